This is an optimization exercise on Yosys and OpenROAD, whose aim is small area, a short achievable clock period and few clock cycles, not a production implementation.
Only simulation tests tie the RTL to the original design; equivalence was not proved.
Runs are listed by start time; runs that overlapped did not see each other's results, and the first one shown may already differ from the original design.
Not every run is shown, and edits may drop behaviour that the tests do not exercise.
Power and IR drop assume default switching activity.

--- flow/design.v ---
`default_nettype none
package rc4_pkg;
    localparam int MAX_MSG_LEN = 32;                    
    localparam int KEY_BYTES   = 3;                     
    typedef logic [7:0]  byte_t;                        
    typedef logic [7:0]  sbox_addr_t;                   
    typedef logic [23:0] rc4_key_t;                     
    typedef logic [$clog2(MAX_MSG_LEN)-1:0] msg_idx_t;  
    typedef struct packed {
        logic  last;                                    
        byte_t data;                                    
    } ks_beat_t;
    typedef struct packed {
        msg_idx_t index;                                
        byte_t    data;                                 
    } ct_write_t;
    typedef struct packed {
        msg_idx_t index;                                
        byte_t    data;                                 
    } pt_beat_t;
    typedef enum logic [3:0] {
        IDLE,                                           
        FILL,                                           
        KSA_RD_I,                                       
        KSA_RD_J,                                       
        KSA_WR_I,                                       
        KSA_WR_J,                                       
        PRGA_RD_I,
        PRGA_RD_J,
        PRGA_WR_I,
        PRGA_WR_J,
        PRGA_RD_K,                                      
        PRGA_PUSH,                                      
        DONE                                            
    } ks_state_e;
endpackage
`default_nettype wire
`default_nettype none
module s_box_ram (
    input  logic                 clk,
    input  rc4_pkg::sbox_addr_t  addr,       
    input  rc4_pkg::byte_t       wdata,
    input  logic                 wren,
    output rc4_pkg::byte_t       rdata       
);
    localparam int DEPTH = 256;                               
    rc4_pkg::byte_t mem [0:DEPTH-1];                            
    always_ff @(posedge clk) begin
        if (wren) begin
            mem[addr] <= wdata;                      
        end
        rdata <= mem[addr];                          
    end
endmodule
`default_nettype wire
`default_nettype none
module rc4_keystream #(
    parameter int MSG_LEN = 32                       
) (
    input  logic               clk,
    input  logic               reset_n,
    input  logic               start,                
    input  rc4_pkg::rc4_key_t  secret_key,           
    input  logic               full,                 
    output logic               ks_push,
    output rc4_pkg::ks_beat_t  ks_wdata
);
    rc4_pkg::ks_state_e   state;
    rc4_pkg::sbox_addr_t  i;                                  
    rc4_pkg::sbox_addr_t  j;                                  
    rc4_pkg::byte_t       si;                                 
    rc4_pkg::byte_t       sj;                                 
    logic [1:0]  key_sel;                            
    rc4_pkg::msg_idx_t    cnt;                                
    logic        last_byte;
    rc4_pkg::byte_t       key_byte;
    rc4_pkg::byte_t       j_next;
    rc4_pkg::sbox_addr_t  sb_addr;
    rc4_pkg::byte_t       sb_wdata;
    logic        sb_wren;
    rc4_pkg::byte_t       sb_rdata;
    s_box_ram u_s_box (
        .clk   (clk),
        .addr  (sb_addr),
        .wdata (sb_wdata),
        .wren  (sb_wren),
        .rdata (sb_rdata)
    );
    assign key_byte  = (key_sel == 2'd0) ? secret_key[23:16] :
                       (key_sel == 2'd1) ? secret_key[15:8] : secret_key[7:0];  
    assign last_byte = (cnt == rc4_pkg::msg_idx_t'(MSG_LEN - 1));
    assign j_next = j + sb_rdata + ((state == rc4_pkg::KSA_RD_J) ? key_byte : 8'd0);
    assign ks_push  = (state == rc4_pkg::PRGA_PUSH) && !full;
    assign ks_wdata = {last_byte, sb_rdata};                
    always_comb begin
        sb_addr  = i;
        sb_wdata = sb_rdata;
        sb_wren  = 1'b0;
        case (state)
            rc4_pkg::FILL: begin
                sb_wdata = i;                        
                sb_wren  = 1'b1;
            end
            rc4_pkg::KSA_RD_J, rc4_pkg::PRGA_RD_J: begin
                sb_addr = j_next;                    
            end
            rc4_pkg::KSA_WR_I, rc4_pkg::PRGA_WR_I: begin
                sb_wren = 1'b1;                      
            end
            rc4_pkg::KSA_WR_J, rc4_pkg::PRGA_WR_J: begin
                sb_addr  = j;
                sb_wdata = si;
                sb_wren  = 1'b1;
            end
            rc4_pkg::PRGA_RD_K, rc4_pkg::PRGA_PUSH: begin
                sb_addr = si + sj;                   
            end
            default: begin
                sb_addr = i;
            end
        endcase
    end
    always_ff @(posedge clk) begin
        if (!reset_n) begin
            state   <= rc4_pkg::IDLE;
            i       <= '0;
            j       <= '0;
            key_sel <= '0;
            cnt     <= '0;
        end else begin
            case (state)
                rc4_pkg::IDLE, rc4_pkg::DONE: begin
                    if (start) begin
                        state <= rc4_pkg::FILL;
                        i     <= '0;
                    end
                end
                rc4_pkg::FILL: begin
                    i <= i + 8'd1;
                    if (i == 8'hFF) begin
                        state   <= rc4_pkg::KSA_RD_I;         
                        j       <= '0;
                        key_sel <= '0;
                    end
                end
                rc4_pkg::KSA_RD_I: state <= rc4_pkg::KSA_RD_J;
                rc4_pkg::KSA_RD_J: begin
                    si    <= sb_rdata;
                    j     <= j_next;
                    state <= rc4_pkg::KSA_WR_I;
                end
                rc4_pkg::KSA_WR_I: begin
                    sj    <= sb_rdata;
                    state <= rc4_pkg::KSA_WR_J;
                end
                rc4_pkg::KSA_WR_J: begin
                    key_sel <= (key_sel == 2'(rc4_pkg::KEY_BYTES - 1)) ? 2'd0 : key_sel + 2'd1;
                    if (i == 8'hFF) begin
                        state <= rc4_pkg::PRGA_RD_I;
                        i     <= 8'd1;               
                        j     <= '0;
                        cnt   <= '0;
                    end else begin
                        i     <= i + 8'd1;
                        state <= rc4_pkg::KSA_RD_I;
                    end
                end
                rc4_pkg::PRGA_RD_I: state <= rc4_pkg::PRGA_RD_J;
                rc4_pkg::PRGA_RD_J: begin
                    si    <= sb_rdata;
                    j     <= j_next;
                    state <= rc4_pkg::PRGA_WR_I;
                end
                rc4_pkg::PRGA_WR_I: begin
                    sj    <= sb_rdata;
                    state <= rc4_pkg::PRGA_WR_J;
                end
                rc4_pkg::PRGA_WR_J: state <= rc4_pkg::PRGA_RD_K;
                rc4_pkg::PRGA_RD_K: state <= rc4_pkg::PRGA_PUSH;
                rc4_pkg::PRGA_PUSH: begin
                    if (!full) begin                 
                        cnt <= cnt + 1'b1;
                        i   <= i + 8'd1;
                        state <= last_byte ? rc4_pkg::DONE : rc4_pkg::PRGA_RD_I;
                    end
                end
                default: state <= rc4_pkg::IDLE;
            endcase
        end
    end
endmodule
`default_nettype wire
`default_nettype none
module keystream_fifo #(
    parameter int FIFO_DEPTH = 4
) (
    input  logic               clk,
    input  logic               reset_n,
    input  logic               push,
    input  rc4_pkg::ks_beat_t  wdata,
    input  logic               pop,
    output rc4_pkg::ks_beat_t  rdata,            
    output logic               full,
    output logic               empty
);
    localparam int PTR_W = (FIFO_DEPTH > 1) ? $clog2(FIFO_DEPTH) : 1;
    localparam int CNT_W = $clog2(FIFO_DEPTH + 1);
    logic [8:0]        mem [0:FIFO_DEPTH-1];   
    logic [PTR_W-1:0]  wr_ptr;
    logic [PTR_W-1:0]  rd_ptr;
    logic [CNT_W-1:0]  count;                    
    logic              do_push;
    logic              do_pop;
    function automatic logic [PTR_W-1:0] next_ptr(input logic [PTR_W-1:0] p);
        next_ptr = (p == PTR_W'(FIFO_DEPTH - 1)) ? '0 : p + 1'b1;  
    endfunction
    assign do_push = push && !full;              
    assign do_pop  = pop && !empty;
    assign full    = (count == CNT_W'(FIFO_DEPTH));
    assign empty   = (count == '0);
    assign rdata   = mem[rd_ptr];
    always_ff @(posedge clk) begin
        if (do_push) begin
            mem[wr_ptr] <= wdata;
        end
    end
    always_ff @(posedge clk) begin
        if (!reset_n) begin
            wr_ptr <= '0;
            rd_ptr <= '0;
            count  <= '0;
        end else begin
            if (do_push) wr_ptr <= next_ptr(wr_ptr);
            if (do_pop)  rd_ptr <= next_ptr(rd_ptr);
            case ({do_push, do_pop})
                2'b10:   count <= count + 1'b1;
                2'b01:   count <= count - 1'b1;
                default: count <= count;         
            endcase
        end
    end
endmodule
`default_nettype wire
`default_nettype none
module rc4_xor_stage (
    input  logic               clk,
    input  logic               reset_n,
    input  logic               start,            
    input  logic               ct_load,
    input  rc4_pkg::ct_write_t ct_in,
    input  logic               empty,            
    input  rc4_pkg::ks_beat_t  ks_rdata,         
    output logic               ks_pop,
    output logic               pt_valid,
    output rc4_pkg::pt_beat_t  pt_out,
    output logic               done
);
    rc4_pkg::byte_t     ct_mem [0:rc4_pkg::MAX_MSG_LEN-1];            
    rc4_pkg::msg_idx_t  rd_idx;                           
    rc4_pkg::msg_idx_t  idx_q;
    rc4_pkg::byte_t     ct_q;                             
    rc4_pkg::ks_beat_t  ks_q;                             
    logic      busy;                             
    logic      accept;
    assign accept = start && !busy;
    assign ks_pop = !empty;                      
    assign pt_out = {idx_q, ct_q ^ ks_q.data};              
    always_ff @(posedge clk) begin
        if (ct_load) begin
            ct_mem[ct_in.index] <= ct_in.data;
        end
        if (ks_pop) begin
            ct_q  <= ct_mem[rd_idx];
            ks_q  <= ks_rdata;
            idx_q <= rd_idx;
        end
    end
    always_ff @(posedge clk) begin
        if (!reset_n) begin
            rd_idx   <= '0;
            pt_valid <= 1'b0;
            done     <= 1'b0;
            busy     <= 1'b0;
        end else begin
            pt_valid <= ks_pop;                  
            if (accept) begin
                rd_idx <= '0;
                done   <= 1'b0;
                busy   <= 1'b1;
            end else begin
                if (ks_pop) rd_idx <= rd_idx + 1'b1;
                if (pt_valid && ks_q.last) begin
                    done <= 1'b1;                
                    busy <= 1'b0;
                end
            end
        end
    end
endmodule
`default_nettype wire
`default_nettype none
module rc4_decrypt_top #(
    parameter int MSG_LEN    = 32,               
    parameter int FIFO_DEPTH = 4                 
) (
    input  logic               clk,
    input  logic               reset_n,
    input  logic               start,
    input  logic [23:0]        secret_key,       
    input  logic               ct_load,
    input  logic [12:0]        ct_in,            
    output logic               pt_valid,
    output logic [12:0]        pt_out,           
    output logic               done
);
    logic      ks_push;
    rc4_pkg::ks_beat_t  ks_wdata;
    logic      ks_pop;
    rc4_pkg::ks_beat_t  ks_rdata;
    logic      ks_full;
    logic      ks_empty;
    rc4_keystream #(
        .MSG_LEN (MSG_LEN)
    ) u_keystream (
        .clk        (clk),
        .reset_n    (reset_n),
        .start      (start),
        .secret_key (secret_key),
        .full       (ks_full),
        .ks_push    (ks_push),
        .ks_wdata   (ks_wdata)
    );
    keystream_fifo #(
        .FIFO_DEPTH (FIFO_DEPTH)
    ) u_fifo (
        .clk     (clk),
        .reset_n (reset_n),
        .push    (ks_push),
        .wdata   (ks_wdata),
        .pop     (ks_pop),
        .rdata   (ks_rdata),
        .full    (ks_full),
        .empty   (ks_empty)
    );
    rc4_xor_stage u_xor (
        .clk      (clk),
        .reset_n  (reset_n),
        .start    (start),
        .ct_load  (ct_load),
        .ct_in    (ct_in),
        .empty    (ks_empty),
        .ks_rdata (ks_rdata),
        .ks_pop   (ks_pop),
        .pt_valid (pt_valid),
        .pt_out   (pt_out),
        .done     (done)
    );
endmodule
`default_nettype wire
--- flow/run.sh ---
#!/bin/bash
# synth_recipe.tcl (not shown) runs the flow's synth.tcl, then flattens the netlist and writes it again
# the make line also repeats each setting of config.mk as NAME=value (left out here)
make -C /OpenROAD-flow-scripts/flow DESIGN_CONFIG=/design/flow/config.mk WORK_HOME=/design/flow/orfs CLKGATE_MAP_FILE= SYNTH_SCRIPT=/design/flow/synth_recipe.tcl finish
--- flow/config.mk ---
export PLATFORM = sky130hd
export DESIGN_NAME = rc4_decrypt_top
export DESIGN_NICKNAME = rc4_decrypt_top
export VERILOG_FILES = /design/flow/design.v
export SDC_FILE = /design/flow/constraint.sdc
export NUM_CORES = 4
export LEC_CHECK = 0
export CAP_MARGIN = 20
export CORE_MARGIN = 2
export CORE_UTILIZATION = 40
export SLEW_MARGIN = 20
--- flow/constraint.sdc ---
create_clock -name core_clock -period 12.0 [get_ports {clk}]
set_input_delay 2.4000 -clock core_clock [delete_from_list [all_inputs] [get_ports {clk}]]
set_output_delay 2.4000 -clock core_clock [all_outputs]
set_load 0.01 [all_outputs]
==> metrics.csv, run 1 <==
stage,metric,value,unit
cts,CTS sink cnt,2428,
critical_path,cell repeated most along the worst path,fa_1,
global_routing,gr busiest metal,met2,
run,number of max-cap violations,0,
timing,clk_skew,74.8,ps
cts,Root Driver,clkbuf_16,
route,initial DRC count,9497,
floorplanning,Die Height,497,um
global_routing,vias in the first global route,56600,
place,Placement Setup Slack,2630,ps
timing,Max Clk Rate,115,MHz
critical_path,kind of critical path,in -> reg,
logic_synthesis,ranking of synthesized cells by area,"edfxtp_1 73%, nand2_1 5.6%, mux2i_1 3.5%",
critical_path,CP max stage cell,nand3_2,
global_routing,initial antenna violation count,13,
critical_path,CP Max Fanout,34,
place,post-detail-place hpwl,181000,um
cts,clock transition at the registers of the reported paths,60,ps
cts,# hold bufs at CTS,0,
min_path,min-delay worst type,reg -> reg,
route,DRC Markers,0,
logic_synthesis,post-synth top area share,73.5,%
place,gpl congestion,0.924,
global_routing,total track usage,23.5,%
logic_synthesis,Post-Syn Nets,6831,
route,vias per std cell,5.94,
finish,Area growth syn-to-layout,11.8,%
logic_synthesis,asr flop ratio synth,0,%
logic_synthesis,Post-synth EDFFs,2378,
timing,Final setup viols,0,
global_routing,largest net degree at the start of global routing,163,
floorplanning,Initial Util,40.3,%
floorplanning,IO Count,56,
finish,Final #Nets,6833,
cts,H-tree levels,4,
logic_synthesis,number of synthesized register bits,2428,
floorplanning,row count,180,
cts,PostCTS Resize Cnt,0,
floorplanning,die width,497,um
timing,post-route minimum period,8720,ps
logic_synthesis,Yosys warning total,4,
critical_path,CP max stage delay,770,ps
timing,Worst Max-Slew Pin Slew,1180,ps
critical_path,CP Launch Type,primary input,
timing,setup TNS,0,ps
logic_synthesis,Synth area leader,edfxtp_1,
global_routing,Global Route met3 Usage,5.68,%
timing,final-report hold violation count,0,
cts,post-CTS setup buffer count,0,
route,DR vias,60300,
logic_synthesis,Post-Syn Area,97200,um2
critical_path,crit path DAT,9480,ps
timing,Slew HR,21.3,%
timing,final slew viol count,0,
floorplanning,Die ar.,247000,um2
timing,Final WS setup,3280,ps
cts,worst skew pair latency,900,ps
route,Routed WL,299000,um
timing,crit share post-route,72.7,%
route,antenna-violating nets left,0,
global_routing,met1 Usage GRT,33.3,%
place,port buffer count,55,
power_and_ir_drop,maximum VDD drop,187,uV
power_and_ir_drop,Leakage Power,0.0369,uW
run_status,status,no timing/DRC/antenna violations,
cts,CTS Buf Count,237,
logic_synthesis,sequential area share after synthesis,74.5,%
critical_path,crit-path cells,clkdlybuf4s50_1 > mux2i_1 > o21ai_0 > nand2b_1 > fa_1 > inv_1 > ha_1 > fa_1 > a22oi_1 > nand3_2 > o211ai_4 > buf_4 > a21oi_1 > nor4_1 > o221ai_1 > a211oi_1 > a31o_2 > nand4_1,
route,DR pass1 iterations,6,
finish,most frequent cells in the layout,"2,378 x edfxtp_1, 1,433 x nand2_1, 608 x nand3_1, 355 x nor2_1, 339 x mux2i_1",
global_routing,first-pass GRT wire length,424000,um
cts,Longest Clk Path Bufs,3,
floorplanning,Core Area,241000,um2
logic_synthesis,Syn Area/Cell,14.4,um2
cts,TritonCTS clock tree,built,
route,DR WL/cell,29.4,um
finish,"commonest non-fill, non-tap cell in the layout",edfxtp_1,
logic_synthesis,Syn Inst Count,6753,
global_routing,gr ovfl total,0,
logic_synthesis,Synth Flop Type,edfxtp_1,
timing,RSZ-0062 raised after global routing,no,
power_and_ir_drop,Cell Pwr Density,221,nW/um2
critical_path,Crit. End Element,flop,
logic_synthesis,Yosys cell types,96,
global_routing,met2 usage,35.1,%
finish,proportion of layout cells with a drive suffix above 1,9.34,%
critical_path,Worst Path Required,12750,ps
-- synthesized netlist by cell type (9+ instances only) --
| master | n |
|---|---|
| nor2b_1 | 15 |
| mux2_2 | 10 |
| and4_1 | 10 |
| a311oi_1 | 23 |
| buf_1 | 36 |
| and2_1 | 14 |
| ha_1 | 27 |
| nand2_1 | 1445 |
| nand3_1 | 610 |
| buf_2 | 220 |
| buf_4 | 23 |
| clkbuf_1 | 133 |
| mux2i_1 | 339 |
| o22ai_1 | 139 |
| a31oi_1 | 74 |
| a21oi_1 | 193 |
| nor4_1 | 33 |
| inv_1 | 20 |
| fa_1 | 10 |
| xor2_1 | 21 |
| and3_1 | 57 |
| dfxtp_1 | 50 |
| nor3_1 | 23 |
| a21o_1 | 9 |
| a32oi_1 | 24 |
| nand4_1 | 98 |
| nor2_1 | 364 |
| a22oi_1 | 19 |
| edfxtp_1 | 2378 |
| mux4_2 | 108 |
| o21ai_0 | 60 |
-- critical path, delay by kind of cell --
family                     cells  cell delay (ps)
buffers and inverters          3             1190
and+or+nand+nor                4             1570
adders and majority gates      3             1250
AOI/OAI and AO/OA              7             2900
muxes                          1               70
-- kinds of logic (layout without fill, tap and decap cells) --
family / count (synthesis) / in the layout / share of synthesized area (%)
multiplexers: 457 / 457 / 6.11
other: 0 / 4 / 0
buffers and inverters: 440 / 644 / 2.13
adder cells (fa/ha/maj): 37 / 37 / 0.554
flip-flops: 2428 / 2428 / 74.5
AO/OA/AOI/OAI: 650 / 650 / 4.38
XOR/XNOR: 26 / 26 / 0.234
AND/OR/NAND/NOR: 2715 / 2715 / 12.1
-- layout make-up --
class | count | area (um2)
fill | 21000 | 132000
sequential | 2428 | 72400
multi-input combinational | 3885 | 22900
clock buffer | 285 | 6110
tap | 3185 | 3990
timing repair buffer | 182 | 1700
clock inverter | 156 | 1460
inverter | 21 | 78.8
antenna | 4 | 10.0
-- flip-flops by register name (all words and copies together), names as in the netlist, 5 cells and up --
signal and flops:
u_keystream.j 8, u_xor.ct_q 8, u_keystream.i 8, u_keystream.cnt 5, u_keystream.u_s_box.rdata 8, u_fifo.mem 36, u_xor.ks_q 9, u_xor.ct_mem 256
u_xor.rd_idx 5, u_keystream.si 8, u_xor.idx_q 5, u_keystream.sj 8, u_keystream.u_s_box.mem 2048
-- routing by layer --
| layer | part of all wire [%] | routed length [um] | vias to the layer above |
|---|---|---|---|
| met1 | 40 | 118000 | 30400 |
| met4 | 4.3 | 12800 | 0 |
| met5 | 0 | 0 | - |
| met2 | 44 | 132000 | 3880 |
| met3 | 12 | 35500 | 587 |
| li1 | - | - | 25400 |
-- metrics by stage --
| step | power (uW) | area [um2] | std cells | hold slack [ps] | util [%] |
|---|---|---|---|---|---|
| after global routing | 24700 | 109000 | 10100 | 479 | 45.1 |
| final | 24000 | 109000 | 10100 | 449 | 45.1 |
| after CTS | 24000 | 109000 | 10100 | 455 | 45.1 |
| after floorplan | 14700 | 97200 | 6753 | 406 | - |
| after detailed placement | 16800 | 101000 | 9699 | 442 | 41.9 |
| after global placement | 16800 | 101000 | 9698 | 431 | 41.9 |
-- power by group --
group          internal (uW)  leakage [uW]  switching (uW)  total, uW
Clock                   3990       0.00368            3290       7280
Sequential             10700        0.0219             157      10900
Combinational           1380        0.0113            4480       5860
Total                  16100        0.0369            7930      24000
-- worst paths after layout --
check                           slack, ps                  from                           end  cells past startpoint
worst min-delay path                  450    u_keystream.cnt[3]            u_keystream.cnt[3]                      1
worst min register to register        450    u_keystream.cnt[3]            u_keystream.cnt[3]                      1
worst max-delay path                 3280         secret_key[9]  u_keystream.u_s_box.rdata[6]                     18
worst max register to register       4180  u_keystream.state[2]  u_keystream.u_s_box.rdata[6]                     18
Testbench counts, summed over its fixed seeds: cycles 96,448.
==> run 2: changes to the inputs <==
==> flow/design.v (replaced) <==
`default_nettype none
package rc4_pkg;
    localparam int MAX_MSG_LEN = 32;                    
    localparam int KEY_BYTES   = 3;                     
    typedef logic [7:0]  byte_t;                        
    typedef logic [7:0]  sbox_addr_t;                   
    typedef logic [23:0] rc4_key_t;                     
    typedef logic [$clog2(MAX_MSG_LEN)-1:0] msg_idx_t;  
endpackage
`default_nettype wire
`default_nettype none
module s_box_ram (
    input  logic                 clk,
    input  logic                 init,       
    input  rc4_pkg::sbox_addr_t  q,          
    input  rc4_pkg::byte_t       a,          
    output rc4_pkg::byte_t       b,          
    output rc4_pkg::byte_t       r1_next,    
    input  rc4_pkg::sbox_addr_t  t,          
    output rc4_pkg::byte_t       zt,         
    output rc4_pkg::byte_t       r0          
);
    rc4_pkg::byte_t r [0:255];
    logic [255:0]   sel;
    always_comb begin
        for (int k = 0; k < 256; k++) sel[k] = (q == 8'(k));
    end
    assign b       = r[q];
    assign zt      = r[t];
    assign r0      = r[0];
    assign r1_next = sel[2] ? a : r[2];
    always_ff @(posedge clk) begin
        if (init) begin
            for (int k = 0; k < 256; k++) r[k] <= 8'(k - 1);
        end else begin
            r[0] <= b;
            for (int k = 1; k < 256; k++) r[k] <= sel[(k + 1) % 256] ? a : r[(k + 1) % 256];
        end
    end
endmodule
`default_nettype wire
`default_nettype none
module rc4_keystream (
    input  logic               clk,
    input  logic               init,                 
    input  logic               busy,
    input  rc4_pkg::rc4_key_t  secret_key,           
    output logic [8:0]         c,
    output logic               prga,                 
    output rc4_pkg::byte_t     zt                    
);
    rc4_pkg::byte_t       a_q;                       
    rc4_pkg::sbox_addr_t  f_q;                       
    logic [23:0]          key_q;                     
    rc4_pkg::byte_t       ami_q;                     
    rc4_pkg::sbox_addr_t  q;
    rc4_pkg::byte_t       b;
    rc4_pkg::byte_t       r1_next;
    rc4_pkg::byte_t       r0;
    logic                 ksa_last;
    assign q        = f_q + a_q + key_q[23:16];
    assign ksa_last = (c == 9'd255);
    assign prga     = busy && (c >= 9'd257) && (c <= 9'd288);
    s_box_ram u_s_box (
        .clk     (clk),
        .init    (init),
        .q       (q),
        .a       (a_q),
        .b       (b),
        .r1_next (r1_next),
        .t       (r0 + ami_q),                       
        .zt      (zt),
        .r0      (r0)
    );
    always_ff @(posedge clk) begin
        ami_q <= a_q - c[7:0];
        if (init) begin
            c     <= '0;
            a_q   <= 8'd0;
            f_q   <= 8'd1;
            key_q <= secret_key;
        end else begin
            if (busy) c <= c + 9'd1;
            if (ksa_last) begin
                a_q   <= 8'd0;                       
                f_q   <= 8'd1;
                key_q <= '0;                         
            end else begin
                a_q   <= r1_next;
                f_q   <= q - 8'd1;
                key_q <= {key_q[15:0], key_q[23:16]};
            end
        end
    end
endmodule
`default_nettype wire
`default_nettype none
module rc4_xor_stage (
    input  logic               clk,
    input  logic               reset_n,
    input  logic               init,
    input  logic               ct_load,
    input  logic [12:0]        ct_in,
    input  logic               zv,               
    input  rc4_pkg::byte_t     zt,
    output logic               pt_valid,
    output logic [12:0]        pt_out,
    output logic               last              
);
    rc4_pkg::byte_t     ct_mem [0:rc4_pkg::MAX_MSG_LEN-1];
    rc4_pkg::msg_idx_t  idx;
    assign last = zv && (idx == 5'd31);
    always_ff @(posedge clk) begin
        if (ct_load) ct_mem[ct_in[12:8]] <= ct_in[7:0];
        pt_out <= {idx, zt ^ ct_mem[idx]};
        if (init) idx <= '0;
        else if (zv) idx <= idx + 5'd1;
    end
    always_ff @(posedge clk) begin
        if (!reset_n) pt_valid <= 1'b0;
        else          pt_valid <= zv;
    end
endmodule
`default_nettype wire
`default_nettype none
module rc4_decrypt_top (
    input  logic               clk,
    input  logic               reset_n,
    input  logic               start,
    input  logic [23:0]        secret_key,       
    input  logic               ct_load,
    input  logic [12:0]        ct_in,            
    output logic               pt_valid,
    output logic [12:0]        pt_out,           
    output logic               done
);
    logic           busy;                        
    logic           zv;                          
    logic           init;
    logic           prga;
    logic           last;
    logic [8:0]     c;
    rc4_pkg::byte_t zt;
    assign init = start && !busy;
    rc4_keystream u_keystream (
        .clk        (clk),
        .init       (init),
        .busy       (busy),
        .secret_key (secret_key),
        .c          (c),
        .prga       (prga),
        .zt         (zt)
    );
    rc4_xor_stage u_xor (
        .clk      (clk),
        .reset_n  (reset_n),
        .init     (init),
        .ct_load  (ct_load),
        .ct_in    (ct_in),
        .zv       (zv),
        .zt       (zt),
        .pt_valid (pt_valid),
        .pt_out   (pt_out),
        .last     (last)
    );
    always_ff @(posedge clk) begin
        if (!reset_n) begin
            busy <= 1'b0;
            zv   <= 1'b0;
            done <= 1'b0;
        end else begin
            zv <= prga;
            if (init) begin
                busy <= 1'b1;
                done <= 1'b0;
            end else if (last) begin
                busy <= 1'b0;
                done <= 1'b1;
            end
        end
    end
endmodule
`default_nettype wire
==> run 2 against run 1 <==
Synthesized cell count is 130% higher. The flow now stops in global routing (5_1_grt). Synthesized area is 22% higher.
==> metrics.csv, run 2 <==
stage,metric,value,unit
run_status,status,did not finish,
run_status,Fail Step,global routing (5_1_grt),
run_status,Log Error,[ERROR GRT-0116] Global routing finished with congestion. Check the congestion regions in the DRC Viewer.,
global_routing,first-pass GRT wire length,2390000,um
logic_synthesis,sequential area share after synthesis,42.5,%
cts,post-CTS setup buffer count,0,
global_routing,largest net degree at the start of global routing,175,
cts,# hold bufs at CTS,0,
logic_synthesis,commonest cells in the netlist,"4,518 x nand2_1, 2,132 x dfxtp_1, 1,465 x nand3_1, 1,317 x a21oi_1, 1,034 x clkbuf_1",
logic_synthesis,Post-synth EDFFs,256,
global_routing,gr ovfl total,60200,
logic_synthesis,Synth Flop Type,dfxtp_1,
floorplanning,Initial Util,40.3,%
place,post-detail-place hpwl,1400000,um
cts,Root Driver,clkbuf_16,
floorplanning,row count,199,
logic_synthesis,ranking of synthesized cells by area,"dfxtp_1 36%, nand2_1 14%, edfxtp_1 6.5%",
cts,CTS Buf Count,275,
cts,CTS sink cnt,2388,
cts,H-tree levels,5,
logic_synthesis,post-synth top area share,36.0,%
cts,Longest Clk Path Bufs,4,
logic_synthesis,Post-Syn Nets,15400,
logic_synthesis,Yosys warning total,5,
logic_synthesis,Syn Area/Cell,7.72,um2
logic_synthesis,asr flop ratio synth,0,%
logic_synthesis,Yosys cell types,105,
floorplanning,Die Height,549,um
place,port buffer count,55,
floorplanning,die width,549,um
logic_synthesis,Syn Inst Count,15400,
logic_synthesis,Post-Syn Area,119000,um2
place,gpl congestion,2.05,
logic_synthesis,"count leader, synth",nand2_1,
logic_synthesis,Synth area leader,dfxtp_1,
global_routing,total track usage,123,%
place,DP Cell Count,19300,
logic_synthesis,number of synthesized register bits,2388,
cts,PostCTS Resize Cnt,0,
global_routing,vias in the first global route,185000,
floorplanning,IO Count,56,
[run 2: cell count changes after synthesis, sizes merged, moves of 854 or more]
cell,delta
nand3,+854
nand2,+3072
clkbuf,+902
dfxtp,+2082
edfxtp,-2122
a21oi,+1124
[run 2: how the worst min path moves through the flow]
| stage | start | end | slack (ps) | depth (start not counted) |
|---|---|---|---|---|
| after floorplan | u_xor.idx[4] | u_xor.pt_out[12] | 350 | 0 |
| after global placement | u_xor.idx[4] | u_xor.pt_out[12] | 360 | 0 |
| after detailed placement | u_xor.idx[4] | u_xor.pt_out[12] | 370 | 0 |
| after CTS | u_xor.idx[4] | u_xor.pt_out[12] | 390 | 0 |
[run 2: power by group through the flow]
stage          registers (uW)  logic (uW)  clock network [uW]
4_1_cts                 13200       40600                9290
2_1_floorplan           10100       13200                   0
3_5_place_dp            13300       40500                   0
3_3_place_gp            13400       40600                   0
[run 2: cells by family after synthesis]
| group | after synthesis | synth area share [%] |
|---|---|---|
| adders and majority gates | 41 | 0.496 |
| xor gates and xnor gates | 41 | 0.322 |
| buffers and inverters | 1376 | 4.63 |
| AOI/OAI and AO/OA | 3896 | 22.6 |
| muxes | 170 | 2.30 |
| DFF | 2388 | 42.5 |
| and+or+nand+nor | 7449 | 27.2 |
[run 2: stage by stage]
| stage | area (um2) | setup slack, ps | total power [uW] |
|---|---|---|---|
| 2_1_floorplan | 119000 | 6930 | 23300 |
| 3_3_place_gp | 132000 | 2890 | 54000 |
| 3_5_place_dp | 133000 | 3350 | 53800 |
| 4_1_cts | 143000 | 3350 | 63100 |
[run 2: routing by layer]
metal  GRT usage, %  GRT overflow
met5           99.0           816
met3            107          7046
met2            151         32400
met4            112          5802
met1            116         14100
Testbench counts for the RTL of run 2, summed over its fixed seeds: cycles 20,672.
==> run 3: changes to the inputs <==
==> flow/design.v (replaced) <==
`default_nettype none
package rc4_pkg;
    localparam int MAX_MSG_LEN = 32;                    
    localparam int KEY_BYTES   = 3;                     
    typedef logic [7:0]  byte_t;                        
    typedef logic [7:0]  sbox_addr_t;                   
    typedef logic [23:0] rc4_key_t;                     
    typedef logic [$clog2(MAX_MSG_LEN)-1:0] msg_idx_t;  
endpackage
`default_nettype wire
`default_nettype none
module s_box_ram (
    input  logic                 clk,
    input  logic                 init,       
    input  logic [15:0]          qroww,      
    input  logic [15:0]          qcolw,      
    input  logic [15:0]          qrowr,      
    input  logic [15:0]          qcolr,      
    input  rc4_pkg::byte_t       ah,         
    input  rc4_pkg::byte_t       al,         
    output rc4_pkg::byte_t       b_prev,     
    output rc4_pkg::byte_t       r2,         
    input  logic [15:0]          trow,       
    input  logic [15:0]          tcol,
    output rc4_pkg::byte_t       zt,         
    output rc4_pkg::byte_t       bb          
);
    rc4_pkg::byte_t r [1:255];
    logic [255:0]   wsel;                    
    rc4_pkg::byte_t rowb [0:15];             
    rc4_pkg::byte_t rowb_q [0:15];           
    rc4_pkg::byte_t rowz [0:15];
    rc4_pkg::byte_t rowz_q [0:15];
    logic [15:0]    trow_q;
    logic [15:0]    qrow_q;
    logic           qzero_q;                 
    rc4_pkg::byte_t bb_q;                    
    rc4_pkg::byte_t b_rows;
    always_comb begin
        for (int k = 0; k < 256; k++) wsel[k] = qroww[k / 16] & qcolw[k % 16];
    end
    always_comb begin
        for (int rr = 0; rr < 16; rr++) begin
            rowb[rr] = '0;
            rowz[rr] = '0;
            for (int cc = 0; cc < 16; cc++) begin
                if (rr * 16 + cc != 0) begin
                    rowb[rr] = rowb[rr] | (r[rr * 16 + cc] & {8{qcolr[cc]}});
                    rowz[rr] = rowz[rr] | (r[rr * 16 + cc] & {8{tcol[cc]}});
                end
            end
        end
        b_rows = '0;
        zt     = '0;
        for (int rr = 0; rr < 16; rr++) begin
            b_rows = b_rows | (rowb_q[rr] & {8{qrow_q[rr]}});
            zt     = zt     | (rowz_q[rr] & {8{trow_q[rr]}});
        end
    end
    assign b_prev = qzero_q ? bb_q : b_rows;
    assign r2     = r[2];
    assign bb     = bb_q;
    always_ff @(posedge clk) begin
        for (int rr = 0; rr < 16; rr++) begin
            rowb_q[rr] <= rowb[rr];
            rowz_q[rr] <= rowz[rr];
        end
        qrow_q <= qrowr;
        trow_q <= trow;
        if (init) begin
            qzero_q <= 1'b1;                     
            bb_q    <= 8'hFF;
        end else begin
            qzero_q <= qrowr[0] & qcolr[0];
            bb_q    <= b_prev;
        end
    end
    for (genvar k = 1; k < 256; k++) begin : g_pos
        for (genvar n = 0; n < 8; n++) begin : g_bit
            logic ax;
            logic nxt;
            assign ax = (((k - 1) >> n) & 1) ? ah[n] : al[n];
            if (k == 255) begin : g_last
                assign nxt = b_prev[n];
            end else begin : g_mid
                assign nxt = r[k + 1][n];
            end
            always_ff @(posedge clk) begin
                r[k][n] <= wsel[(k + 1) % 256] ? ax : nxt;
            end
        end
    end
endmodule
`default_nettype wire
`default_nettype none
module rc4_keystream (
    input  logic               clk,
    input  logic               go,                   
    input  logic               busy,                 
    input  logic               busy_next,            
    input  rc4_pkg::rc4_key_t  secret_key,
    output logic               prga,                 
    output rc4_pkg::byte_t     z                     
);
    logic [8:0]           c;
    rc4_pkg::byte_t       a_q;                       
    rc4_pkg::byte_t       ah_q, al_q;                
    logic                 init_q;                    
    logic [15:0]          qroww_q, qcolw_q;          
    logic                 is2_q;                     
    rc4_pkg::sbox_addr_t  q_q;                       
    rc4_pkg::sbox_addr_t  qk_q;                      
    logic [15:0]          qrow_q, qcol_q;            
    logic [23:0]          keym1_q;                   
    rc4_pkg::byte_t       ami_q;                     
    rc4_pkg::byte_t       a_next;
    rc4_pkg::sbox_addr_t  q_next;
    rc4_pkg::byte_t       b_prev;
    rc4_pkg::byte_t       bb;
    rc4_pkg::byte_t       r2;
    rc4_pkg::byte_t       zt;
    rc4_pkg::sbox_addr_t  u;                         
    logic [15:0]          trow_q, tcol_q;            
    rc4_pkg::byte_t       a1_q, a1_qq;               
    logic                 ui_q, ui_qq;               
    logic                 uj_q, uj_qq;               
    logic                 ksa_last;
    assign ksa_last = (c == 9'd255);
    assign prga     = busy && (c >= 9'd257) && (c <= 9'd288);
    assign a_next   = is2_q ? a_q : r2;
    assign q_next   = go ? secret_key[23:16] + 8'd1 : ksa_last ? 8'd1 : qk_q + a_next;
    assign u        = b_prev + ami_q;
    s_box_ram u_s_box (
        .clk     (clk),
        .init    (init_q),
        .qroww   (qroww_q),
        .qcolw   (qcolw_q),
        .qrowr   (qrow_q),
        .qcolr   (qcol_q),
        .ah      (ah_q),
        .al      (al_q),
        .b_prev  (b_prev),
        .r2      (r2),
        .trow    (trow_q),
        .tcol    (tcol_q),
        .zt      (zt),
        .bb      (bb)
    );
    assign z = ui_qq ? a1_qq : uj_qq ? bb : zt;
    always_ff @(posedge clk) begin
        ami_q <= a_q - c[7:0] - 8'd1;
        a1_q  <= a_q;
        ui_q  <= (u == 8'd0);
        uj_q  <= (u == q_q - 8'd1);
        a1_qq <= a1_q;
        ui_qq <= ui_q;
        uj_qq <= uj_q;
        q_q   <= q_next;
        qk_q  <= go ? secret_key[23:16] + secret_key[15:8] : ksa_last ? 8'd0 : qk_q + a_next + keym1_q[7:0];
        is2_q <= (q_next == 8'd2);
        for (int k = 0; k < 16; k++) begin
            trow_q[k] <= (u[7:4] == 4'(k));
            tcol_q[k] <= (u[3:0] == 4'(k));
            qrow_q[k] <= (q_next[7:4] == 4'(k));
            qcol_q[k] <= (q_next[3:0] == 4'(k));
            qroww_q[k] <= !busy_next || (q_next[7:4] == 4'(k));
            qcolw_q[k] <= !busy_next || (q_next[3:0] == 4'(k));
        end
        init_q <= !busy_next;
        if (go) begin
            keym1_q <= {secret_key[23:16] - 8'd1, secret_key[15:8] - 8'd1, secret_key[7:0] - 8'd1};
        end else if (ksa_last) begin
            keym1_q <= '1;                           
        end else begin
            keym1_q <= {keym1_q[15:0], keym1_q[23:16]};
        end
        if (go) begin
            c      <= '0;
            a_q    <= 8'd0;
        end else begin
            if (busy) c <= c + 9'd1;
            a_q    <= a_next;
        end
        if (!busy_next) begin
            ah_q <= 8'hFF;
            al_q <= 8'h00;
        end else if (go) begin
            ah_q <= 8'd0;
            al_q <= 8'd0;
        end else begin
            ah_q <= is2_q ? ah_q : r2;
            al_q <= is2_q ? al_q : r2;
        end
    end
endmodule
`default_nettype wire
`default_nettype none
module rc4_xor_stage (
    input  logic               clk,
    input  logic               reset_n,
    input  logic               init,
    input  logic               ct_load,
    input  logic [12:0]        ct_in,
    input  logic               zv,               
    input  rc4_pkg::byte_t     z,
    output logic               pt_valid,
    output logic [12:0]        pt_out,
    output logic               last              
);
    rc4_pkg::byte_t     ct_mem [0:rc4_pkg::MAX_MSG_LEN-1];
    rc4_pkg::msg_idx_t  idx;
    assign last = zv && (idx == 5'd31);
    always_ff @(posedge clk) begin
        if (ct_load) ct_mem[ct_in[12:8]] <= ct_in[7:0];
        pt_out <= {idx, z ^ ct_mem[idx]};
        if (init) idx <= '0;
        else if (zv) idx <= idx + 5'd1;
    end
    always_ff @(posedge clk) begin
        if (!reset_n) pt_valid <= 1'b0;
        else          pt_valid <= zv;
    end
endmodule
`default_nettype wire
`default_nettype none
module rc4_decrypt_top (
    input  logic               clk,
    input  logic               reset_n,
    input  logic               start,
    input  logic [23:0]        secret_key,       
    input  logic               ct_load,
    input  logic [12:0]        ct_in,            
    output logic               pt_valid,
    output logic [12:0]        pt_out,           
    output logic               done
);
    logic           busy;                        
    logic           zv1;                         
    logic           zv2;                         
    logic           zv;                          
    logic           go;                          
    logic           busy_next;
    logic           prga;
    logic           last;
    rc4_pkg::byte_t z;
    assign go        = start && !busy;
    assign busy_next = reset_n && (go || (busy && !last));
    rc4_keystream u_keystream (
        .clk        (clk),
        .go         (go),
        .busy_next  (busy_next),
        .busy       (busy),
        .secret_key (secret_key),
        .prga       (prga),
        .z          (z)
    );
    rc4_xor_stage u_xor (
        .clk      (clk),
        .reset_n  (reset_n),
        .init     (go),
        .ct_load  (ct_load),
        .ct_in    (ct_in),
        .zv       (zv),
        .z        (z),
        .pt_valid (pt_valid),
        .pt_out   (pt_out),
        .last     (last)
    );
    always_ff @(posedge clk) begin
        if (!reset_n) begin
            busy <= 1'b0;
            zv1  <= 1'b0;
            zv2  <= 1'b0;
            zv   <= 1'b0;
            done <= 1'b0;
        end else begin
            zv1  <= prga;
            zv2  <= zv1;
            zv   <= zv2;
            if (go) begin
                busy <= 1'b1;
                done <= 1'b0;
            end else if (last) begin
                busy <= 1'b0;
                done <= 1'b1;
            end
        end
    end
endmodule
`default_nettype wire
--- a/flow/config.mk
+++ b/flow/config.mk
@@ -9,3 +9,7 @@
 export CORE_MARGIN = 2
-export CORE_UTILIZATION = 40
+export CORE_UTILIZATION = 35
+export CTS_CLUSTER_DIAMETER = 100
+export CTS_CLUSTER_SIZE = 30
+export PLACE_DENSITY = 0.45
+export SETUP_SLACK_MARGIN = 5
 export SLEW_MARGIN = 20
==> run 3 against run 2 <==
The run now finishes clean. Synthesized cell count is 40% lower. Synthesized area decreased by 4.7%.
==> metrics.csv, run 3 <==
stage,metric,value,unit
logic_synthesis,commonest cells in the netlist,"2,565 x dfxtp_1, 2,048 x mux2_2, 1,042 x a22o_1, 1,037 x a221oi_1, 717 x clkbuf_1",
power_and_ir_drop,Leakage Power,0.0444,uW
place,port buffer count,55,
critical_path,Crit. End Element,flop,
cts,H-tree levels,3,
logic_synthesis,Post-Syn Area,113000,um2
global_routing,initial antenna violation count,73,
critical_path,worst path bufs/invs,1,
place,gpl congestion,0.955,
logic_synthesis,sequential area share after synthesis,52.2,%
floorplanning,row count,208,
route,DR pass1 iterations,9,
timing,Final setup viols,0,
logic_synthesis,Syn Area/Cell,12.3,um2
logic_synthesis,post-synth top area share,45.4,%
finish,max reg flops,2040,
cts,CTS Buf Count,125,
logic_synthesis,post-synthesis adder-cell area fraction,0.597,%
cts,TritonCTS clock tree,built,
floorplanning,Die Height,572,um
floorplanning,Initial Util,35.2,%
min_path,Worst Min Path Start,u_keystream.a1_q[7],
critical_path,cell repeated most along the worst path,nand2b_1,
cts,CTS sink cnt,2821,
timing,final-report hold violation count,0,
cts,# hold bufs at CTS,0,
logic_synthesis,simple-gate portion of the synthesized area,3.81,%
cts,PostCTS Resize Cnt,0,
cts,clock transition at the registers of the reported paths,120,ps
logic_synthesis,Synth area leader,dfxtp_1,
finish,"commonest non-fill, non-tap cell in the layout",dfxtp_1,
timing,Slew HR,16.2,%
cts,Longest Clk Path Bufs,4,
power_and_ir_drop,switching pwr,15100,uW
min_path,hold path endpoint,u_keystream.a1_qq[7],
route,antenna-violating nets left,0,
power_and_ir_drop,Switching Share,44.9,%
logic_synthesis,number of synthesized register bits,2821,
timing,clk_skew,53.8,ps
timing,Max Clk Rate,229,MHz
finish,Final Cell Area,122000,um2
logic_synthesis,Yosys cell types,63,
place,Post-DP Area,118000,um2
min_path,min-delay worst type,reg -> reg,
place,post-detail-place hpwl,331000,um
critical_path,family with the most delay on the worst path,simple AND/OR/NAND/NOR gates,
timing,Worst Max-Slew Pin Slew,1260,ps
logic_synthesis,main combinational cell family by area after synthesis,multiplexers,
logic_synthesis,Yosys warning total,9,
finish,most frequent cells in the layout,"2,498 x dfxtp_1, 2,048 x mux2_2, 1,042 x a22o_1, 1,037 x a221oi_1, 301 x nand2_1",
power_and_ir_drop,Int Pwr,18500,uW
power_and_ir_drop,maximum VDD drop,210,uV
power_and_ir_drop,Sequential Power Share,45.6,%
logic_synthesis,mux contribution to synthesized area,22.2,%
critical_path,crit-path cells,clkdlybuf4s50_1 > nand2b_1 > nand2b_1 > nor2_1 > a32oi_1 > o21ai_0,
critical_path,worst r2r path cells,12,
cts,Root Driver,clkbuf_16,
timing,worst hold slack,335,ps
route,DRC Markers,0,
critical_path,CP Max Fanout,20,
logic_synthesis,Post-synth EDFFs,256,
timing,post-route minimum period,4360,ps
critical_path,crit path DAT,5160,ps
timing,setup TNS,0,ps
logic_synthesis,Compound-Gate Fraction of Synth Area,17.7,%
floorplanning,IO Count,56,
floorplanning,Die ar.,328000,um2
timing,final slew viol count,0,
critical_path,Worst Path Required,12810,ps
critical_path,kind of critical path,in -> reg,
route,Routed WL,558000,um
finish,final core utilization,37.9,%
global_routing,gr ovfl total,0,
global_routing,vias in the first global route,86100,
finish,Final #Nets,8786,
logic_synthesis,ranking of synthesized cells by area,"dfxtp_1 45%, mux2_2 20%, a22o_1 8.1%",
critical_path,CP max stage delay,730,ps
power_and_ir_drop,clock share of power,16.7,%
global_routing,first-pass GRT wire length,748000,um
finish,Area growth syn-to-layout,7.78,%
logic_synthesis,Syn Inst Count,9170,
route,initial DRC count,14400,
critical_path,worst r2r src,u_keystream.u_s_box.qrow_q[1],
timing,RSZ-0062 raised after global routing,no,
critical_path,CP max stage cell,nand2b_1,
logic_synthesis,"count leader, synth",dfxtp_1,
timing,crit share post-route,36.3,%
route,vias per std cell,6.86,
floorplanning,die width,572,um
floorplanning,Core Area,321000,um2
cts,post-CTS setup buffer count,0,
route,DR WL/cell,42.5,um
global_routing,largest net degree at the start of global routing,81,
logic_synthesis,Synth Flop Type,dfxtp_1,
finish,proportion of layout cells with a drive suffix above 1,29.4,%
power_and_ir_drop,Cell Pwr Density,276,nW/um2
run_status,status,no timing/DRC/antenna violations,
logic_synthesis,Post-Syn Nets,9262,
finish,Largest Register,u_keystream.u_s_box.r,
critical_path,CP Launch Type,primary input,
critical_path,reg-to-reg endpoint,u_keystream.ui_q,
cts,worst skew pair latency,980,ps
global_routing,total track usage,32.8,%
route,DR vias,90100,
logic_synthesis,XOR/XNOR Fraction of Synth Area,0.703,%
min_path,worst hold stages,0,
run,number of max-cap violations,0,
logic_synthesis,asr flop ratio synth,0,%
critical_path,"reg-to-reg slack, setup",7950,ps
power_and_ir_drop,Combinational Power Share,37.7,%
[run 3: worst register-to-register path, delay by kind of cell, from the launching register on]
| kind | cells | cell delay (ps) |
|---|---|---|
| AOI/OAI and AO/OA | 5 | 1310 |
| xor gates and xnor gates | 1 | 620 |
| adders and majority gates | 2 | 690 |
| DFF | 1 | 460 |
| muxes | 1 | 350 |
| and+or+nand+nor | 3 | 600 |
[run 3: worst max-delay path by stage]
stage / from / to / slack, ps / cells past startpoint
global placement: start / u_keystream.qcolw_q[7] / 6710 / 7
finish: start / u_keystream.qcolw_q[4] / 7640 / 6
global route: start / u_keystream.qcolw_q[4] / 7450 / 6
detailed placement: start / u_keystream.qcolw_q[4] / 6710 / 6
floorplan: start / u_keystream.qroww_q[12] / 7920 / 9
CTS: done / done / 7630 / 1
[run 3: cell families after synthesis]
family	count (synthesis)
flip-flops	2821
AO/OA/AOI/OAI	2343
multiplexers	2147
AND/OR/NAND/NOR	870
buffers and inverters	851
XOR/XNOR	87
adder cells (fa/ha/maj)	51
[run 3: power by group through the flow]
stage	clock network (uW)	logic, uW	registers (uW)
2_1_floorplan	0	6810	13400
3_3_place_gp	0	12100	15300
3_5_place_dp	0	12100	15300
4_1_cts	5680	12100	15100
5_1_grt	5980	12700	15400
6_report	5610	12700	15300
[run 3: metrics by stage]
stage / power, uW / setup slack (ps) / cells
after floorplan: 20200 / 7920 / 9170
after global placement: 27400 / 6710 / 12900
final: 33600 / 7640 / 13100
after CTS: 32900 / 7630 / 13100
after detailed placement: 27300 / 6710 / 12900
after global routing: 34100 / 7450 / 13100
[run 3: per-layer routing]
layer / vias up / global-route usage, % / part of all wire (%)
li1: 35300 / - / -
met1: 45700 / 43.8 / 41
met2: 7148 / 47.9 / 42
met3: 1953 / 8.69 / 11
met4: 48 / 18.1 / 6.5
met5: - / 0 / 0.058
[run 3: final cells by class]
| class | instances | area (um2) |
|---|---|---|
| antenna | 50 | 125 |
| clock buffer | 150 | 3330 |
| clock inverter | 69 | 845 |
| fill | 30800 | 200000 |
| inverter | 33 | 124 |
| multi-input combinational | 5498 | 50800 |
| sequential | 2821 | 59200 |
| tap | 4305 | 5390 |
| timing repair buffer | 215 | 2000 |
Testbench counts for the RTL of run 3, summed over its fixed seeds: cycles 20,800.
==> run 4: changes to the inputs <==
==> flow/design.v (replaced) <==
`default_nettype none
package rc4_pkg;
    localparam int MAX_MSG_LEN = 32;                    
    localparam int KEY_BYTES   = 3;                     
    typedef logic [7:0]  byte_t;                        
    typedef logic [7:0]  sbox_addr_t;                   
    typedef logic [23:0] rc4_key_t;                     
    typedef logic [$clog2(MAX_MSG_LEN)-1:0] msg_idx_t;  
endpackage
`default_nettype wire
`default_nettype none
module s_box_ram (
    input  logic                 clk,
    input  logic                 mode_k,     
    input  logic                 pk,         
    input  logic [15:0]          qroww,      
    input  logic [15:0]          qcolw,
    input  logic [15:0]          row2,       
    input  logic [15:0]          col2,
    input  logic [15:0]          cola,       
    input  logic [15:0]          colb,       
    input  rc4_pkg::byte_t       ah,         
    input  rc4_pkg::byte_t       al,         
    input  rc4_pkg::byte_t       a2,
    input  rc4_pkg::byte_t       pa,         
    input  rc4_pkg::byte_t       pb,         
    output logic [127:0]         rowa,       
    output logic [127:0]         rowb,       
    output rc4_pkg::byte_t       r2,
    output rc4_pkg::byte_t       r3,
    output rc4_pkg::byte_t       r4
);
    rc4_pkg::byte_t r [1:255];
    logic [255:0]   selw;                    
    logic [255:0]   sel2;                    
    logic [255:0]   wsel1;                   
    logic [255:0]   wsel2;                   
    logic [255:0]   s_k;                     
    logic [255:0]   s_p;                     
    always_comb begin
        for (int x = 0; x < 256; x++) begin
            selw[x] = qroww[x / 16] & qcolw[x % 16];
            sel2[x] = row2[x / 16] & col2[x % 16];
        end
        for (int k = 0; k < 256; k++) begin
            wsel1[k] = mode_k ? selw[(k + 2) % 256] : selw[(k + 1) % 256];
            wsel2[k] = sel2[(k + 2) % 256];
            s_k[k]   = !wsel1[k] && mode_k;
            s_p[k]   = !wsel1[k] && !mode_k;
        end
    end
    always_comb begin
        rowa = '0;
        rowb = '0;
        for (int rr = 0; rr < 16; rr++) begin
            for (int cc = 0; cc < 16; cc++) begin
                if (rr * 16 + cc != 0) begin
                    rowa[rr * 8 +: 8] = rowa[rr * 8 +: 8] | (r[rr * 16 + cc] & {8{cola[cc]}});
                    rowb[rr * 8 +: 8] = rowb[rr * 8 +: 8] | (r[rr * 16 + cc] & {8{colb[cc]}});
                end
            end
        end
    end
    assign r2 = r[2];
    assign r3 = r[3];
    assign r4 = r[4];
    for (genvar k = 1; k < 256; k++) begin : g_pos
        for (genvar n = 0; n < 8; n++) begin : g_bit
            logic ax;
            logic nk;                        
            logic np;                        
            logic y;
            assign ax = (((k - 1) >> n) & 1) ? ah[n] : al[n];
            if (k <= 252) begin : g_mid
                assign nk = r[k + 2][n];
                assign np = r[k + 1][n];
            end else if (k == 253) begin : g_253
                assign nk = pa[n];
                assign np = r[254][n];
            end else if (k == 254) begin : g_254
                assign nk = pb[n];
                assign np = pk ? pa[n] : r[255][n];
            end else begin : g_255
                assign nk = pb[n];
                assign np = pb[n];
            end
            assign y = (wsel1[k] & ax) | (s_k[k] & nk) | (s_p[k] & np);
            always_ff @(posedge clk) begin
                r[k][n] <= wsel2[k] ? a2[n] : y;
            end
        end
    end
endmodule
`default_nettype wire
`default_nettype none
module rc4_keystream (
    input  logic               clk,
    input  logic               go,                   
    input  logic               busy,                 
    input  logic               busy_next,            
    input  rc4_pkg::rc4_key_t  secret_key,
    output logic               prga,                 
    output rc4_pkg::byte_t     z                     
);
    logic [7:0]           c;
    logic                 mode_k;                    
    logic                 pk_q;                      
    logic                 pinit_q;                   
    logic                 init_q;                    
    logic                 ksa_last;
    logic [23:0]          key_q;                     
    rc4_pkg::byte_t       a1_q;                      
    rc4_pkg::byte_t       a2_q;                      
    rc4_pkg::byte_t       ah_q, al_q;                
    rc4_pkg::sbox_addr_t  q1_q;
    logic [15:0]          qrowr_q, qcolr_q;          
    logic [15:0]          qroww_q, qcolw_q;          
    logic                 is2_q, is3_q, is4_q;       
    logic                 is0_q, is255_q;            
    logic [15:0]          row2, col2;
    logic                 q2is1, q2is2, q2is3, q2is4, q2is0, q2is255, q2isq1;
    rc4_pkg::byte_t       a3;                        
    rc4_pkg::byte_t       r2a;                       
    rc4_pkg::sbox_addr_t  gk;
    rc4_pkg::sbox_addr_t  qk_a2, qk_a1, qk_r3;
    rc4_pkg::sbox_addr_t  q1k, q1p, q1_next;
    rc4_pkg::byte_t       ap;                        
    rc4_pkg::byte_t       a1_next, a2_next;
    logic [127:0]         rowa, rowb;
    logic [127:0]         rowa_q, rowb_q;
    logic [15:0]          rowa_sel_q, rowb_sel_q;    
    logic                 f1_255_q, f1_0_q;
    logic                 f2_1_q, f2_2_q, f2_q1_q, f2_255_q, f2_0_q;
    rc4_pkg::byte_t       a1p_q, a2p_q;
    rc4_pkg::byte_t       rs1, rs2;
    rc4_pkg::byte_t       b1p, b2p;                  
    rc4_pkg::byte_t       pa, pb;                    
    rc4_pkg::byte_t       pa_q, pb_q;
    rc4_pkg::byte_t       r2, r3, r4;
    rc4_pkg::byte_t       ami_q;                     
    rc4_pkg::sbox_addr_t  u;                         
    logic [15:0]          trow_q, tcol_q;
    rc4_pkg::byte_t       a1u_q, a1u_qq;             
    logic                 ui_q, ui_qq;               
    logic                 uj_q, uj_qq;               
    assign mode_k   = busy && (c < 8'd128);
    assign ksa_last = busy && (c == 8'd127);
    assign prga     = busy && (c >= 8'd129) && (c <= 8'd160);
    rc4_pkg::sbox_addr_t  q2s, q2c;
    rc4_pkg::sbox_addr_t  q2g, q2p;                  
    logic                 q2c4;                      
    assign q2s  = q1_q ^ a2_q ^ key_q[15:8];
    assign q2c  = {(q1_q[6:0] & a2_q[6:0]) | (q1_q[6:0] & key_q[14:8]) | (a2_q[6:0] & key_q[14:8]), 1'b0};
    assign q2g  = q2s & q2c;
    assign q2p  = q2s | q2c;
    assign q2c4 = q2g[3] | (q2p[3] & q2g[2]) | (q2p[3] & q2p[2] & q2g[1]) |
                  (q2p[3] & q2p[2] & q2p[1] & q2g[0]);
    always_comb begin
        logic [7:0] v, kk;
        logic [3:0] v4, k4, vh, kh, vh1, kh1;
        logic [15:0] rh0, rh1;
        for (int x = 0; x < 16; x++) begin
            v4 = 4'(x);
            k4 = q2g[3:0] | (q2p[3:0] & ~v4);
            col2[x] = ((q2s[3:0] ^ q2c[3:0] ^ v4) == {k4[2:0], 1'b0});
            vh  = 4'(x);
            kh  = q2g[7:4] | (q2p[7:4] & ~vh);
            rh0[x] = ((q2s[7:4] ^ q2c[7:4] ^ vh) == {kh[2:0], 1'b0});
            vh1 = 4'(x - 1);
            kh1 = q2g[7:4] | (q2p[7:4] & ~vh1);
            rh1[x] = ((q2s[7:4] ^ q2c[7:4] ^ vh1) == {kh1[2:0], 1'b0});
        end
        for (int x = 0; x < 16; x++) row2[x] = mode_k && (q2c4 ? rh1[x] : rh0[x]);
        v = 8'd0;   kk = q2g | (q2p & ~v); q2is0   = ((q2s ^ q2c ^ v) == {kk[6:0], 1'b0});
        v = 8'd1;   kk = q2g | (q2p & ~v); q2is1   = ((q2s ^ q2c ^ v) == {kk[6:0], 1'b0});
        v = 8'd2;   kk = q2g | (q2p & ~v); q2is2   = ((q2s ^ q2c ^ v) == {kk[6:0], 1'b0});
        v = 8'd3;   kk = q2g | (q2p & ~v); q2is3   = ((q2s ^ q2c ^ v) == {kk[6:0], 1'b0});
        v = 8'd4;   kk = q2g | (q2p & ~v); q2is4   = ((q2s ^ q2c ^ v) == {kk[6:0], 1'b0});
        v = 8'd255; kk = q2g | (q2p & ~v); q2is255 = ((q2s ^ q2c ^ v) == {kk[6:0], 1'b0});
        v = q1_q;   kk = q2g | (q2p & ~v); q2isq1  = ((q2s ^ q2c ^ v) == {kk[6:0], 1'b0});
    end
    assign a3      = q2is3 ? a2_q : is3_q ? a1_q : r3;
    assign r2a     = q2is4 ? a2_q : is4_q ? a1_q : r4;
    assign gk    = q1_q + key_q[15:8] + key_q[7:0] + a2_q + 8'hFE;
    assign qk_a2 = gk + a2_q;
    assign qk_a1 = gk + a1_q;
    assign qk_r3 = gk + r3;
    assign q1k   = q2is3 ? qk_a2 : is3_q ? qk_a1 : qk_r3;
    assign ap    = is2_q ? a1_q : r2;
    assign q1p   = q1_q - 8'd1 + ap;
    rc4_pkg::sbox_addr_t  cand [0:5];
    logic [5:0]           pick;                      
    logic [5:0]           c_is0, c_is2, c_is3, c_is4, c_is255;
    logic [15:0]          c_row [0:5];
    logic [15:0]          c_col [0:5];
    logic                 n_is0, n_is2, n_is3, n_is4, n_is255;
    logic [15:0]          n_row, n_col;
    assign cand[0] = qk_a2;
    assign cand[1] = qk_a1;
    assign cand[2] = qk_r3;
    assign cand[3] = q1p;
    assign cand[4] = secret_key[23:16] + 8'd1;
    assign cand[5] = 8'd1;
    assign pick[4] = go;
    assign pick[5] = !go && ksa_last;
    assign pick[3] = !go && !ksa_last && !mode_k;
    assign pick[0] = !go && !ksa_last && mode_k && q2is3;
    assign pick[1] = !go && !ksa_last && mode_k && !q2is3 && is3_q;
    assign pick[2] = !go && !ksa_last && mode_k && !q2is3 && !is3_q;
    rc4_pkg::sbox_addr_t  bs1, bc1, bs2, bc2, bs3, bc3;
    rc4_pkg::sbox_addr_t  cs [0:2];
    rc4_pkg::sbox_addr_t  cc [0:2];
    rc4_pkg::byte_t       cx [0:2];
    assign bs1 = q1_q ^ key_q[15:8] ^ key_q[7:0];
    assign bc1 = {(q1_q[6:0] & key_q[14:8]) | (q1_q[6:0] & key_q[6:0]) | (key_q[14:8] & key_q[6:0]), 1'b0};
    assign bs2 = bs1 ^ bc1 ^ a2_q;
    assign bc2 = {(bs1[6:0] & bc1[6:0]) | (bs1[6:0] & a2_q[6:0]) | (bc1[6:0] & a2_q[6:0]), 1'b0};
    assign bs3 = bs2 ^ bc2 ^ 8'hFE;
    assign bc3 = {(bs2[6:0] & bc2[6:0]) | ((bs2[6:0] | bc2[6:0]) & 7'h7E), 1'b0};
    assign cx[0] = a2_q;
    assign cx[1] = a1_q;
    assign cx[2] = r3;
    always_comb begin
        logic [7:0] gg, pp, kk, v;
        logic [3:0] k4, v4, kh, vh, kh1, vh1;
        logic       c4;
        for (int m = 0; m < 3; m++) begin
            cs[m] = bs3 ^ bc3 ^ cx[m];
            cc[m] = {(bs3[6:0] & bc3[6:0]) | (bs3[6:0] & cx[m][6:0]) | (bc3[6:0] & cx[m][6:0]), 1'b0};
            gg = cs[m] & cc[m];
            pp = cs[m] | cc[m];
            c4 = gg[3] | (pp[3] & gg[2]) | (pp[3] & pp[2] & gg[1]) | (pp[3] & pp[2] & pp[1] & gg[0]);
            for (int x = 0; x < 16; x++) begin
                v4 = 4'(x);
                k4 = gg[3:0] | (pp[3:0] & ~v4);
                c_col[m][x] = ((cs[m][3:0] ^ cc[m][3:0] ^ v4) == {k4[2:0], 1'b0});
                vh  = c4 ? 4'(x - 1) : 4'(x);
                kh  = gg[7:4] | (pp[7:4] & ~vh);
                c_row[m][x] = ((cs[m][7:4] ^ cc[m][7:4] ^ vh) == {kh[2:0], 1'b0});
            end
            v = 8'd0;   kk = gg | (pp & ~v); c_is0[m]   = ((cs[m] ^ cc[m] ^ v) == {kk[6:0], 1'b0});
            v = 8'd2;   kk = gg | (pp & ~v); c_is2[m]   = ((cs[m] ^ cc[m] ^ v) == {kk[6:0], 1'b0});
            v = 8'd3;   kk = gg | (pp & ~v); c_is3[m]   = ((cs[m] ^ cc[m] ^ v) == {kk[6:0], 1'b0});
            v = 8'd4;   kk = gg | (pp & ~v); c_is4[m]   = ((cs[m] ^ cc[m] ^ v) == {kk[6:0], 1'b0});
            v = 8'd255; kk = gg | (pp & ~v); c_is255[m] = ((cs[m] ^ cc[m] ^ v) == {kk[6:0], 1'b0});
        end
        for (int m = 3; m < 6; m++) begin
            c_is0[m]   = (cand[m] == 8'd0);
            c_is2[m]   = (cand[m] == 8'd2);
            c_is3[m]   = (cand[m] == 8'd3);
            c_is4[m]   = (cand[m] == 8'd4);
            c_is255[m] = (cand[m] == 8'd255);
            for (int x = 0; x < 16; x++) begin
                c_row[m][x] = (cand[m][7:4] == 4'(x));
                c_col[m][x] = (cand[m][3:0] == 4'(x));
            end
        end
    end
    always_comb begin
        q1_next = '0;
        n_is0   = 1'b0;
        n_is2   = 1'b0;
        n_is3   = 1'b0;
        n_is4   = 1'b0;
        n_is255 = 1'b0;
        n_row   = '0;
        n_col   = '0;
        for (int m = 0; m < 6; m++) begin
            q1_next = q1_next | (cand[m] & {8{pick[m]}});
            n_is0   = n_is0   | (c_is0[m]   & pick[m]);
            n_is2   = n_is2   | (c_is2[m]   & pick[m]);
            n_is3   = n_is3   | (c_is3[m]   & pick[m]);
            n_is4   = n_is4   | (c_is4[m]   & pick[m]);
            n_is255 = n_is255 | (c_is255[m] & pick[m]);
            n_row   = n_row   | (c_row[m]   & {16{pick[m]}});
            n_col   = n_col   | (c_col[m]   & {16{pick[m]}});
        end
    end
    assign a1_next = go ? 8'd0 : mode_k ? a3 : ap;
    assign a2_next = go ? ((secret_key[23:16] == 8'd1) ? 8'd0 : 8'd1) :
                     n_is2 ? a3 : r2a;
    s_box_ram u_s_box (
        .clk    (clk),
        .mode_k (mode_k),
        .pk     (pk_q),
        .qroww  (qroww_q),
        .qcolw  (qcolw_q),
        .row2   (row2),
        .col2   (col2),
        .cola   (qcolr_q),
        .colb   (mode_k ? col2 : tcol_q),
        .ah     (ah_q),
        .al     (al_q),
        .a2     (a2_q),
        .pa     (pa),
        .pb     (pb),
        .rowa   (rowa),
        .rowb   (rowb),
        .r2     (r2),
        .r3     (r3),
        .r4     (r4)
    );
    always_comb begin
        rs1 = '0;
        rs2 = '0;
        for (int rr = 0; rr < 16; rr++) begin
            rs1 = rs1 | (rowa_q[rr * 8 +: 8] & {8{rowa_sel_q[rr]}});
            rs2 = rs2 | (rowb_q[rr * 8 +: 8] & {8{rowb_sel_q[rr]}});
        end
    end
    assign b1p = f1_255_q ? pa_q : f1_0_q ? pb_q : rs1;
    assign b2p = f2_1_q   ? b1p  : f2_2_q ? a2p_q : f2_q1_q ? a1p_q :
                 f2_255_q ? pa_q : f2_0_q ? pb_q : rs2;
    assign pa  = pinit_q ? 8'd254 : f2_1_q ? a2p_q : b1p;
    assign pb  = pinit_q ? 8'd255 : pk_q ? b2p : b1p;
    assign u = b1p + ami_q;
    assign z = ui_qq ? a1u_qq : uj_qq ? pb_q : rs2;
    always_ff @(posedge clk) begin
        rowa_q     <= rowa;
        rowb_q     <= rowb;
        rowa_sel_q <= qrowr_q;
        rowb_sel_q <= mode_k ? row2 : trow_q;
        f1_255_q   <= mode_k && is255_q;
        f1_0_q     <= is0_q;
        f2_1_q     <= q2is1;
        f2_2_q     <= q2is2;
        f2_q1_q    <= q2isq1;
        f2_255_q   <= q2is255;
        f2_0_q     <= q2is0;
        a1p_q      <= a1_q;
        a2p_q      <= a2_q;
        pa_q       <= pa;
        pb_q       <= pb;
        pk_q       <= mode_k;
        pinit_q    <= init_q;
        ami_q  <= a1_q - (c - 8'd128) - 8'd1;
        a1u_q  <= a1_q;
        ui_q   <= (u == 8'd0);
        uj_q   <= (u == q1_q - 8'd1);
        a1u_qq <= a1u_q;
        ui_qq  <= ui_q;
        uj_qq  <= uj_q;
        for (int k = 0; k < 16; k++) begin
            trow_q[k] <= (u[7:4] == 4'(k));
            tcol_q[k] <= (u[3:0] == 4'(k));
        end
        q1_q    <= q1_next;
        a1_q    <= a1_next;
        a2_q    <= a2_next;
        is2_q   <= n_is2;
        is3_q   <= n_is3;
        is4_q   <= n_is4;
        is0_q   <= n_is0;
        is255_q <= n_is255;
        qrowr_q <= n_row;
        qcolr_q <= n_col;
        qroww_q <= n_row | {16{!busy_next}};
        qcolw_q <= n_col | {16{!busy_next}};
        init_q <= !busy_next;
        if (!busy_next) begin
            ah_q <= 8'hFF;
            al_q <= 8'h00;
        end else begin
            ah_q <= a1_next;
            al_q <= a1_next;
        end
        if (go) begin
            key_q <= secret_key;
        end else if (ksa_last) begin
            key_q <= '0;
        end else begin
            key_q <= {key_q[7:0], key_q[23:16], key_q[15:8]};
        end
        if (go) begin
            c <= '0;
        end else if (busy) begin
            c <= c + 8'd1;
        end
    end
endmodule
`default_nettype wire
`default_nettype none
module rc4_xor_stage (
    input  logic               clk,
    input  logic               reset_n,
    input  logic               init,
    input  logic               ct_load,
    input  logic [12:0]        ct_in,
    input  logic               zv,               
    input  rc4_pkg::byte_t     z,
    output logic               pt_valid,
    output logic [12:0]        pt_out,
    output logic               last              
);
    rc4_pkg::byte_t     ct_mem [0:rc4_pkg::MAX_MSG_LEN-1];
    rc4_pkg::msg_idx_t  idx;
    assign last = zv && (idx == 5'd31);
    always_ff @(posedge clk) begin
        if (ct_load) ct_mem[ct_in[12:8]] <= ct_in[7:0];
        pt_out <= {idx, z ^ ct_mem[idx]};
        if (init) idx <= '0;
        else if (zv) idx <= idx + 5'd1;
    end
    always_ff @(posedge clk) begin
        if (!reset_n) pt_valid <= 1'b0;
        else          pt_valid <= zv;
    end
endmodule
`default_nettype wire
`default_nettype none
module rc4_decrypt_top (
    input  logic               clk,
    input  logic               reset_n,
    input  logic               start,
    input  logic [23:0]        secret_key,       
    input  logic               ct_load,
    input  logic [12:0]        ct_in,            
    output logic               pt_valid,
    output logic [12:0]        pt_out,           
    output logic               done
);
    logic           busy;                        
    logic           zv1;                         
    logic           zv2;                         
    logic           zv;                          
    logic           go;                          
    logic           go_q;                        
    logic           run;                         
    logic           run_next;
    logic           prga;
    logic           last;
    rc4_pkg::byte_t z;
    assign go       = start && !busy;
    assign run_next = reset_n && (go_q || (run && !last));
    rc4_keystream u_keystream (
        .clk        (clk),
        .go         (go_q),
        .busy_next  (run_next),
        .busy       (run),
        .secret_key (secret_key),
        .prga       (prga),
        .z          (z)
    );
    rc4_xor_stage u_xor (
        .clk      (clk),
        .reset_n  (reset_n),
        .init     (go_q),
        .ct_load  (ct_load),
        .ct_in    (ct_in),
        .zv       (zv),
        .z        (z),
        .pt_valid (pt_valid),
        .pt_out   (pt_out),
        .last     (last)
    );
    always_ff @(posedge clk) begin
        if (!reset_n) begin
            busy <= 1'b0;
            go_q <= 1'b0;
            run  <= 1'b0;
            zv1  <= 1'b0;
            zv2  <= 1'b0;
            zv   <= 1'b0;
            done <= 1'b0;
        end else begin
            go_q <= go;
            run  <= run_next;
            zv1  <= prga;
            zv2  <= zv1;
            zv   <= zv2;
            if (go) begin
                busy <= 1'b1;
                done <= 1'b0;
            end else if (last) begin
                busy <= 1'b0;
                done <= 1'b1;
            end
        end
    end
endmodule
`default_nettype wire
==> flow/flow/run.sh (new file) <==
#!/bin/bash
set -euo pipefail
bash standard.sh SETUP_SLACK_MARGIN=7.7 TNS_END_PERCENT=20 finish > flow_finish.log 2>&1
==> flow/standard.sh (new file) <==
#!/bin/bash
# synth_recipe.tcl (not shown) runs the flow's synth.tcl, then flattens the netlist and writes it again
# the make line also repeats each setting of config.mk as NAME=value (left out here)
make -C /OpenROAD-flow-scripts/flow DESIGN_CONFIG=/design/flow/config.mk WORK_HOME=/design/flow/orfs CLKGATE_MAP_FILE= SYNTH_SCRIPT=/design/flow/synth_recipe.tcl "${@:-finish}"
--- a/flow/config.mk
+++ b/flow/config.mk
@@ -11,5 +11,4 @@
 export CTS_CLUSTER_DIAMETER = 100
-export CTS_CLUSTER_SIZE = 30
+export CTS_CLUSTER_SIZE = 24
 export PLACE_DENSITY = 0.45
-export SETUP_SLACK_MARGIN = 5
 export SLEW_MARGIN = 20
removed: flow/run.sh
==> run 4 against run 3 <==
Hold slack worse by 17 ps. Sequential share of layout area is 12 points lower. Via count is 88% higher. Flip-flop and latch count is 29 higher. Die area is 31% higher. Still clean on timing, DRC and antenna. Clock power is 22% higher.
==> metrics.csv, run 4 <==
stage,metric,value,unit
min_path,min-delay worst type,reg -> reg,
power_and_ir_drop,Int Pwr,27700,uW
timing,clk_skew,86.4,ps
critical_path,worst path bufs/invs,4,
route,DR pass1 iterations,13,
finish,fin cells,22800,
global_routing,gr ovfl total,0,
cts,H-tree levels,4,
route,DR WL/cell,44.0,um
cts,# hold bufs at CTS,0,
critical_path,crit-path cells,fa_2 > fa_1 > inv_2 > ha_4 > inv_4 > fa_2 > ha_4 > inv_2 > fa_2 > nand2_4 > inv_4 > fa_2 > xnor2_4 > nand2_2 > nor2_4 > a32o_2 > or3_4 > or2_4,
cts,worst skew pair latency,1010,ps
critical_path,Crit. End Element,flop,
power_and_ir_drop,Leakage Power,0.0607,uW
floorplanning,IO Count,56,
critical_path,Worst Path Required,12880,ps
logic_synthesis,Synth Flop Type,dfxtp_1,
global_routing,initial antenna violation count,104,
logic_synthesis,sequential area share after synthesis,40.4,%
critical_path,kind of critical path,reg -> reg,
finish,proportion of layout cells with a drive suffix above 1,7.76,%
timing,Worst Max-Slew Pin Slew,1280,ps
cts,TritonCTS clock tree,built,
logic_synthesis,"count leader, synth",dfxtp_1,
logic_synthesis,ranking of synthesized cells by area,"dfxtp_1 35%, a22oi_1 11%, a31oi_1 8.6%",
power_and_ir_drop,Sequential Power Share,32.4,%
logic_synthesis,Syn Area/Cell,8.35,um2
critical_path,family with the most delay on the worst path,adder cells,
place,DP Cell Count,22200,
place,post-detail-place hpwl,646000,um
timing,setup TNS,0,ps
critical_path,CP max stage delay,630,ps
finish,"commonest non-fill, non-tap cell in the layout",dfxtp_1,
logic_synthesis,Yosys warning total,11,
timing,Final setup viols,0,
floorplanning,die width,654,um
power_and_ir_drop,switching pwr,33000,uW
route,DR vias,169000,
logic_synthesis,Synth area leader,dfxtp_1,
logic_synthesis,Post-Syn Nets,18000,
route,vias per std cell,7.43,
floorplanning,Initial Util,35.2,%
logic_synthesis,Syn Inst Count,17700,
floorplanning,Core Area,420000,um2
finish,Area growth syn-to-layout,10.0,%
timing,Slew HR,15.0,%
run_status,status,no timing/DRC/antenna violations,
run,number of max-cap violations,0,
logic_synthesis,Yosys cell types,82,
critical_path,cell repeated most along the worst path,fa_2,
power_and_ir_drop,maximum VDD drop,1730,uV
critical_path,crit path DAT,5650,ps
cts,clock transition at the registers of the reported paths,100,ps
timing,final slew viol count,0,
power_and_ir_drop,clock share of power,11.3,%
critical_path,CP max stage cell,fa_2,
critical_path,CP Launch Type,flop,
timing,crit share post-route,39.8,%
finish,Largest Register,u_keystream.u_s_box.r,
floorplanning,row count,238,
route,initial DRC count,32100,
route,DRC Markers,0,
place,port buffer count,55,
timing,worst hold slack,318,ps
power_and_ir_drop,Cell Pwr Density,373,nW/um2
timing,post-route minimum period,4770,ps
logic_synthesis,Post-Syn Area,148000,um2
finish,Final #Nets,17200,
floorplanning,Die Height,654,um
logic_synthesis,commonest cells in the netlist,"2,586 x dfxtp_1, 2,439 x nand2_1, 2,360 x nor2_1, 2,100 x a22oi_1, 2,034 x a31oi_1",
power_and_ir_drop,Switching Share,54.4,%
logic_synthesis,asr flop ratio synth,0,%
timing,RSZ-0062 raised after global routing,yes,
cts,Longest Clk Path Bufs,4,
power_and_ir_drop,Combinational Power Share,56.3,%
finish,most frequent cells in the layout,"2,504 x dfxtp_1, 2,367 x nand2_1, 2,340 x nor2_1, 2,099 x a22oi_1, 2,032 x a31oi_1",
cts,CTS Buf Count,162,
logic_synthesis,Post-synth EDFFs,264,
global_routing,largest net degree at the start of global routing,116,
finish,max reg flops,2040,
timing,Max Clk Rate,210,MHz
floorplanning,Die ar.,428000,um2
route,antenna-violating nets left,0,
route,Routed WL,1000000,um
critical_path,CP Max Fanout,4,
global_routing,total track usage,44.5,%
power_and_ir_drop,Tot Pwr,60700,uW
timing,final-report hold violation count,0,
logic_synthesis,number of synthesized register bits,2850,
place,gpl congestion,1.03,
global_routing,first-pass GRT wire length,1340000,um
cts,Root Driver,clkbuf_16,
global_routing,vias in the first global route,151000,
logic_synthesis,post-synth top area share,35.0,%
cts,CTS sink cnt,2850,
## run 4: cell types whose count changed after synthesis, sizes merged, moves of 128 or more
cell / before / now
mux2: 2049 / 19
nor2: 132 / 2360
a22oi: 66 / 2100
a21oi: 54 / 575
nor3: 52 / 180
inv: 33 / 171
nand2: 301 / 2439
a31oi: 5 / 2034
clkbuf: 717 / 1356
## run 4: final cells by class
class	count	area, um2
tap	5640	7060
clock inverter	72	938
timing repair buffer	556	5460
antenna	92	230
inverter	171	661
clock buffer	193	4290
multi-input combinational	13200	84100
sequential	2850	60000
fill	42500	258000
## run 4: routing by layer
layer	share of wire, %	routed length (um)	global-route usage (%)	up-vias
met4	9.0	90500	32.2	70
met1	37	374000	55.5	81900
li1	-	-	-	66800
met2	39	393000	61.6	15800
met5	0.083	831	0.577	-
met3	14	143000	17.8	4563
## run 4: worst reg2reg max path: stages, from the launching register on
cell and delay [ps]:
dfxtp_4 360, fa_2 500, fa_1 530, inv_2 50, ha_4 270, inv_4 50, fa_2 630, ha_4 150
inv_2 40, fa_2 360, nand2_4 110, inv_4 50, fa_2 420, xnor2_4 170, nand2_2 100, nor2_4 60
a32o_2 240, or3_4 390, or2_4 230
## run 4: path summary, 6_finish.rpt
| check | start | endpoint | slack (ps) | cells past startpoint |
|---|---|---|---|---|
| worst min register to register | u_keystream.qrowr_q[9] | u_keystream.rowa_sel_q[9] | 320 | 0 |
| worst min-delay path | u_keystream.qrowr_q[9] | u_keystream.rowa_sel_q[9] | 320 | 0 |
| worst max-delay path | u_keystream.q1_q[2] | u_keystream.qroww_q[15] | 7230 | 18 |
| worst max register to register | u_keystream.q1_q[2] | u_keystream.qroww_q[15] | 7230 | 18 |
## run 4: cells by family after synthesis
| group | Yosys count | share of synthesized area (%) |
|---|---|---|
| compound gates | 7080 | 35.0 |
| xor+xnor | 186 | 1.19 |
| simple gates | 5553 | 15.2 |
| flops | 2850 | 40.4 |
| fa+ha+maj | 218 | 2.27 |
| buf+inv | 1666 | 4.24 |
| mux | 152 | 1.72 |
## run 4: what timing repair did
| item | in CTS | in global routing |
|---|---|---|
| gates cloned | 13 | 0 |
| pin swaps | 102 | 98 |
| setup endpoints to repair | 2332 | 1508 |
| setup buffers | 97 | 48 |
| gates resized for setup | 351 | 204 |
## run 4: power groups by stage
stage          clock network [uW]  registers (uW)  logic, uW
2_1_floorplan                   0           14600      17200
3_3_place_gp                    0           19100      27100
3_5_place_dp                    0           19000      27000
4_1_cts                      6840           18800      30600
5_1_grt                      7130           19100      35400
6_report                     6850           19700      34200
## run 4: through the flow
step / instance area (um2) / util, % / setup slack (ps)
2_1_floorplan: 148000 / - / 6990
3_3_place_gp: 153000 / 36.5 / 5540
3_5_place_dp: 153000 / 36.5 / 5490
4_1_cts: 161000 / 38.4 / 7240
5_1_grt: 163000 / 38.7 / 7140
6_report: 163000 / 38.7 / 7230
Testbench counts for the RTL of run 4, summed over its fixed seeds: cycles 12,672.
==> run 5: changes to the inputs <==
==> flow/design.v (replaced) <==
`default_nettype none
package rc4_pkg;
    localparam int MAX_MSG_LEN = 32;                    
    localparam int KEY_BYTES   = 3;                     
    typedef logic [7:0]  byte_t;                        
    typedef logic [7:0]  sbox_addr_t;                   
    typedef logic [23:0] rc4_key_t;                     
    typedef logic [$clog2(MAX_MSG_LEN)-1:0] msg_idx_t;  
endpackage
`default_nettype wire
`default_nettype none
module s_box_ram (
    input  logic                 clk,
    input  logic                 init,       
    input  logic [15:0]          qroww,      
    input  logic [15:0]          qcolw,      
    input  logic [15:0]          qrowr,      
    input  logic [15:0]          qcolr,      
    input  rc4_pkg::byte_t       ah,         
    input  rc4_pkg::byte_t       al,         
    output rc4_pkg::byte_t       b_prev,     
    output rc4_pkg::byte_t       r2,         
    input  logic [15:0]          trow,       
    input  logic [15:0]          tcol,
    output rc4_pkg::byte_t       zt,         
    output rc4_pkg::byte_t       bb          
);
    rc4_pkg::byte_t r [1:255];
    logic [255:0]   wsel;                    
    rc4_pkg::byte_t rowb [0:15];             
    rc4_pkg::byte_t rowb_q [0:15];           
    rc4_pkg::byte_t rowz [0:15];
    rc4_pkg::byte_t rowz_q [0:15];
    logic [15:0]    trow_q;
    logic [15:0]    qrow_q;
    logic           qzero_q;                 
    rc4_pkg::byte_t bb_q;                    
    rc4_pkg::byte_t b_rows;
    always_comb begin
        for (int k = 0; k < 256; k++) wsel[k] = qroww[k / 16] & qcolw[k % 16];
    end
    always_comb begin
        for (int rr = 0; rr < 16; rr++) begin
            rowb[rr] = '0;
            rowz[rr] = '0;
            for (int cc = 0; cc < 16; cc++) begin
                if (rr * 16 + cc != 0) begin
                    rowb[rr] = rowb[rr] | (r[rr * 16 + cc] & {8{qcolr[cc]}});
                    rowz[rr] = rowz[rr] | (r[rr * 16 + cc] & {8{tcol[cc]}});
                end
            end
        end
        b_rows = '0;
        zt     = '0;
        for (int rr = 0; rr < 16; rr++) begin
            b_rows = b_rows | (rowb_q[rr] & {8{qrow_q[rr]}});
            zt     = zt     | (rowz_q[rr] & {8{trow_q[rr]}});
        end
    end
    assign b_prev = qzero_q ? bb_q : b_rows;
    assign r2     = r[2];
    assign bb     = bb_q;
    always_ff @(posedge clk) begin
        for (int rr = 0; rr < 16; rr++) begin
            rowb_q[rr] <= rowb[rr];
            rowz_q[rr] <= rowz[rr];
        end
        qrow_q <= qrowr;
        trow_q <= trow;
        if (init) begin
            qzero_q <= 1'b1;                     
            bb_q    <= 8'hFF;
        end else begin
            qzero_q <= qrowr[0] & qcolr[0];
            bb_q    <= b_prev;
        end
    end
    for (genvar k = 1; k < 256; k++) begin : g_pos
        for (genvar n = 0; n < 8; n++) begin : g_bit
            logic ax;
            logic nxt;
            assign ax = (((k - 1) >> n) & 1) ? ah[n] : al[n];
            if (k == 255) begin : g_last
                assign nxt = b_prev[n];
            end else begin : g_mid
                assign nxt = r[k + 1][n];
            end
            always_ff @(posedge clk) begin
                r[k][n] <= wsel[(k + 1) % 256] ? ax : nxt;
            end
        end
    end
endmodule
`default_nettype wire
`default_nettype none
module rc4_keystream (
    input  logic               clk,
    input  logic               go,                   
    input  logic               busy,                 
    input  logic               busy_next,            
    input  rc4_pkg::rc4_key_t  secret_key,
    output logic               prga,                 
    output rc4_pkg::byte_t     z                     
);
    logic [8:0]           c;
    rc4_pkg::byte_t       a_q;                       
    rc4_pkg::byte_t       ah_q, al_q;                
    logic                 init_q;                    
    logic [15:0]          qroww_q, qcolw_q;          
    logic                 is2_q;                     
    rc4_pkg::sbox_addr_t  q_q;                       
    rc4_pkg::sbox_addr_t  qk_q;                      
    logic [15:0]          qrow_q, qcol_q;            
    logic [23:0]          keym1_q;                   
    rc4_pkg::byte_t       ami_q;                     
    rc4_pkg::byte_t       a_next;
    rc4_pkg::sbox_addr_t  q_next;
    rc4_pkg::byte_t       b_prev;
    rc4_pkg::byte_t       bb;
    rc4_pkg::byte_t       r2;
    rc4_pkg::byte_t       zt;
    rc4_pkg::sbox_addr_t  u;                         
    logic [15:0]          trow_q, tcol_q;            
    rc4_pkg::byte_t       a1_q, a1_qq;               
    logic                 ui_q, ui_qq;               
    logic                 uj_q, uj_qq;               
    logic                 ksa_last;
    assign ksa_last = (c == 9'd255);
    assign prga     = busy && (c >= 9'd257) && (c <= 9'd288);
    assign a_next   = is2_q ? a_q : r2;
    assign q_next   = go ? secret_key[23:16] + 8'd1 : ksa_last ? 8'd1 : qk_q + a_next;
    assign u        = b_prev + ami_q;
    s_box_ram u_s_box (
        .clk     (clk),
        .init    (init_q),
        .qroww   (qroww_q),
        .qcolw   (qcolw_q),
        .qrowr   (qrow_q),
        .qcolr   (qcol_q),
        .ah      (ah_q),
        .al      (al_q),
        .b_prev  (b_prev),
        .r2      (r2),
        .trow    (trow_q),
        .tcol    (tcol_q),
        .zt      (zt),
        .bb      (bb)
    );
    assign z = ui_qq ? a1_qq : uj_qq ? bb : zt;
    always_ff @(posedge clk) begin
        ami_q <= a_q - c[7:0] - 8'd1;
        a1_q  <= a_q;
        ui_q  <= (u == 8'd0);
        uj_q  <= (u == q_q - 8'd1);
        a1_qq <= a1_q;
        ui_qq <= ui_q;
        uj_qq <= uj_q;
        q_q   <= q_next;
        qk_q  <= go ? secret_key[23:16] + secret_key[15:8] : ksa_last ? 8'd0 : qk_q + a_next + keym1_q[7:0];
        is2_q <= (q_next == 8'd2);
        for (int k = 0; k < 16; k++) begin
            trow_q[k] <= (u[7:4] == 4'(k));
            tcol_q[k] <= (u[3:0] == 4'(k));
            qrow_q[k] <= (q_next[7:4] == 4'(k));
            qcol_q[k] <= (q_next[3:0] == 4'(k));
            qroww_q[k] <= !busy_next || (q_next[7:4] == 4'(k));
            qcolw_q[k] <= !busy_next || (q_next[3:0] == 4'(k));
        end
        init_q <= !busy_next;
        if (go) begin
            keym1_q <= {secret_key[23:16] - 8'd1, secret_key[15:8] - 8'd1, secret_key[7:0] - 8'd1};
        end else if (ksa_last) begin
            keym1_q <= '1;                           
        end else begin
            keym1_q <= {keym1_q[15:0], keym1_q[23:16]};
        end
        if (go) begin
            c      <= '0;
            a_q    <= 8'd0;
        end else begin
            if (busy) c <= c + 9'd1;
            a_q    <= a_next;
        end
        if (!busy_next) begin
            ah_q <= 8'hFF;
            al_q <= 8'h00;
        end else if (go) begin
            ah_q <= 8'd0;
            al_q <= 8'd0;
        end else begin
            ah_q <= is2_q ? ah_q : r2;
            al_q <= is2_q ? al_q : r2;
        end
    end
endmodule
`default_nettype wire
`default_nettype none
module rc4_xor_stage (
    input  logic               clk,
    input  logic               reset_n,
    input  logic               init,
    input  logic               ct_load,
    input  logic [12:0]        ct_in,
    input  logic               zv,               
    input  rc4_pkg::byte_t     z,
    output logic               pt_valid,
    output logic [12:0]        pt_out,
    output logic               last              
);
    rc4_pkg::byte_t     ct_mem [0:rc4_pkg::MAX_MSG_LEN-1];
    rc4_pkg::msg_idx_t  idx;
    assign last = zv && (idx == 5'd31);
    always_ff @(posedge clk) begin
        if (ct_load) ct_mem[ct_in[12:8]] <= ct_in[7:0];
        pt_out <= {idx, z ^ ct_mem[idx]};
        if (init) idx <= '0;
        else if (zv) idx <= idx + 5'd1;
    end
    always_ff @(posedge clk) begin
        if (!reset_n) pt_valid <= 1'b0;
        else          pt_valid <= zv;
    end
endmodule
`default_nettype wire
`default_nettype none
module rc4_decrypt_top (
    input  logic               clk,
    input  logic               reset_n,
    input  logic               start,
    input  logic [23:0]        secret_key,       
    input  logic               ct_load,
    input  logic [12:0]        ct_in,            
    output logic               pt_valid,
    output logic [12:0]        pt_out,           
    output logic               done
);
    logic           busy;                        
    logic           zv1;                         
    logic           zv2;                         
    logic           zv;                          
    logic           go;                          
    logic           go_q;                        
    logic           run;                         
    logic           run_next;
    logic           prga;
    logic           last;
    rc4_pkg::byte_t z;
    assign go       = start && !busy;
    assign run_next = reset_n && (go_q || (run && !last));
    rc4_keystream u_keystream (
        .clk        (clk),
        .go         (go_q),
        .busy_next  (run_next),
        .busy       (run),
        .secret_key (secret_key),
        .prga       (prga),
        .z          (z)
    );
    rc4_xor_stage u_xor (
        .clk      (clk),
        .reset_n  (reset_n),
        .init     (go_q),
        .ct_load  (ct_load),
        .ct_in    (ct_in),
        .zv       (zv),
        .z        (z),
        .pt_valid (pt_valid),
        .pt_out   (pt_out),
        .last     (last)
    );
    always_ff @(posedge clk) begin
        if (!reset_n) begin
            busy <= 1'b0;
            go_q <= 1'b0;
            run  <= 1'b0;
            zv1  <= 1'b0;
            zv2  <= 1'b0;
            zv   <= 1'b0;
            done <= 1'b0;
        end else begin
            go_q <= go;
            run  <= run_next;
            zv1  <= prga;
            zv2  <= zv1;
            zv   <= zv2;
            if (go) begin
                busy <= 1'b1;
                done <= 1'b0;
            end else if (last) begin
                busy <= 1'b0;
                done <= 1'b1;
            end
        end
    end
endmodule
`default_nettype wire
==> run 5 against run 4 <==
Register-to-register slack gained 870 ps. Clock-buffer cell count down 9. Critical endpoint is now pt_out[4]. Via count shrank 46%. Still clean. Clock skew down 30 ps. Routed wire length fell by 44%. Hold slack better by 17 ps. Largest power group is now sequential cells. Sequential share of layout area rose by 12 points. Die area decreased by 23%.
==> metrics.csv, run 5 <==
stage,metric,value,unit
run_status,status,no timing/DRC/antenna violations,
timing,Slew HR,22.1,%
critical_path,worst path bufs/invs,1,
cts,Root Driver,clkbuf_16,
place,port buffer count,55,
place,post-detail-place hpwl,328000,um
logic_synthesis,Synth Flop Type,dfxtp_1,
floorplanning,Die Height,572,um
critical_path,family with the most delay on the worst path,buffers and inverters,
cts,CTS Buf Count,145,
timing,final slew viol count,0,
cts,post-CTS setup buffer count,0,
critical_path,"reg-to-reg slack, setup",8100,ps
floorplanning,Initial Util,35.2,%
logic_synthesis,post-synth top area share,45.5,%
critical_path,Crit. End Element,primary output,
floorplanning,row count,208,
finish,most frequent cells in the layout,"2,500 x dfxtp_1, 2,047 x mux2_2, 1,042 x a22o_1, 1,036 x a221oi_1, 300 x nand2_1",
power_and_ir_drop,maximum VDD drop,168,uV
finish,Final #Nets,8788,
timing,RSZ-0062 raised after global routing,yes,
logic_synthesis,Syn Area/Cell,12.4,um2
critical_path,reg-to-reg endpoint,u_keystream.uj_q,
logic_synthesis,Post-Syn Area,113000,um2
finish,Largest Register,u_keystream.u_s_box.r,
global_routing,first-pass GRT wire length,746000,um
logic_synthesis,number of synthesized register bits,2823,
logic_synthesis,Yosys cell types,62,
route,antenna-violating nets left,0,
cts,worst skew pair latency,910,ps
route,DR WL/cell,42.4,um
logic_synthesis,simple-gate portion of the synthesized area,3.77,%
logic_synthesis,asr flop ratio synth,0,%
timing,clk_skew,56.3,ps
floorplanning,Die ar.,327000,um2
route,initial DRC count,13500,
finish,"commonest non-fill, non-tap cell in the layout",dfxtp_1,
critical_path,CP max stage delay,560,ps
finish,Area growth syn-to-layout,7.89,%
critical_path,kind of critical path,reg -> out,
cts,# hold bufs at CTS,0,
route,DR pass1 iterations,9,
critical_path,CP max stage cell,clkdlybuf4s50_1,
finish,max reg flops,2040,
route,DRC Markers,0,
floorplanning,IO Count,56,
floorplanning,Core Area,321000,um2
logic_synthesis,post-synthesis adder-cell area fraction,0.598,%
timing,Final setup viols,0,
timing,final-report hold violation count,0,
finish,proportion of layout cells with a drive suffix above 1,29.3,%
cts,H-tree levels,4,
logic_synthesis,Synth area leader,dfxtp_1,
logic_synthesis,Compound-Gate Fraction of Synth Area,17.6,%
logic_synthesis,commonest cells in the netlist,"2,567 x dfxtp_1, 2,047 x mux2_2, 1,042 x a22o_1, 1,036 x a221oi_1, 718 x clkbuf_1",
min_path,Worst Min Path Start,u_keystream.a1_q[4],
place,DP Cell Count,12900,
logic_synthesis,sequential area share after synthesis,52.3,%
logic_synthesis,main combinational cell family by area after synthesis,multiplexers,
logic_synthesis,mux contribution to synthesized area,22.2,%
critical_path,Worst Path Required,9600,ps
logic_synthesis,Post-synth EDFFs,256,
min_path,min-delay worst type,reg -> reg,
timing,setup TNS,0,ps
global_routing,largest net degree at the start of global routing,80,
cts,TritonCTS clock tree,built,
global_routing,total track usage,32.7,%
critical_path,worst r2r src,u_keystream.u_s_box.qrow_q[3],
timing,crit share post-route,35.3,%
critical_path,CP Launch Type,flop,
finish,fin cells,13100,
route,Routed WL,556000,um
floorplanning,die width,572,um
run,number of max-cap violations,0,
cts,CTS sink cnt,2823,
critical_path,crit path DAT,1840,ps
power_and_ir_drop,Cell Pwr Density,248,nW/um2
global_routing,gr ovfl total,0,
critical_path,CP Max Fanout,1,
global_routing,initial antenna violation count,73,
cts,Longest Clk Path Bufs,4,
logic_synthesis,Syn Inst Count,9144,
critical_path,crit-path cells,clkdlybuf4s50_1,
timing,Max Clk Rate,236,MHz
timing,post-route minimum period,4240,ps
cts,clock transition at the registers of the reported paths,100,ps
route,vias per std cell,6.89,
power_and_ir_drop,Leakage Power,0.0439,uW
logic_synthesis,XOR/XNOR Fraction of Synth Area,0.679,%
critical_path,worst r2r path cells,13,
route,DR vias,90500,
place,gpl congestion,0.946,
timing,Worst Max-Slew Pin Slew,1170,ps
logic_synthesis,Yosys warning total,9,
min_path,worst hold stages,0,
min_path,hold path endpoint,u_keystream.a1_qq[4],
cts,PostCTS Resize Cnt,1,
logic_synthesis,ranking of synthesized cells by area,"dfxtp_1 45%, mux2_2 20%, a22o_1 8.1%",
logic_synthesis,"count leader, synth",dfxtp_1,
global_routing,vias in the first global route,86600,
logic_synthesis,Post-Syn Nets,9236,
## run 5: changes by cell type after synthesis, sizes merged, moves of 78 or more
cell / delta
a21oi: -517
a22oi: -2036
a31oi: -2032
clkbuf: -638
fa: -78
ha: -89
inv: -142
mux2: +2029
nand2: -2139
nor2: -2212
nor3: -153
## run 5: power breakdown
part / leakage [uW] / switching (uW) / internal (uW)
sequential: 0.0235 / 2170 / 11100
combinational: 0.0184 / 7760 / 3460
clock: 0.00205 / 3370 / 2400
## run 5: worst max path at each step
| stage | startpoint | endpoint | slack, ps | cells after the start |
|---|---|---|---|---|
| 2_1_floorplan | secret_key[18] | u_keystream.qroww_q[3] | 7910 | 8 |
| 3_3_place_gp | secret_key[16] | u_keystream.qroww_q[11] | 6790 | 7 |
| 3_5_place_dp | secret_key[16] | u_keystream.qroww_q[11] | 6690 | 7 |
| 4_1_cts | u_xor.pt_out[4] | pt_out[4] | 7670 | 1 |
| 5_1_grt | u_xor.pt_out[5] | pt_out[5] | 7700 | 1 |
| 6_report | u_xor.pt_out[4] | pt_out[4] | 7760 | 1 |
## run 5: layer usage
metal	up-vias	share of wire (%)	GRT usage [%]
li1	35200	-	-
met1	45900	40	42.3
met2	7284	42	48.1
met3	2032	11	9.81
met4	34	6.5	18.6
met5	-	0.043	0.191
## run 5: cells by family after synthesis
logic type / Yosys count
multiplexers: 2149
buffers and inverters: 843
AND/OR/NAND/NOR: 861
flip-flops: 2823
AO/OA/AOI/OAI: 2334
adder cells (fa/ha/maj): 51
XOR/XNOR: 83
## run 5: cell type report
class                           instances  area (um2)
Multi-Input combinational cell       5478       50700
Sequential cell                      2823       59300
Antenna cell                           69         173
Fill cell                           30900      199000
Clock inverter                         19         300
Tap cell                             4305        5390
Clock buffer                          184        3920
Timing Repair Buffer                  218        2000
Inverter                               30         113
## run 5: worst reg2reg max path, stage by stage, from the launching register on
cell and delay (ps):
dfxtp_1 440, a22o_1 270, a221oi_1 290, nand4_1 210, mux2_2 350, ha_1 240, fa_1 440, a211oi_1 250
nor2_1 100, xor2_1 650, xnor2_1 170, nor4_1 200, nand3_1 130, nor3_2 100
## run 5: through the flow
step           worst slack, ps  hold WS [ps]  total power [uW]  utilization (%)  instance area (um2)
4_1_cts                   7670           332             29600             37.9               122000
3_5_place_dp              6690           312             23900             36.6               117000
2_1_floorplan             7910           310             17600                -               113000
6_report                  7760           335             30200             37.9               122000
3_3_place_gp              6790           315             24000             36.6               117000
5_1_grt                   7700           341             30600             37.9               122000
Testbench counts for the RTL of run 5, summed over its fixed seeds: cycles 20,864.

[separate check: timing with driven ports]
How much do the figures lean on ideal ports? The routed layouts below were timed once more, with nothing changed but the port constraints. Step 1: set_driving_cell puts a clkbuf_16 on clk and a buf_2 on each other input, an assumption about the parent block. Step 2 moves the port delays by t, midway between the first and last clock arrival at a register: inputs arrive t later, outputs are due t later. That takes back most of the time a late clock gives input paths. Slacks: ideal ports / drivers / drivers and shift; pairs: ideal ports / drivers.
run | t, ns | setup WS [ns] | worst setup path after step 2 | slew at the worst register clock pin (ns) | cell pins on the clock port's net
run 1 | 0.963 | 3.279 / 3.343 / 2.380 | input to register | 0.07 / 0.07 | 1
run 3 | 1.059 | 7.641 / 7.585 / 6.666 | input to register | 0.13 / 0.13 | 1
run 4 | 1.086 | 7.228 / 7.228 / 6.350 | input to register | 0.12 / 0.12 | 1
run 5 | 1.012 | 7.762 / 7.641 / 7.002 | input to register | 0.11 / 0.11 | 1
After both steps setup and hold are still met in every run listed. For run 3, which loses most, drivers alone change the setup slack by -0.056 ns; drivers and shift together by -0.975 ns.
